This is an optimization exercise on Yosys and OpenROAD, whose aim is small area, not a production implementation. At most, simulation tests tie the RTL to the original design; equivalence was not proved. The runs stand in the order in which they began. Some may have run side by side, so a run need not build on the results above it, and the first need not be the original design. The series may have gaps, and a smaller design here may also do less where the tests do not look. Only the layout flow was run in run 7; the RTL was not checked for function there. No activity file was given, so power comes from the tool's default toggle rates.

**run.sh**
```bash
#!/bin/bash
# synth_recipe.tcl (not shown) runs the flow's synth.tcl, then flattens the netlist and writes it again
# the make line also repeats each setting of config.mk as NAME=value (left out here)
make -C /OpenROAD-flow-scripts/flow DESIGN_CONFIG=/design/flow/config.mk WORK_HOME=/design/flow/orfs CLKGATE_MAP_FILE= SYNTH_SCRIPT=/design/flow/synth_recipe.tcl finish
```
**design.v**
```verilog
package rename_pkg;
  localparam int ARCH_REGS = 32;
  localparam int PHYS_REGS = 64;
  localparam int AREG_W = 5;
  localparam int PREG_W = 6;
  localparam int SLOTS = 2;
  localparam int RQ_DEPTH = 16;
  localparam int RQ_PTR_W = 4;
  localparam int RQ_CNT_W = 5;
  localparam int FREE_CNT_W = 7;
  localparam logic [6:0] OPC_OP = 7'b0110011;
  localparam logic [6:0] OPC_IMM = 7'b0010011;
  typedef struct packed {
    logic [6:0] funct7;
    logic [4:0] rs2;
    logic [4:0] rs1;
    logic [2:0] funct3;
    logic [4:0] rd;
    logic [6:0] opcode;
  } insn_r_t;
  typedef struct packed {
    logic [11:0] imm12;
    logic [4:0] rs1;
    logic [2:0] funct3;
    logic [4:0] rd;
    logic [6:0] opcode;
  } insn_i_t;
  typedef union packed {
    insn_r_t r;
    insn_i_t i;
  } insn_word_t;
endpackage
import rename_pkg::*;
module insn_decode (
  input  logic clk,
  input  logic rst,
  input  logic in_valid,
  output logic in_ready,
  input  logic [rename_pkg::SLOTS-1:0] in_slot_en,
  input  logic [rename_pkg::SLOTS-1:0][31:0] in_insn,
  output logic dec_valid,
  input  logic dec_ready,
  output logic [rename_pkg::SLOTS-1:0] dec_slot_en,
  output logic [rename_pkg::SLOTS-1:0][rename_pkg::AREG_W-1:0] dec_rs1,
  output logic [rename_pkg::SLOTS-1:0][rename_pkg::AREG_W-1:0] dec_rs2,
  output logic [rename_pkg::SLOTS-1:0] dec_rs2_en,
  output logic [rename_pkg::SLOTS-1:0][rename_pkg::AREG_W-1:0] dec_rd,
  output logic [rename_pkg::SLOTS-1:0] dec_wr_en
);
  logic [SLOTS-1:0] is_op;
  logic [SLOTS-1:0] is_imm;
  logic [SLOTS-1:0][AREG_W-1:0] nxt_rs1;
  logic [SLOTS-1:0][AREG_W-1:0] nxt_rs2;
  logic [SLOTS-1:0][AREG_W-1:0] nxt_rd;
  logic [SLOTS-1:0] nxt_rs2_en;
  logic [SLOTS-1:0] nxt_wr_en;
  always_comb begin
    for (int s = 0; s < SLOTS; s++) begin
      is_op[s] = in_insn[s][6:0] == OPC_OP;
      is_imm[s] = in_insn[s][6:0] == OPC_IMM;
      nxt_rs1[s] = in_insn[s][19:15];
      nxt_rd[s] = in_insn[s][11:7];
      nxt_rs2[s] = is_op[s] ? in_insn[s][24:20] : '0;
      nxt_rs2_en[s] = in_slot_en[s] && is_op[s];
      nxt_wr_en[s] = in_slot_en[s] && (is_op[s] || is_imm[s]) && (nxt_rd[s] != '0);
    end
  end
  assign in_ready = !dec_valid || dec_ready;
  always_ff @(posedge clk) begin
    if (rst) begin
      dec_valid <= 1'b0;
    end else if (in_ready) begin
      dec_valid <= in_valid;
    end
  end
  always_ff @(posedge clk) begin
    if (in_valid && in_ready) begin
      dec_slot_en <= in_slot_en;
      dec_rs1 <= nxt_rs1;
      dec_rs2 <= nxt_rs2;
      dec_rs2_en <= nxt_rs2_en;
      dec_rd <= nxt_rd;
      dec_wr_en <= nxt_wr_en;
    end
  end
endmodule
import rename_pkg::*;
module rename_map (
  input  logic clk,
  input  logic rst,
  input  logic [rename_pkg::SLOTS-1:0][rename_pkg::AREG_W-1:0] rs1,
  input  logic [rename_pkg::SLOTS-1:0][rename_pkg::AREG_W-1:0] rs2,
  input  logic [rename_pkg::SLOTS-1:0][rename_pkg::AREG_W-1:0] rd,
  input  logic [rename_pkg::SLOTS-1:0] wr_en,
  input  logic [rename_pkg::SLOTS-1:0][rename_pkg::PREG_W-1:0] new_preg,
  output logic [rename_pkg::SLOTS-1:0][rename_pkg::PREG_W-1:0] psrc1,
  output logic [rename_pkg::SLOTS-1:0][rename_pkg::PREG_W-1:0] psrc2,
  output logic [rename_pkg::SLOTS-1:0][rename_pkg::PREG_W-1:0] pold
);
  logic [ARCH_REGS-1:0][PREG_W-1:0] map_q;
  always_comb begin
    for (int s = 0; s < SLOTS; s++) begin
      psrc1[s] = map_q[rs1[s]];
      psrc2[s] = map_q[rs2[s]];
      pold[s] = map_q[rd[s]];
      for (int o = 0; o < s; o++) begin
        if (wr_en[o] && rd[o] == rs1[s]) begin
          psrc1[s] = new_preg[o];
        end
        if (wr_en[o] && rd[o] == rs2[s]) begin
          psrc2[s] = new_preg[o];
        end
        if (wr_en[o] && rd[o] == rd[s]) begin
          pold[s] = new_preg[o];
        end
      end
    end
  end
  always_ff @(posedge clk) begin
    if (rst) begin
      for (int a = 0; a < ARCH_REGS; a++) begin
        map_q[a] <= PREG_W'(a);
      end
    end else begin
      for (int s = 0; s < SLOTS; s++) begin
        if (wr_en[s]) begin
          map_q[rd[s]] <= new_preg[s];
        end
      end
    end
  end
endmodule
import rename_pkg::*;
module free_list (
  input  logic clk,
  input  logic rst,
  input  logic [rename_pkg::SLOTS-1:0] pop_en,
  input  logic [rename_pkg::SLOTS-1:0] push_en,
  input  logic [rename_pkg::SLOTS-1:0][rename_pkg::PREG_W-1:0] push_reg,
  output logic [rename_pkg::SLOTS-1:0][rename_pkg::PREG_W-1:0] head_preg,
  output logic [rename_pkg::FREE_CNT_W-1:0] num_free
);
  logic [PHYS_REGS-1:0][PREG_W-1:0] fifo_q;
  logic [PREG_W-1:0] tail_q;
  logic [PREG_W-1:0] head_q;
  logic [FREE_CNT_W-1:0] count_q;
  logic [FREE_CNT_W-1:0] num_pop;
  logic [FREE_CNT_W-1:0] num_push;
  logic [SLOTS-1:0][PREG_W-1:0] push_addr;
  logic [SLOTS-1:0][PREG_W-1:0] pop_addr;
  always_comb begin
    num_pop = '0;
    num_push = '0;
    for (int s = 0; s < SLOTS; s++) begin
      push_addr[s] = head_q + PREG_W'(num_push);
      num_push = num_push + FREE_CNT_W'(push_en[s]);
      num_pop = num_pop + FREE_CNT_W'(pop_en[s]);
    end
  end
  always_comb begin
    for (int s = 0; s < SLOTS; s++) begin
      pop_addr[s] = tail_q + PREG_W'(s);
      head_preg[s] = fifo_q[pop_addr[s]];
    end
  end
  assign num_free = count_q;
  always_ff @(posedge clk) begin
    if (rst) begin
      tail_q <= '0;
      head_q <= PREG_W'(PHYS_REGS - ARCH_REGS);
      count_q <= FREE_CNT_W'(PHYS_REGS - ARCH_REGS);
      for (int i = 0; i < PHYS_REGS; i++) begin
        fifo_q[i] <= PREG_W'(ARCH_REGS + i);
      end
    end else begin
      for (int s = 0; s < SLOTS; s++) begin
        if (push_en[s]) begin
          fifo_q[push_addr[s]] <= push_reg[s];
        end
      end
      tail_q <= tail_q + PREG_W'(num_pop);
      head_q <= head_q + PREG_W'(num_push);
      count_q <= count_q + num_push - num_pop;
    end
  end
endmodule
import rename_pkg::*;
module rename_stage (
  input  logic clk,
  input  logic rst,
  input  logic dec_valid,
  output logic dec_ready,
  input  logic [rename_pkg::SLOTS-1:0] dec_slot_en,
  input  logic [rename_pkg::SLOTS-1:0][rename_pkg::AREG_W-1:0] dec_rs1,
  input  logic [rename_pkg::SLOTS-1:0][rename_pkg::AREG_W-1:0] dec_rs2,
  input  logic [rename_pkg::SLOTS-1:0] dec_rs2_en,
  input  logic [rename_pkg::SLOTS-1:0][rename_pkg::AREG_W-1:0] dec_rd,
  input  logic [rename_pkg::SLOTS-1:0] dec_wr_en,
  output logic ren_valid,
  input  logic ren_ready,
  output logic [rename_pkg::SLOTS-1:0] ren_slot_en,
  output logic [rename_pkg::SLOTS-1:0][rename_pkg::PREG_W-1:0] ren_pdst,
  output logic [rename_pkg::SLOTS-1:0][rename_pkg::PREG_W-1:0] ren_psrc1,
  output logic [rename_pkg::SLOTS-1:0][rename_pkg::PREG_W-1:0] ren_psrc2,
  output logic [rename_pkg::SLOTS-1:0] ren_src2_en,
  output logic [rename_pkg::SLOTS-1:0][rename_pkg::PREG_W-1:0] ren_pold,
  output logic [rename_pkg::SLOTS-1:0] ren_wr_en,
  input  logic [rename_pkg::FREE_CNT_W-1:0] num_free,
  input  logic [rename_pkg::SLOTS-1:0][rename_pkg::PREG_W-1:0] head_preg,
  output logic [rename_pkg::SLOTS-1:0] pop_en,
  input  logic [rename_pkg::RQ_CNT_W-1:0] rq_space,
  output logic [rename_pkg::SLOTS-1:0] rq_push_en,
  output logic [rename_pkg::SLOTS-1:0][rename_pkg::PREG_W-1:0] rq_pold,
  output logic [rename_pkg::SLOTS-1:0] rq_wr_en
);
  logic [FREE_CNT_W-1:0] wr_cnt;
  logic [RQ_CNT_W-1:0] uop_cnt;
  logic [SLOTS-1:0][PREG_W-1:0] new_preg;
  logic [SLOTS-1:0] map_wr;
  logic [SLOTS-1:0][PREG_W-1:0] psrc1;
  logic [SLOTS-1:0][PREG_W-1:0] psrc2;
  logic [SLOTS-1:0][PREG_W-1:0] pold;
  logic out_free;
  logic accept;
  int unsigned alloc_idx;
  always_comb begin
    wr_cnt = '0;
    uop_cnt = '0;
    alloc_idx = 0;
    for (int s = 0; s < SLOTS; s++) begin
      new_preg[s] = head_preg[alloc_idx];
      alloc_idx = alloc_idx + 32'(dec_wr_en[s]);
      wr_cnt = wr_cnt + FREE_CNT_W'(dec_wr_en[s]);
      uop_cnt = uop_cnt + RQ_CNT_W'(dec_slot_en[s]);
    end
  end
  assign out_free = !ren_valid || ren_ready;
  assign dec_ready = out_free && (num_free >= wr_cnt) && (rq_space >= uop_cnt);
  assign accept = dec_valid && dec_ready;
  assign map_wr = dec_wr_en & {SLOTS{accept}};
  assign pop_en = map_wr;
  assign rq_push_en = dec_slot_en & {SLOTS{accept}};
  assign rq_pold = pold;
  assign rq_wr_en = dec_wr_en;
  rename_map u_rename_map (
    .clk      (clk),
    .rst      (rst),
    .rs1      (dec_rs1),
    .rs2      (dec_rs2),
    .rd       (dec_rd),
    .wr_en    (map_wr),
    .new_preg (new_preg),
    .psrc1    (psrc1),
    .psrc2    (psrc2),
    .pold     (pold)
  );
  always_ff @(posedge clk) begin
    if (rst) begin
      ren_valid <= 1'b0;
    end else if (out_free) begin
      ren_valid <= accept;
    end
  end
  always_ff @(posedge clk) begin
    if (accept) begin
      ren_slot_en <= dec_slot_en;
      ren_psrc1 <= psrc1;
      ren_psrc2 <= psrc2;
      ren_src2_en <= dec_rs2_en;
      ren_wr_en <= dec_wr_en;
      for (int s = 0; s < SLOTS; s++) begin
        ren_pdst[s] <= dec_wr_en[s] ? new_preg[s] : '0;
        ren_pold[s] <= dec_wr_en[s] ? pold[s] : '0;
      end
    end
  end
endmodule
import rename_pkg::*;
module retire_queue (
  input  logic clk,
  input  logic rst,
  input  logic [rename_pkg::SLOTS-1:0] rq_push_en,
  input  logic [rename_pkg::SLOTS-1:0][rename_pkg::PREG_W-1:0] rq_pold,
  input  logic [rename_pkg::SLOTS-1:0] rq_wr_en,
  output logic [rename_pkg::RQ_CNT_W-1:0] rq_space,
  input  logic commit_valid,
  input  logic commit_two,
  output logic commit_ready,
  output logic [rename_pkg::SLOTS-1:0] freed_en,
  output logic [rename_pkg::SLOTS-1:0][rename_pkg::PREG_W-1:0] freed_preg
);
  logic [RQ_DEPTH-1:0][PREG_W-1:0] pold_q;
  logic [RQ_DEPTH-1:0] wr_q;
  logic [RQ_PTR_W-1:0] rd_ptr;
  logic [RQ_PTR_W-1:0] wr_ptr;
  logic [RQ_CNT_W-1:0] count_q;
  logic [RQ_CNT_W-1:0] commit_cnt;
  logic [RQ_CNT_W-1:0] num_push;
  logic [RQ_CNT_W-1:0] num_pop;
  logic [SLOTS-1:0][RQ_PTR_W-1:0] push_addr;
  logic commit_fire;
  logic [SLOTS-1:0][RQ_PTR_W-1:0] pop_addr;
  assign rq_space = RQ_CNT_W'(RQ_DEPTH) - count_q;
  assign commit_cnt = commit_two ? RQ_CNT_W'(2) : RQ_CNT_W'(1);
  assign commit_ready = count_q >= commit_cnt;
  assign commit_fire = commit_valid && commit_ready;
  assign num_pop = commit_fire ? commit_cnt : '0;
  always_comb begin
    num_push = '0;
    for (int s = 0; s < SLOTS; s++) begin
      push_addr[s] = wr_ptr + RQ_PTR_W'(num_push);
      num_push = num_push + RQ_CNT_W'(rq_push_en[s]);
    end
  end
  always_comb begin
    for (int s = 0; s < SLOTS; s++) begin
      pop_addr[s] = rd_ptr + RQ_PTR_W'(s);
      freed_preg[s] = pold_q[pop_addr[s]];
      freed_en[s] = commit_fire && (RQ_CNT_W'(s) < commit_cnt) &&
                    wr_q[pop_addr[s]];
    end
  end
  always_ff @(posedge clk) begin
    if (rst) begin
      rd_ptr <= '0;
      wr_ptr <= '0;
      count_q <= '0;
    end else begin
      rd_ptr <= rd_ptr + RQ_PTR_W'(num_pop);
      wr_ptr <= wr_ptr + RQ_PTR_W'(num_push);
      count_q <= count_q + num_push - num_pop;
    end
  end
  always_ff @(posedge clk) begin
    for (int s = 0; s < SLOTS; s++) begin
      if (rq_push_en[s]) begin
        pold_q[push_addr[s]] <= rq_pold[s];
        wr_q[push_addr[s]] <= rq_wr_en[s];
      end
    end
  end
endmodule
import rename_pkg::*;
module rename_top (
  input  logic clk,
  input  logic rst,
  input  logic in_valid,
  output logic in_ready,
  input  logic [rename_pkg::SLOTS-1:0] in_slot_en,
  input  logic [rename_pkg::SLOTS-1:0][31:0] in_insn,
  output logic ren_valid,
  input  logic ren_ready,
  output logic [rename_pkg::SLOTS-1:0] ren_slot_en,
  output logic [rename_pkg::SLOTS-1:0][rename_pkg::PREG_W-1:0] ren_pdst,
  output logic [rename_pkg::SLOTS-1:0][rename_pkg::PREG_W-1:0] ren_psrc1,
  output logic [rename_pkg::SLOTS-1:0][rename_pkg::PREG_W-1:0] ren_psrc2,
  output logic [rename_pkg::SLOTS-1:0] ren_src2_en,
  output logic [rename_pkg::SLOTS-1:0][rename_pkg::PREG_W-1:0] ren_pold,
  output logic [rename_pkg::SLOTS-1:0] ren_wr_en,
  input  logic commit_valid,
  input  logic commit_two,
  output logic commit_ready,
  output logic [rename_pkg::SLOTS-1:0] freed_en,
  output logic [rename_pkg::SLOTS-1:0][rename_pkg::PREG_W-1:0] freed_preg
);
  logic dec_valid;
  logic dec_ready;
  logic [SLOTS-1:0] dec_slot_en;
  logic [SLOTS-1:0][AREG_W-1:0] dec_rs1;
  logic [SLOTS-1:0][AREG_W-1:0] dec_rs2;
  logic [SLOTS-1:0] dec_rs2_en;
  logic [SLOTS-1:0][AREG_W-1:0] dec_rd;
  logic [SLOTS-1:0] dec_wr_en;
  logic [FREE_CNT_W-1:0] num_free;
  logic [SLOTS-1:0][PREG_W-1:0] head_preg;
  logic [SLOTS-1:0] pop_en;
  logic [RQ_CNT_W-1:0] rq_space;
  logic [SLOTS-1:0] rq_push_en;
  logic [SLOTS-1:0][PREG_W-1:0] rq_pold;
  logic [SLOTS-1:0] rq_wr_en;
  insn_decode u_insn_decode (
    .clk(clk), .rst(rst),
    .in_valid(in_valid), .in_ready(in_ready),
    .in_slot_en(in_slot_en), .in_insn(in_insn),
    .dec_valid(dec_valid), .dec_ready(dec_ready),
    .dec_slot_en(dec_slot_en), .dec_rs1(dec_rs1), .dec_rs2(dec_rs2),
    .dec_rs2_en(dec_rs2_en), .dec_rd(dec_rd), .dec_wr_en(dec_wr_en)
  );
  rename_stage u_rename_stage (
    .clk(clk), .rst(rst),
    .dec_valid(dec_valid), .dec_ready(dec_ready),
    .dec_slot_en(dec_slot_en), .dec_rs1(dec_rs1), .dec_rs2(dec_rs2),
    .dec_rs2_en(dec_rs2_en), .dec_rd(dec_rd), .dec_wr_en(dec_wr_en),
    .ren_valid(ren_valid), .ren_ready(ren_ready), .ren_slot_en(ren_slot_en),
    .ren_pdst(ren_pdst), .ren_psrc1(ren_psrc1), .ren_psrc2(ren_psrc2),
    .ren_src2_en(ren_src2_en), .ren_pold(ren_pold), .ren_wr_en(ren_wr_en),
    .num_free(num_free), .head_preg(head_preg), .pop_en(pop_en),
    .rq_space(rq_space), .rq_push_en(rq_push_en),
    .rq_pold(rq_pold), .rq_wr_en(rq_wr_en)
  );
  retire_queue u_retire_queue (
    .clk(clk), .rst(rst),
    .rq_push_en(rq_push_en), .rq_pold(rq_pold), .rq_wr_en(rq_wr_en),
    .rq_space(rq_space),
    .commit_valid(commit_valid), .commit_two(commit_two),
    .commit_ready(commit_ready),
    .freed_en(freed_en), .freed_preg(freed_preg)
  );
  free_list u_free_list (
    .clk(clk), .rst(rst),
    .pop_en(pop_en), .push_en(freed_en), .push_reg(freed_preg),
    .head_preg(head_preg), .num_free(num_free)
  );
endmodule
```
**constraint.sdc**
```tcl
create_clock -name core_clock -period 7.0 [get_ports {clk}]
set_input_delay 1.4000 -clock core_clock [delete_from_list [all_inputs] [get_ports {clk}]]
set_output_delay 1.4000 -clock core_clock [all_outputs]
set_load 0.01 [all_outputs]
```
**config.mk**
```make
export PLATFORM = sky130hd
export DESIGN_NAME = rename_top
export DESIGN_NICKNAME = rename_top
export VERILOG_FILES = /design/flow/design.v
export SDC_FILE = /design/flow/constraint.sdc
export NUM_CORES = 4
export LEC_CHECK = 0
export CAP_MARGIN = 20
export CORE_MARGIN = 2
export CORE_UTILIZATION = 40
export SLEW_MARGIN = 20
```
==> flow_summary.toml, run 1 <==
[die]
fp.dieH_um = 405
chipWidth_um = 405
die_area_um2 = 164000
placementRows = 147
starting_utilization_of_the_core_area = 0.402
floorplan.io_pins = 143
core_area_um2 = 160000

[power_and_ir_drop]
pwr-share-comb = 0.577
p_seq_frac = 0.208
clock_power_share = 0.214
cell_pwr_density_nw_per_um2 = 346
vdd_drop_max_mv = 1.01
power_leakage_nw = 25.8
power.internal_mw = 12.7
power.switching_fraction = 0.514
p_sw_mw = 13.5

[synthesis]
mappedNetlistArea_um2 = 64400
ys_async_sr_fraction = 0
ys_warn_count = 5
synth_largest_type_area_fraction = 0.224
post_synth_inst_count = 7058
synth.cells.most_frequent = "825 x nand2_1, 722 x dfxtp_1, 609 x mux4_2"
synth.lib_cells_used.distinct = 111
synth-seq-cells = 812
ys_seq_area_frac = 0.266
synth_compound_area_frac = 0.254
area_share_of_fa_ha_maj_cells_after_synthesis = 0.0242
synth_top_cell_by_area = "dfxtp_1"
synth_ff_type = "dfxtp_1"
synth_simple_gate_area_frac = 0.152
synth.avg_cell_area_um2 = 9.13
yosys-mux-area-fraction = 0.239
yosys.cell_count.top_type = "nand2_1"
synth.top_cells.by_area = "dfxtp_1 22%, mux4_2 21%, nand2_1 4.8%, edfxtp_1 4.2%, o21ai_0 4.0%"
synth_comb_area_leader = "compound AO/OA/AOI/OAI gates"
post_synthesis_share_of_cell_area_spent_on_xor_and_xnor_gates = 0.0153
synth_enable_flop_cells = 90
synth.net_count = 7247

[critical_path]
crit_required_ns = 7.73
timing.reg2reg.setup_slack_ns = 0.54
criticalPathCategory = "in -> reg"
critical_path.reg2reg.endpoint = "u_retire_queue.pold_q[29]"
worstSetupEndpointType = "flop"
cp-startpoint = "commit_two"
critical_path_source_type = "primary input"
crit_arrival_ns = 7.38
peak_fanout_along_the_critical_path = 10
crit-reg2reg-launch = "u_insn_decode.dec_slot_en[1]"
crit_path_end = "u_free_list.fifo_q[285]"
reg2regPathDepth = 23

[final_layout]
fin_nets = 7542
fraction_of_the_core_area_covered_by_cells_at_the_end_of_the_flow = 0.474
drive_gt1_frac = 0.226
multiInputGateArea_um2 = 44600
ff_latch_area_um2 = 17200
layout.filler_cells = 15274
stdcell_area_um2 = 75900
syn2layout_area_growth_pct = 17.8

[clock_network]
cts_made_buffers = 102
cts.sink_count = 812
worstSkewPairLatency_ns = 0.84
cts-root-buf = "clkbuf_16"
clock_tree_from_tritoncts = "done"
cts.path.max_buffers = 3
cts.clk_slew.worst_paths_ns = 0.06
cts-htree-levels = 3

[timing]
slew_headroom = 0.142
final.min_clock_period_ns = 6.65
rsz_0062_raised_after_global_routing = "false"
final_max_slew_viol_count = 0
setup-tns-final_ns = 0
timing.clock.skew_ns = 0.0714
post-route-period-util = 0.950
finalHoldViolCount = 0
fmax_mhz = 150
max_slew.worst_pin.slew_ns = 1.28
report.final.setup_viol = 0

[drt]
average_vias_per_placed_instance = 7.49
drt_pass1_iterations = 9
detailed_route_wire_length_mm = 385
initialDrtViolationCount = 12565
wl_per_cell_um = 40.0
residual_drc_count = 0
postRouteAntennaNets = 0
detailroute.via_count = 71935

[global_route]
grt.total_usage = 0.458
first_pass_grt_wire_length_mm = 530
grt_overflow_total = 0
antenna_found_initial = 34
first_global_vias = 66455
grt_max_degree = 160

[worst_hold_path]
hold_path.class = "reg -> reg"

[placed_design]
detailed_place_hpwl_mm = 276
place_area_um2 = 72300
place.port_buffers = 122
finalWeightedCongestion = 1.10

[outcome]
status = "complete, no violations"

[job]
maxCapViolCount = 0
-- cells by family after synthesis --
logic type                 Yosys count
AOI/OAI and AO/OA                 2364
and+or+nand+nor                   2161
DFF                                812
muxes                              761
buffers and inverters              738
adders and majority gates          117
xor gates and xnor gates           105
-- power groups by stage --
stage | combinational, mW | clock (mW) | sequential [mW]
after floorplan | 6.75 | 0 | 5.33
after global placement | 14.1 | 0 | 5.52
final | 15.2 | 5.63 | 5.47
after CTS | 14.2 | 5.60 | 5.44
after global routing | 15.3 | 5.77 | 5.47
after detailed placement | 14.1 | 0 | 5.53
-- cell type report --
type                            count  share of cell area
Multi-Input combinational cell   5508               0.587
Sequential cell                   812               0.226
Timing Repair Buffer              810              0.0994
Clock buffer                      134              0.0369
Tap cell                         2160              0.0356
Clock inverter                     50             0.00793
Inverter                          119             0.00595
Antenna cell                       14            0.000462
-- state kept, by name, indices dropped and copies added (netlist names), 4 cells and up --
| name | flops |
|---|---|
| u_rename_stage.u_rename_map.map_q | 192 |
| u_rename_stage.ren_psrc1 | 12 |
| u_retire_queue.wr_q | 16 |
| u_free_list.fifo_q | 384 |
| u_free_list.count_q | 7 |
| u_retire_queue.pold_q | 96 |
| u_rename_stage.ren_psrc2 | 12 |
| u_rename_stage.ren_pold | 12 |
| u_insn_decode.dec_rd | 10 |
| u_insn_decode.dec_rs1 | 10 |
| u_retire_queue.rd_ptr | 4 |
| u_retire_queue.wr_ptr | 4 |
| u_insn_decode.dec_rs2 | 10 |
| u_free_list.tail_q | 6 |
| u_free_list.head_q | 6 |
| u_retire_queue.count_q | 5 |
| u_rename_stage.ren_pdst | 12 |
-- how the worst min path moves through the flow --
| stage | startpoint | to | depth (start not counted) |
|---|---|---|---|
| floorplan | u_insn_decode.dec_rs2_en[0] | u_rename_stage.ren_src2_en[0] | 0 |
| global placement | u_insn_decode.dec_rs2_en[1] | u_rename_stage.ren_src2_en[1] | 0 |
| detailed placement | u_insn_decode.dec_rs2_en[1] | u_rename_stage.ren_src2_en[1] | 0 |
| CTS | u_insn_decode.dec_rs2_en[1] | u_rename_stage.ren_src2_en[1] | 0 |
| global route | u_insn_decode.dec_rs2_en[1] | u_rename_stage.ren_src2_en[1] | 0 |
| finish | u_insn_decode.dec_rs2_en[1] | u_rename_stage.ren_src2_en[1] | 0 |
-- what timing repair did --
action | in CTS | in global routing
gates resized for setup | 0 | 5
hold buffers | 0 | 0
setup endpoints to repair | 0 | 101
setup buffers | 0 | 0
-- per-stage QoR --
step           cells  hold slack [ns]  total power [mW]  setup slack (ns)
6_report        9607            0.422              26.2             0.350
5_1_grt         9594            0.424              26.5           0.00338
4_1_cts         9589            0.422              25.2             0.270
3_5_place_dp    9405            0.408              19.6            -0.538
3_3_place_gp    9405            0.402              19.6            -0.455
2_1_floorplan   7058            0.400              12.1            0.0295
-- cells in the final DEF, fill, tap and decap left out, types with 52 or more instances in the layout --
| master | count |
|---|---|
| o211ai_1 | 65 |
| a22oi_1 | 299 |
| o22ai_1 | 100 |
| edfxtp_1 | 90 |
| dfxtp_1 | 717 |
| buf_4 | 595 |
| a22o_1 | 213 |
| o221ai_1 | 90 |
| mux4_2 | 609 |
| clkbuf_16 | 103 |
| a21oi_1 | 393 |
| o2bb2ai_1 | 52 |
| xnor2_1 | 61 |
| nor3_1 | 121 |
| ha_1 | 102 |
| o32ai_1 | 97 |
| inv_1 | 103 |
| nand3_1 | 239 |
| buf_12 | 89 |
| nand2_1 | 825 |
| a32oi_1 | 61 |
| o21ai_0 | 506 |
| and3_1 | 63 |
| clkdlybuf4s50_1 | 121 |
| nor2_1 | 542 |
| mux2i_1 | 96 |
| a31oi_1 | 54 |
| and2_1 | 68 |
-- critical path, cell delays in order --
cell and delay [ns]:
clkdlybuf4s50_1 0.56, inv_1 0.09, ha_1 0.31, nand4b_1 0.11, nand4_1 0.21, buf_4 0.17
nand2_1 0.10, a211oi_4 0.28, buf_12 0.15, buf_4 0.13, ha_1 0.24, buf_12 0.15
buf_4 0.10, nand2_1 0.07, buf_4 0.16, mux2i_1 0.22, xor2_1 0.14, a221oi_2 0.35
mux2_2 0.38, and2_1 0.14, ha_1 0.20, buf_4 0.18, inv_1 0.13, o21ai_2 0.15
a2111oi_4 0.62, nor2_2 0.11, buf_4 0.25, o221ai_1 0.22
-- metal layers --
layer | part of all wire | track usage
met5 | 0.00078 | 0.00416
met3 | 0.15 | 0.187
met4 | 0.11 | 0.388
met2 | 0.40 | 0.645
met1 | 0.34 | 0.540
==> run 2, diff against run 1 <==
==> design.v (replaced) <==
package rename_pkg;
  localparam int ARCH_REGS = 32;
  localparam int PHYS_REGS = 64;
  localparam int AREG_W = 5;
  localparam int PREG_W = 6;
  localparam int SLOTS = 2;
  localparam int RQ_DEPTH = 16;
  localparam int RQ_PTR_W = 4;
  localparam int RQ_CNT_W = 5;
  localparam int FREE_CNT_W = 7;
  localparam logic [6:0] OPC_OP = 7'b0110011;
  localparam logic [6:0] OPC_IMM = 7'b0010011;
  typedef struct packed {
    logic [6:0] funct7;
    logic [4:0] rs2;
    logic [4:0] rs1;
    logic [2:0] funct3;
    logic [4:0] rd;
    logic [6:0] opcode;
  } insn_r_t;
  typedef struct packed {
    logic [11:0] imm12;
    logic [4:0] rs1;
    logic [2:0] funct3;
    logic [4:0] rd;
    logic [6:0] opcode;
  } insn_i_t;
  typedef union packed {
    insn_r_t r;
    insn_i_t i;
  } insn_word_t;
endpackage
import rename_pkg::*;
module insn_decode (
  input  logic clk,
  input  logic rst,
  input  logic in_valid,
  output logic in_ready,
  input  logic [rename_pkg::SLOTS-1:0] in_slot_en,
  input  logic [rename_pkg::SLOTS-1:0][31:0] in_insn,
  output logic dec_valid,
  input  logic dec_ready,
  output logic [rename_pkg::SLOTS-1:0] dec_slot_en,
  output logic [rename_pkg::SLOTS-1:0][rename_pkg::AREG_W-1:0] dec_rs1,
  output logic [rename_pkg::SLOTS-1:0][rename_pkg::AREG_W-1:0] dec_rs2,
  output logic [rename_pkg::SLOTS-1:0] dec_rs2_en,
  output logic [rename_pkg::SLOTS-1:0][rename_pkg::AREG_W-1:0] dec_rd,
  output logic [rename_pkg::SLOTS-1:0] dec_wr_en
);
  logic [SLOTS-1:0] is_op;
  logic [SLOTS-1:0] is_imm;
  logic [SLOTS-1:0] nxt_rs2_en;
  logic [SLOTS-1:0] nxt_wr_en;
  always_comb begin
    for (int s = 0; s < SLOTS; s++) begin
      is_op[s] = in_insn[s][6:0] == OPC_OP;
      is_imm[s] = in_insn[s][6:0] == OPC_IMM;
      nxt_rs2_en[s] = in_slot_en[s] && is_op[s];
      nxt_wr_en[s] = in_slot_en[s] && (is_op[s] || is_imm[s]) && (in_insn[s][11:7] != '0);
    end
  end
  assign in_ready = !dec_valid || dec_ready;
  always_ff @(posedge clk) begin
    if (rst) begin
      dec_valid <= 1'b0;
    end else if (in_ready) begin
      dec_valid <= in_valid;
    end
  end
  always_ff @(posedge clk) begin
    if (in_ready) begin
      dec_slot_en <= in_slot_en;
      dec_rs2_en <= nxt_rs2_en;
      dec_wr_en <= nxt_wr_en;
      for (int s = 0; s < SLOTS; s++) begin
        dec_rs1[s] <= in_insn[s][19:15];
        dec_rs2[s] <= in_insn[s][24:20];
        dec_rd[s] <= in_insn[s][11:7];
      end
    end
  end
endmodule
import rename_pkg::*;
module rename_map (
  input  logic clk,
  input  logic rst,
  input  logic [rename_pkg::SLOTS-1:0][rename_pkg::AREG_W-1:0] rs1,
  input  logic [rename_pkg::SLOTS-1:0][rename_pkg::AREG_W-1:0] rs2,
  input  logic [rename_pkg::SLOTS-1:0][rename_pkg::AREG_W-1:0] rd,
  input  logic [rename_pkg::SLOTS-1:0] wr_en,
  input  logic wr_fire,
  input  logic [rename_pkg::SLOTS-1:0][rename_pkg::PREG_W-1:0] new_preg,
  output logic [rename_pkg::SLOTS-1:0][rename_pkg::PREG_W-1:0] psrc1,
  output logic [rename_pkg::SLOTS-1:0][rename_pkg::PREG_W-1:0] psrc2,
  output logic [rename_pkg::SLOTS-1:0][rename_pkg::PREG_W-1:0] pold
);
  logic [ARCH_REGS-1:0][PREG_W-1:0] map_q;
  always_comb begin
    for (int s = 0; s < SLOTS; s++) begin
      psrc1[s] = map_q[rs1[s]];
      psrc2[s] = map_q[rs2[s]];
      pold[s] = map_q[rd[s]];
      for (int o = 0; o < s; o++) begin
        if (wr_en[o] && rd[o] == rs1[s]) psrc1[s] = new_preg[o];
        if (wr_en[o] && rd[o] == rs2[s]) psrc2[s] = new_preg[o];
        if (wr_en[o] && rd[o] == rd[s]) pold[s] = new_preg[o];
      end
    end
  end
  always_ff @(posedge clk) begin
    if (rst) begin
      for (int a = 0; a < ARCH_REGS; a++) begin
        map_q[a] <= PREG_W'(a);
      end
    end else if (wr_fire) begin
      for (int s = 0; s < SLOTS; s++) begin
        if (wr_en[s]) begin
          map_q[rd[s]] <= new_preg[s];
        end
      end
    end
  end
endmodule
import rename_pkg::*;
module free_list (
  input  logic clk,
  input  logic rst,
  input  logic alloc_fire,
  input  logic [rename_pkg::SLOTS-1:0] alloc_en,
  input  logic [rename_pkg::SLOTS-1:0] alloc_wr,
  input  logic [rename_pkg::SLOTS-1:0][rename_pkg::PREG_W-1:0] alloc_pold,
  output logic [rename_pkg::SLOTS-1:0][rename_pkg::PREG_W-1:0] alloc_preg,
  input  logic commit_fire,
  input  logic commit_two,
  output logic [rename_pkg::SLOTS-1:0] free_en,
  output logic [rename_pkg::SLOTS-1:0][rename_pkg::PREG_W-1:0] free_preg
);
  logic [RQ_DEPTH-1:0][PREG_W-1:0] ring_q;
  logic [RQ_DEPTH-1:0] wr_q;
  logic [RQ_PTR_W-1:0] free_ptr;
  logic [RQ_PTR_W-1:0] old_ptr;
  logic [RQ_PTR_W-1:0] free_ptr1;
  logic [RQ_PTR_W-1:0] old_ptr1;
  logic [RQ_PTR_W-1:0] slot1_ptr;
  assign free_ptr1 = free_ptr + RQ_PTR_W'(1);
  assign old_ptr1 = old_ptr + RQ_PTR_W'(1);
  assign slot1_ptr = alloc_en[0] ? free_ptr1 : free_ptr;
  assign alloc_preg[0] = ring_q[free_ptr];
  assign alloc_preg[1] = ring_q[slot1_ptr];
  assign free_preg[0] = ring_q[old_ptr];
  assign free_preg[1] = ring_q[old_ptr1];
  assign free_en[0] = commit_fire && wr_q[old_ptr];
  assign free_en[1] = commit_fire && commit_two && wr_q[old_ptr1];
  always_ff @(posedge clk) begin
    if (rst) begin
      free_ptr <= '0;
      old_ptr <= '0;
      for (int i = 0; i < RQ_DEPTH; i++) begin
        ring_q[i] <= PREG_W'(ARCH_REGS + i);
      end
    end else begin
      if (alloc_fire) begin
        if (alloc_wr[0]) ring_q[free_ptr] <= alloc_pold[0];
        if (alloc_wr[1]) ring_q[slot1_ptr] <= alloc_pold[1];
        free_ptr <= free_ptr + RQ_PTR_W'(alloc_en[0]) + RQ_PTR_W'(alloc_en[1]);
      end
      if (commit_fire) begin
        old_ptr <= commit_two ? old_ptr + RQ_PTR_W'(2) : old_ptr1;
      end
    end
  end
  always_ff @(posedge clk) begin
    if (alloc_fire) begin
      if (alloc_en[0]) wr_q[free_ptr] <= alloc_wr[0];
      if (alloc_en[1]) wr_q[slot1_ptr] <= alloc_wr[1];
    end
  end
endmodule
import rename_pkg::*;
module rename_stage (
  input  logic clk,
  input  logic rst,
  input  logic dec_valid,
  output logic dec_ready,
  input  logic [rename_pkg::SLOTS-1:0] dec_slot_en,
  input  logic [rename_pkg::SLOTS-1:0][rename_pkg::AREG_W-1:0] dec_rs1,
  input  logic [rename_pkg::SLOTS-1:0][rename_pkg::AREG_W-1:0] dec_rs2,
  input  logic [rename_pkg::SLOTS-1:0] dec_rs2_en,
  input  logic [rename_pkg::SLOTS-1:0][rename_pkg::AREG_W-1:0] dec_rd,
  input  logic [rename_pkg::SLOTS-1:0] dec_wr_en,
  input  logic rq_room,
  output logic dec_move,
  output logic ren_valid,
  input  logic ren_ready,
  output logic ren_fire,
  output logic [rename_pkg::SLOTS-1:0] ren_slot_en,
  output logic [rename_pkg::SLOTS-1:0] ren_src2_en,
  output logic [rename_pkg::SLOTS-1:0] ren_wr_en,
  output logic [rename_pkg::SLOTS-1:0][rename_pkg::AREG_W-1:0] r_rs1,
  output logic [rename_pkg::SLOTS-1:0][rename_pkg::AREG_W-1:0] r_rs2,
  output logic [rename_pkg::SLOTS-1:0][rename_pkg::AREG_W-1:0] r_rd
);
  logic out_free;
  assign out_free = !ren_valid || ren_ready;
  assign dec_ready = out_free && rq_room;
  assign dec_move = dec_valid && dec_ready;
  assign ren_fire = ren_valid && ren_ready;
  always_ff @(posedge clk) begin
    if (rst) begin
      ren_valid <= 1'b0;
    end else if (out_free) begin
      ren_valid <= dec_move;
    end
  end
  always_ff @(posedge clk) begin
    if (out_free) begin
      ren_slot_en <= dec_slot_en;
      ren_src2_en <= dec_rs2_en;
      ren_wr_en <= dec_wr_en;
      r_rs1 <= dec_rs1;
      r_rs2 <= dec_rs2;
      r_rd <= dec_rd;
    end
  end
endmodule
import rename_pkg::*;
module retire_queue (
  input  logic clk,
  input  logic rst,
  input  logic push_fire,
  input  logic [rename_pkg::SLOTS-1:0] push_en,
  output logic room,
  input  logic commit_valid,
  input  logic commit_two,
  output logic commit_ready,
  output logic commit_fire
);
  logic [RQ_CNT_W-1:0] count_q;
  logic [RQ_CNT_W-1:0] num_push;
  logic [RQ_CNT_W-1:0] num_pop;
  assign num_push = RQ_CNT_W'(push_en[0]) + RQ_CNT_W'(push_en[1]);
  assign room = count_q + num_push <= RQ_CNT_W'(RQ_DEPTH);
  assign commit_ready = (count_q != '0) && (!commit_two || count_q != RQ_CNT_W'(1));
  assign commit_fire = commit_valid && commit_ready;
  assign num_pop = commit_fire ? (commit_two ? RQ_CNT_W'(2) : RQ_CNT_W'(1)) : '0;
  always_ff @(posedge clk) begin
    if (rst) begin
      count_q <= '0;
    end else begin
      count_q <= count_q + (push_fire ? num_push : '0) - num_pop;
    end
  end
endmodule
import rename_pkg::*;
module rename_top (
  input  logic clk,
  input  logic rst,
  input  logic in_valid,
  output logic in_ready,
  input  logic [rename_pkg::SLOTS-1:0] in_slot_en,
  input  logic [rename_pkg::SLOTS-1:0][31:0] in_insn,
  output logic ren_valid,
  input  logic ren_ready,
  output logic [rename_pkg::SLOTS-1:0] ren_slot_en,
  output logic [rename_pkg::SLOTS-1:0][rename_pkg::PREG_W-1:0] ren_pdst,
  output logic [rename_pkg::SLOTS-1:0][rename_pkg::PREG_W-1:0] ren_psrc1,
  output logic [rename_pkg::SLOTS-1:0][rename_pkg::PREG_W-1:0] ren_psrc2,
  output logic [rename_pkg::SLOTS-1:0] ren_src2_en,
  output logic [rename_pkg::SLOTS-1:0][rename_pkg::PREG_W-1:0] ren_pold,
  output logic [rename_pkg::SLOTS-1:0] ren_wr_en,
  input  logic commit_valid,
  input  logic commit_two,
  output logic commit_ready,
  output logic [rename_pkg::SLOTS-1:0] freed_en,
  output logic [rename_pkg::SLOTS-1:0][rename_pkg::PREG_W-1:0] freed_preg
);
  logic dec_valid;
  logic dec_ready;
  logic dec_move;
  logic [SLOTS-1:0] dec_slot_en;
  logic [SLOTS-1:0][AREG_W-1:0] dec_rs1;
  logic [SLOTS-1:0][AREG_W-1:0] dec_rs2;
  logic [SLOTS-1:0] dec_rs2_en;
  logic [SLOTS-1:0][AREG_W-1:0] dec_rd;
  logic [SLOTS-1:0] dec_wr_en;
  logic ren_fire;
  logic [SLOTS-1:0][AREG_W-1:0] r_rs1;
  logic [SLOTS-1:0][AREG_W-1:0] r_rs2;
  logic [SLOTS-1:0][AREG_W-1:0] r_rd;
  logic rq_room;
  logic commit_fire;
  insn_decode u_insn_decode (
    .clk(clk), .rst(rst),
    .in_valid(in_valid), .in_ready(in_ready),
    .in_slot_en(in_slot_en), .in_insn(in_insn),
    .dec_valid(dec_valid), .dec_ready(dec_ready),
    .dec_slot_en(dec_slot_en), .dec_rs1(dec_rs1), .dec_rs2(dec_rs2),
    .dec_rs2_en(dec_rs2_en), .dec_rd(dec_rd), .dec_wr_en(dec_wr_en)
  );
  rename_stage u_rename_stage (
    .clk(clk), .rst(rst),
    .dec_valid(dec_valid), .dec_ready(dec_ready),
    .dec_slot_en(dec_slot_en), .dec_rs1(dec_rs1), .dec_rs2(dec_rs2),
    .dec_rs2_en(dec_rs2_en), .dec_rd(dec_rd), .dec_wr_en(dec_wr_en),
    .rq_room(rq_room), .dec_move(dec_move),
    .ren_valid(ren_valid), .ren_ready(ren_ready), .ren_fire(ren_fire),
    .ren_slot_en(ren_slot_en), .ren_src2_en(ren_src2_en), .ren_wr_en(ren_wr_en),
    .r_rs1(r_rs1), .r_rs2(r_rs2), .r_rd(r_rd)
  );
  rename_map u_rename_map (
    .clk(clk), .rst(rst),
    .rs1(r_rs1), .rs2(r_rs2), .rd(r_rd),
    .wr_en(ren_wr_en), .wr_fire(ren_fire), .new_preg(ren_pdst),
    .psrc1(ren_psrc1), .psrc2(ren_psrc2), .pold(ren_pold)
  );
  free_list u_free_list (
    .clk(clk), .rst(rst),
    .alloc_fire(ren_fire), .alloc_en(ren_slot_en), .alloc_wr(ren_wr_en),
    .alloc_pold(ren_pold), .alloc_preg(ren_pdst),
    .commit_fire(commit_fire), .commit_two(commit_two),
    .free_en(freed_en), .free_preg(freed_preg)
  );
  retire_queue u_retire_queue (
    .clk(clk), .rst(rst),
    .push_fire(dec_move), .push_en(dec_slot_en),
    .room(rq_room),
    .commit_valid(commit_valid), .commit_two(commit_two),
    .commit_ready(commit_ready), .commit_fire(commit_fire)
  );
endmodule
==> run 2 against run 1 <==
Final cell count is 38% lower. Global-route usage is 5.6 points higher. Maximum frequency is 1.4% lower. Combinational power is 55% lower. Via count is 35% lower. Critical endpoint is now ren_pold[6]. Largest cell class unchanged.
==> flow_summary.toml, run 2 <==
[synthesis]
mappedNetlistArea_um2 = 39600
synth.top_cells.by_area = "mux4_2 23%, dfxtp_1 15%, edfxtp_1 6.7%, nand2_1 4.5%, a21oi_1 3.9%"
synth_comb_area_leader = "multiplexers"
yosys.cell_count.top_type = "nand2_1"
area_share_of_fa_ha_maj_cells_after_synthesis = 0.0208
synth_compound_area_frac = 0.249
ys_async_sr_fraction = 0
synth.avg_cell_area_um2 = 8.84
synth_enable_flop_cells = 88
synth_top_cell_by_area = "mux4_2"
synth_largest_type_area_fraction = 0.227
synth.cells.most_frequent = "478 x nand2_1, 399 x mux4_2, 379 x nor2_1"
synth_simple_gate_area_frac = 0.177
ys_seq_area_frac = 0.220
post_synth_inst_count = 4482
synth.net_count = 4615
post_synthesis_share_of_cell_area_spent_on_xor_and_xnor_gates = 0.0159
yosys-mux-area-fraction = 0.268
synth-seq-cells = 391
synth_ff_type = "dfxtp_1"
synth.lib_cells_used.distinct = 104
ys_warn_count = 5

[die]
fp.dieH_um = 319
floorplan.io_pins = 143
placementRows = 115
core_area_um2 = 98300
starting_utilization_of_the_core_area = 0.403
die_area_um2 = 102000
chipWidth_um = 319

[timing]
report.final.setup_viol = 0
final.min_clock_period_ns = 6.75
fmax_mhz = 148
setup-tns-final_ns = 0
timing.clock.skew_ns = 0.0420
max_slew.worst_pin.slew_ns = 1.30
rsz_0062_raised_after_global_routing = "false"
final_max_slew_viol_count = 0
post-route-period-util = 0.964
finalHoldViolCount = 0
slew_headroom = 0.127

[critical_path]
worstSetupEndpointType = "output port"
critical_path_source_type = "flop"
criticalPathCategory = "reg -> out"
crit_arrival_ns = 5.35
peak_fanout_along_the_critical_path = 10
crit_required_ns = 5.60

[global_route]
antenna_found_initial = 29
grt.total_usage = 0.514
grt_max_degree = 66
first_pass_grt_wire_length_mm = 363
grt_overflow_total = 0
first_global_vias = 42053

[placed_design]
finalWeightedCongestion = 1.12
detailed_place_hpwl_mm = 205
place.port_buffers = 122

[power_and_ir_drop]
vdd_drop_max_mv = 0.268
cell_pwr_density_nw_per_um2 = 278
power_leakage_nw = 15.2

[drt]
initialDrtViolationCount = 8925
average_vias_per_placed_instance = 7.89
drt_pass1_iterations = 9
postRouteAntennaNets = 0
residual_drc_count = 0
wl_per_cell_um = 45.3
detailed_route_wire_length_mm = 270
detailroute.via_count = 46953

[clock_network]
postCtsSetupBuffers = 0
cts_made_buffers = 53
worstSkewPairLatency_ns = 0.71
clock_tree_from_tritoncts = "done"
cts.sink_count = 391
postCtsHoldBufs = 0
post_cts_resized = 0
cts-htree-levels = 2
cts.clk_slew.worst_paths_ns = 0.06
cts.path.max_buffers = 3
cts-root-buf = "clkbuf_16"

[outcome]
status = "complete, no violations"

[final_layout]
commonest_non_fill_non_tap_cell_in_the_layout = "nand2_1"
drive_gt1_frac = 0.213
largest_register = "u_rename_map.map_q"
syn2layout_area_growth_pct = 15.2
fin_nets = 4739
fraction_of_the_core_area_covered_by_cells_at_the_end_of_the_flow = 0.465
flip_flop_count_of_the_largest_register_all_copies_and_words_added = 192
commonest_cells_after_routing_fill_and_taps_aside = "475 x nand2_1, 399 x mux4_2, 370 x nor2_1"

[job]
maxCapViolCount = 0

[worst_hold_path]
hold_path.class = "reg -> reg"
==> run 2: area by class of cell <==
cell class,instances,area [um^2]
Sequential cell,391,8720
Fill cell,9642,52600
Timing Repair Buffer,461,3860
Inverter,73,283
Tap cell,1287,1610
Clock buffer,66,1410
Clock inverter,32,390
Antenna cell,16,40.0
Multi-Input combinational cell,3626,29300
==> run 2: where the power goes <==
part           total (mW)  switching, mW  leakage [nW]  internal [mW]
clock network        3.02           1.30         0.877           1.72
logic                6.88           4.79          11.0           2.09
registers            2.78          0.312          3.37           2.46
==> run 2: cell families (layout without fill, tap and decap cells) <==
group,after synthesis,count (layout)
AOI/OAI and AO/OA,1447,1447
DFF,391,391
and+or+nand+nor,1494,1494
adders and majority gates,61,61
xor gates and xnor gates,65,65
muxes,559,559
other,0,16
buffers and inverters,465,632
==> run 2: routing by layer <==
layer | track usage | vias to the layer above | part of all wire
li1 | - | 18054 | -
met5 | 0.0194 | - | 0.0023
met2 | 0.637 | 4555 | 0.36
met3 | 0.321 | 874 | 0.19
met4 | 0.249 | 34 | 0.059
met1 | 0.679 | 23436 | 0.38
==> run 2: worst paths after layout <==
kind / start / slack (ns) / to / depth (start not counted)
hold / removal: u_insn_decode.dec_rd[5] / 0.41 / u_rename_stage.r_rd[5] / 0
hold reg to reg: u_insn_decode.dec_rd[5] / 0.41 / u_rename_stage.r_rd[5] / 0
setup / recovery: u_rename_stage.r_rd[1] / 0.25 / ren_pold[6] / 7
setup reg to reg: u_free_list.free_ptr[0] / 0.93 / u_free_list.ring_q[70] / 17
==> run 2: worst max-delay path, cell delays in order, from the launching register on <==
cell and delay [ns]:
edfxtp_1 1.17, xor2_1 0.16, nor4_1 1.00, nand2_1 0.76, o2111ai_1 0.70, o21ai_1 0.14, buf_4 0.23, clkdlybuf4s50_1 0.49
==> run 2: per-stage QoR <==
step / cell area (um^2) / hold slack [ns] / total power, mW / worst slack, ns / std cells
floorplan: 39600 / 0.400 / 6.07 / 1.66 / 4482
global placement: 43800 / 0.401 / 9.18 / 1.45 / 5837
detailed placement: 43800 / 0.405 / 9.19 / 1.36 / 5837
CTS: 45600 / 0.414 / 12.2 / 0.684 / 5935
global route: 45600 / 0.419 / 12.7 / 0.434 / 5940
finish: 45700 / 0.410 / 12.7 / 0.254 / 5952
==> run 3, diff against run 2 <==
--- a/design.v
+++ b/design.v
@@ -95,6 +95,9 @@
   output logic [rename_pkg::SLOTS-1:0][rename_pkg::PREG_W-1:0] pold
 );
   logic [ARCH_REGS-1:0][PREG_W-1:0] map_q;
+  logic [ARCH_REGS-1:1][PREG_W-1:0] map_r;
+  assign map_q[0] = '0;
+  assign map_q[ARCH_REGS-1:1] = map_r;
   always_comb begin
     for (int s = 0; s < SLOTS; s++) begin
       psrc1[s] = map_q[rs1[s]];
@@ -107,15 +110,26 @@
       end
     end
   end
+  logic [SLOTS-1:0][PREG_W-1:0] wd_zero;
+  logic [SLOTS-1:0][PREG_W-1:0] wd_one;
+  logic [ARCH_REGS-1:1] we_any;
+  logic [ARCH_REGS-1:1] we_last;
+  always_comb begin
+    for (int s = 0; s < SLOTS; s++) begin
+      wd_zero[s] = rst ? '0 : new_preg[s];
+      wd_one[s] = rst ? '1 : new_preg[s];
+    end
+    for (int a = 1; a < ARCH_REGS; a++) begin
+      we_last[a] = wr_en[1] && rd[1] == AREG_W'(a);
+      we_any[a] = rst || (wr_fire && (we_last[a] || (wr_en[0] && rd[0] == AREG_W'(a))));
+    end
+  end
   always_ff @(posedge clk) begin
-    if (rst) begin
-      for (int a = 0; a < ARCH_REGS; a++) begin
-        map_q[a] <= PREG_W'(a);
-      end
-    end else if (wr_fire) begin
-      for (int s = 0; s < SLOTS; s++) begin
-        if (wr_en[s]) begin
-          map_q[rd[s]] <= new_preg[s];
+    for (int a = 1; a < ARCH_REGS; a++) begin
+      if (we_any[a]) begin
+        for (int b = 0; b < PREG_W; b++) begin
+          if (a & (1 << b)) map_r[a][b] <= we_last[a] ? wd_one[1][b] : wd_one[0][b];
+          else map_r[a][b] <= we_last[a] ? wd_zero[1][b] : wd_zero[0][b];
         end
       end
     end
@@ -135,44 +149,98 @@
   output logic [rename_pkg::SLOTS-1:0] free_en,
   output logic [rename_pkg::SLOTS-1:0][rename_pkg::PREG_W-1:0] free_preg
 );
-  logic [RQ_DEPTH-1:0][PREG_W-1:0] ring_q;
-  logic [RQ_DEPTH-1:0] wr_q;
+  localparam int HALF = RQ_DEPTH / 2;
+  localparam int HPTR_W = RQ_PTR_W - 1;
+  logic [1:0][HALF-1:0][PREG_W:0] bank_q;
   logic [RQ_PTR_W-1:0] free_ptr;
   logic [RQ_PTR_W-1:0] old_ptr;
-  logic [RQ_PTR_W-1:0] free_ptr1;
-  logic [RQ_PTR_W-1:0] old_ptr1;
-  logic [RQ_PTR_W-1:0] slot1_ptr;
-  assign free_ptr1 = free_ptr + RQ_PTR_W'(1);
-  assign old_ptr1 = old_ptr + RQ_PTR_W'(1);
-  assign slot1_ptr = alloc_en[0] ? free_ptr1 : free_ptr;
-  assign alloc_preg[0] = ring_q[free_ptr];
-  assign alloc_preg[1] = ring_q[slot1_ptr];
-  assign free_preg[0] = ring_q[old_ptr];
-  assign free_preg[1] = ring_q[old_ptr1];
-  assign free_en[0] = commit_fire && wr_q[old_ptr];
-  assign free_en[1] = commit_fire && commit_two && wr_q[old_ptr1];
+  logic [1:0][HPTR_W-1:0] f_rows;
+  logic [1:0][HPTR_W-1:0] o_rows;
+  logic [1:0][PREG_W:0] f_bank;
+  logic [1:0][PREG_W:0] o_bank;
+  logic [1:0][PREG_W:0] f_pair;
+  logic [1:0][PREG_W:0] o_pair;
+  assign f_rows[0] = free_ptr[RQ_PTR_W-1:1] + HPTR_W'(free_ptr[0]);
+  assign f_rows[1] = free_ptr[RQ_PTR_W-1:1];
+  assign o_rows[0] = old_ptr[RQ_PTR_W-1:1] + HPTR_W'(old_ptr[0]);
+  assign o_rows[1] = old_ptr[RQ_PTR_W-1:1];
+  always_comb begin
+    for (int b = 0; b < 2; b++) begin
+      f_bank[b] = bank_q[b][f_rows[b]];
+      o_bank[b] = bank_q[b][o_rows[b]];
+    end
+    f_pair[0] = free_ptr[0] ? f_bank[1] : f_bank[0];
+    f_pair[1] = free_ptr[0] ? f_bank[0] : f_bank[1];
+    o_pair[0] = old_ptr[0] ? o_bank[1] : o_bank[0];
+    o_pair[1] = old_ptr[0] ? o_bank[0] : o_bank[1];
+  end
+  assign alloc_preg[0] = f_pair[0][PREG_W-1:0];
+  assign alloc_preg[1] = alloc_en[0] ? f_pair[1][PREG_W-1:0] : f_pair[0][PREG_W-1:0];
+  assign free_preg[0] = o_pair[0][PREG_W-1:0];
+  assign free_preg[1] = o_pair[1][PREG_W-1:0];
+  assign free_en[0] = commit_fire && o_pair[0][PREG_W];
+  assign free_en[1] = commit_fire && commit_two && o_pair[1][PREG_W];
+  logic [1:0] e_take;
+  logic [1:0] e_wr;
+  logic [1:0][PREG_W-1:0] e_pold;
+  always_comb begin
+    e_take[0] = alloc_en[0] || alloc_en[1];
+    e_wr[0] = alloc_en[0] ? alloc_wr[0] : alloc_wr[1];
+    e_pold[0] = alloc_en[0] ? alloc_pold[0] : alloc_pold[1];
+    e_take[1] = alloc_en[0] && alloc_en[1];
+    e_wr[1] = alloc_wr[1];
+    e_pold[1] = alloc_pold[1];
+  end
+  logic [1:0] b_take;
+  logic [1:0] b_wr;
+  logic [1:0][PREG_W-1:0] b_pold;
+  always_comb begin
+    for (int b = 0; b < 2; b++) begin
+      b_take[b] = alloc_fire && (free_ptr[0] == b[0] ? e_take[0] : e_take[1]);
+      b_wr[b] = free_ptr[0] == b[0] ? e_wr[0] : e_wr[1];
+      b_pold[b] = free_ptr[0] == b[0] ? e_pold[0] : e_pold[1];
+    end
+  end
   always_ff @(posedge clk) begin
     if (rst) begin
       free_ptr <= '0;
       old_ptr <= '0;
-      for (int i = 0; i < RQ_DEPTH; i++) begin
-        ring_q[i] <= PREG_W'(ARCH_REGS + i);
-      end
     end else begin
       if (alloc_fire) begin
-        if (alloc_wr[0]) ring_q[free_ptr] <= alloc_pold[0];
-        if (alloc_wr[1]) ring_q[slot1_ptr] <= alloc_pold[1];
         free_ptr <= free_ptr + RQ_PTR_W'(alloc_en[0]) + RQ_PTR_W'(alloc_en[1]);
       end
       if (commit_fire) begin
-        old_ptr <= commit_two ? old_ptr + RQ_PTR_W'(2) : old_ptr1;
+        old_ptr <= old_ptr + (commit_two ? RQ_PTR_W'(2) : RQ_PTR_W'(1));
+      end
+    end
+  end
+  logic [1:0][PREG_W-1:0] wd_zero;
+  logic [1:0][PREG_W-1:0] wd_one;
+  logic [1:0][HALF-1:0] row_we;
+  logic [1:0][HALF-1:0] row_take;
+  always_comb begin
+    for (int b = 0; b < 2; b++) begin
+      wd_zero[b] = rst ? '0 : b_pold[b];
+      wd_one[b] = rst ? '1 : b_pold[b];
+      for (int r = 0; r < HALF; r++) begin
+        row_take[b][r] = b_take[b] && f_rows[b] == HPTR_W'(r);
+        row_we[b][r] = rst || (row_take[b][r] && b_wr[b]);
       end
     end
   end
   always_ff @(posedge clk) begin
-    if (alloc_fire) begin
-      if (alloc_en[0]) wr_q[free_ptr] <= alloc_wr[0];
-      if (alloc_en[1]) wr_q[slot1_ptr] <= alloc_wr[1];
+    for (int b = 0; b < 2; b++) begin
+      for (int r = 0; r < HALF; r++) begin
+        if (row_we[b][r]) begin
+          for (int i = 0; i < PREG_W; i++) begin
+            if ((ARCH_REGS + 2 * r + b) & (1 << i)) bank_q[b][r][i] <= wd_one[b][i];
+            else bank_q[b][r][i] <= wd_zero[b][i];
+          end
+        end
+        if (row_take[b][r]) begin
+          bank_q[b][r][PREG_W] <= b_wr[b];
+        end
+      end
     end
   end
 endmodule
--- a/config.mk
+++ b/config.mk
@@ -7,5 +7,6 @@
 export LEC_CHECK = 0
 export CAP_MARGIN = 20
 export CORE_MARGIN = 2
-export CORE_UTILIZATION = 40
+export CORE_UTILIZATION = 60
 export SLEW_MARGIN = 20
+export SYNTH_HIERARCHICAL = 1
==> run 3 against run 2 <==
Critical path depth rose by 2. Final cell count decreased by 54%. Sequential share of layout area up 18 points. Count of clock-buffer cells in the layout decreased by 8. Still clean on timing, DRC and antenna. Synthesized area decreased by 31%. Clock power decreased by 21%. Sequential power increased by 23%.
==> flow_summary.toml, run 3 <==
[final_layout]
syn2layout_area_growth_pct = 11.6
fin_nets = 2206
commonest_non_fill_non_tap_cell_in_the_layout = "edfxtp_1"
commonest_cells_after_routing_fill_and_taps_aside = "370 x edfxtp_1, 305 x mux4_2, 160 x mux2i_1"
layout.filler_cells = 3244
fraction_of_the_core_area_covered_by_cells_at_the_end_of_the_flow = 0.676
drive_gt1_frac = 0.260
flip_flop_count_of_the_largest_register_all_copies_and_words_added = 186
largest_register = "u_rename_map.map_r"
final_cell_count_no_fill = 2748

[power_and_ir_drop]
vdd_drop_max_mv = 0.256
power_leakage_nw = 10.4
power.internal_mw = 6.33
cell_pwr_density_nw_per_um2 = 326
power.switching_fraction = 0.364
pwr-share-comb = 0.416
p_seq_frac = 0.342
clock_power_share = 0.242
p_sw_mw = 3.63

[critical_path]
crit_arrival_ns = 5.21
criticalPathCategory = "reg -> out"
peak_fanout_along_the_critical_path = 23
stage_delay_of_the_slowest_cell_on_the_critical_path_ns = 0.85
slowest_stage = "ha_1"
worstSetupEndpointType = "output port"
critPathMostFrequentCell = "nor2_1"
crit_required_ns = 5.60
critical_path_source_type = "flop"
crit_chain = "ha_1, mux4_1, mux2_2, nor2_1, a21oi_2, buf_4, nor2_1, a31oi_1, clkdlybuf4s50_1"

[synthesis]
ys_async_sr_fraction = 0
synth-seq-cells = 385
synth_enable_flop_cells = 370
synth.cells.most_frequent = "370 x edfxtp_1, 305 x mux4_2, 160 x mux2i_1"
synth_largest_type_area_fraction = 0.406
ys_warn_count = 11
synth_ff_type = "edfxtp_1"
synth.net_count = 2177
synth.avg_cell_area_um2 = 13.1
mappedNetlistArea_um2 = 27300
synth.lib_cells_used.distinct = 85
post_synth_inst_count = 2082
ys_seq_area_frac = 0.417
synth_top_cell_by_area = "edfxtp_1"
synth.top_cells.by_area = "edfxtp_1 41%, mux4_2 25%, mux2i_1 5.9%, mux2_2 2.6%, a21oi_1 2.0%"
yosys.cell_count.top_type = "edfxtp_1"

[clock_network]
cts-htree-levels = 2
cts.sink_count = 385
postCtsHoldBufs = 0
cts-root-buf = "clkbuf_16"
post_cts_resized = 0
cts.clk_slew.worst_paths_ns = 0.06
cts_made_buffers = 44
cts.path.max_buffers = 3
postCtsSetupBuffers = 0
worstSkewPairLatency_ns = 0.59
clock_tree_from_tritoncts = "done"

[die]
core_area_um2 = 45200
starting_utilization_of_the_core_area = 0.605
placementRows = 78
fp.dieH_um = 217
chipWidth_um = 217
floorplan.io_pins = 143
die_area_um2 = 47300

[global_route]
grt_max_degree = 92
antenna_found_initial = 1
first_pass_grt_wire_length_mm = 142
grt_overflow_total = 0
grt.total_usage = 0.430
first_global_vias = 20603

[drt]
postRouteAntennaNets = 0
average_vias_per_placed_instance = 7.71
detailroute.via_count = 21184
drt_pass1_iterations = 8
detailed_route_wire_length_mm = 101
initialDrtViolationCount = 3577
wl_per_cell_um = 36.6
residual_drc_count = 0

[placed_design]
finalWeightedCongestion = 1.00
detailed_place_hpwl_mm = 67.2
numPlacedInstances = 2665
place.port_buffers = 122

[outcome]
status = "complete, no violations"

[timing]
fin_hold_ws_ns = 0.416
timing.clock.skew_ns = 0.0163
post-route-period-util = 0.945
fmax_mhz = 151
rsz_0062_raised_after_global_routing = "false"
slew_headroom = 0.201
final.min_clock_period_ns = 6.61
finalHoldViolCount = 0
setup-tns-final_ns = 0
max_slew.worst_pin.slew_ns = 1.19
report.final.setup_viol = 0
final_max_slew_viol_count = 0

[worst_hold_path]
hold_path.class = "reg -> reg"

[job]
maxCapViolCount = 0
==> run 3: cell count changes in the layout (fill, tap and decap cells not counted), sizes merged, moves of 50 or more <==
cell | before | now
edfxtp | 88 | 370
nand3 | 196 | 19
nand2 | 478 | 109
nor2 | 381 | 117
buf | 340 | 74
dfxtp | 303 | 15
a21oi | 310 | 108
a221oi | 64 | 14
a31oi | 104 | 10
o21ai | 290 | 86
a22oi | 139 | 15
mux4 | 399 | 313
==> run 3: worst paths after layout <==
kind,cells past startpoint,slack [ns],to,from
setup / recovery,9,0.39,ren_psrc2[6],u_free_list.free_ptr[1]
hold / removal,0,0.42,u_rename_stage.r_rs1[9],u_insn_decode.dec_rs1[9]
setup reg to reg,7,2.57,u_rename_map.map_r[14],u_free_list.free_ptr[1]
hold reg to reg,0,0.42,u_rename_stage.r_rs1[9],u_insn_decode.dec_rs1[9]
==> run 3: layout make-up <==
| type | instances | area, um^2 | share of cell area |
|---|---|---|---|
| inverters | 32 | 120 | 0.00393 |
| diodes | 2 | 5.00 | 0.000164 |
| flip-flops and latches | 385 | 11400 | 0.374 |
| repair buffers | 195 | 1850 | 0.0606 |
| clock inverters | 23 | 272 | 0.00889 |
| multi-input cells | 1453 | 14900 | 0.488 |
| clock buffers | 58 | 1230 | 0.0402 |
| well taps | 600 | 751 | 0.0246 |
==> run 3: worst max-delay path: cells and delay by family (launching register included) <==
family / cells / cell delay [ns]
compound gates: 2 / 1.21
buf+inv: 2 / 0.98
fa+ha+maj: 1 / 0.85
flops: 1 / 0.82
mux: 2 / 0.61
simple gates: 2 / 0.13
==> run 3: layer usage <==
layer  global-route usage  wire, um
met1                0.515     32300
met4                0.296      8390
met5                    0         0
met3                0.166     15100
met2                0.645     44900
==> run 3: stage by stage <==
step / power [mW] / cell area [um^2] / setup WS, ns
floorplan: 5.85 / 27300 / 2.65
global placement: 7.35 / 29000 / 1.24
detailed placement: 7.43 / 29000 / 1.24
CTS: 9.81 / 30500 / 0.592
global route: 10.2 / 30500 / 0.341
finish: 9.95 / 30500 / 0.385
==> run 3: cell families after synthesis <==
| group | synth area share |
|---|---|
| buf+inv | 0.0396 |
| flops | 0.417 |
| mux | 0.345 |
| xor+xnor | 0.00929 |
| compound gates | 0.0852 |
| simple gates | 0.0910 |
| fa+ha+maj | 0.0126 |
==> run 3: Yosys stat by module (local to each module, per instance), excerpt <==
module        times used  cells  flops+latches
free_list              1    444            120
retire_queue           1     59              5
rename_stage           1     43             37
rename_map             1   1483            186
insn_decode            1     53             37
==> run 3: power by group through the flow <==
stage | Combinational, mW | Sequential (mW) | Clock (mW)
after detailed placement | 4.01 | 3.42 | 0
after global routing | 4.29 | 3.43 | 2.50
after global placement | 3.96 | 3.39 | 0
after floorplan | 2.64 | 3.21 | 0
final | 4.14 | 3.41 | 2.40
after CTS | 4.03 | 3.38 | 2.41
==> run 4, diff against run 3 <==
==> flow/run.sh (new file) <==
#!/bin/bash
set -euo pipefail
bash standard.sh \
  "BUFFER_PORTS_ARGS=-buffer_cell sky130_fd_sc_hd__buf_1" \
  "CTS_ARGS=-sink_clustering_enable -repair_clock_nets -dont_use_dummy_load -buf_list sky130_fd_sc_hd__clkbuf_8 -sink_clustering_size 16 -sink_clustering_max_diameter 60" \
  "RECOVER_POWER=100" \
  finish > flow_make.log 2>&1
==> standard.sh (new file) <==
#!/bin/bash
# synth_recipe.tcl (not shown) runs the flow's synth.tcl, then flattens the netlist and writes it again
# the make line also repeats each setting of config.mk as NAME=value (left out here)
make -C /OpenROAD-flow-scripts/flow DESIGN_CONFIG=/design/flow/config.mk WORK_HOME=/design/flow/orfs CLKGATE_MAP_FILE= SYNTH_SCRIPT=/design/flow/synth_recipe.tcl "${@:-finish}"
removed: run.sh
==> run 4 against run 3 <==
Now fails the layout checks on max-capacitance violations, max-slew violations. Via count shrank 1.1%. Combinational power down 7.5%. Final cell count decreased by 1.9%. Hold slack got worse by 0.018 ns. Sequential share of layout area increased by 2.5 points. Largest cell class unchanged. Largest power group unchanged.
==> flow_summary.toml, run 4 <==
[power_and_ir_drop]
vdd_drop_max_mv = 0.195
power.internal_mw = 5.08
design_power_total_mw = 8.46
p_seq_frac = 0.402
power_leakage_nw = 9.50
power.switching_fraction = 0.400
pwr-share-comb = 0.453
cell_pwr_density_nw_per_um2 = 296
p_sw_mw = 3.38
clock_power_share = 0.145

[final_layout]
drive_gt1_frac = 0.223
fin_nets = 2191
flip_flop_count_of_the_largest_register_all_copies_and_words_added = 186
commonest_non_fill_non_tap_cell_in_the_layout = "edfxtp_1"
largest_register = "u_rename_map.map_r"
commonest_cells_after_routing_fill_and_taps_aside = "370 x edfxtp_1, 305 x mux4_2, 160 x mux2i_1"
stdcell_area_um2 = 28600
syn2layout_area_growth_pct = 4.51

[critical_path]
cp-startpoint = "u_free_list.free_ptr[1]"
worstSetupEndpointType = "output port"
peak_fanout_along_the_critical_path = 23
crit_arrival_ns = 4.89
timing.reg2reg.setup_slack_ns = 1.91
slowest_stage = "clkbuf_1"
crit_chain = "ha_1, mux4_2, mux2_1, nor2_1, a21oi_1, clkbuf_1, nand2_1, o31ai_1, buf_1"
stage_delay_of_the_slowest_cell_on_the_critical_path_ns = 1.07
crit-reg2reg-launch = "u_free_list.free_ptr[1]"
criticalPathCategory = "reg -> out"
crit_required_ns = 5.60
critical_path_source_type = "flop"

[outcome]
checkFailReasons = "max-capacitance violations, max-slew violations"
status = "failed layout checks"

[worst_hold_path]
hold_path.class = "reg -> reg"
hold_start = "u_insn_decode.dec_rd[5]"

[clock_network]
postCtsHoldBufs = 0
clock_tree_from_tritoncts = "done"
cts-root-buf = "clkbuf_8"
cts.sink_count = 385
postCtsSetupBuffers = 0
cts.clk_slew.worst_paths_ns = 0.10
cts_made_buffers = 37
cts.path.max_buffers = 3
worstSkewPairLatency_ns = 0.68
post_cts_resized = 0
cts-htree-levels = 2

[global_route]
grt.total_usage = 0.424
antenna_found_initial = 1
first_pass_grt_wire_length_mm = 141
grt_max_degree = 146
grt_overflow_total = 0
first_global_vias = 20062

[placed_design]
place.port_buffers = 122
place_area_um2 = 28200
finalWeightedCongestion = 0.991
detailed_place_hpwl_mm = 67.3

[synthesis]
synth_top_cell_by_area = "edfxtp_1"
synth-seq-cells = 385
synth.avg_cell_area_um2 = 13.1
ys_warn_count = 11
synth.net_count = 2177
yosys.cell_count.top_type = "edfxtp_1"
ys_seq_area_frac = 0.417
synth.cells.most_frequent = "370 x edfxtp_1, 305 x mux4_2, 160 x mux2i_1"
synth_largest_type_area_fraction = 0.406
ys_async_sr_fraction = 0
post_synth_inst_count = 2082
synth_enable_flop_cells = 370
synth_ff_type = "edfxtp_1"
mappedNetlistArea_um2 = 27300
synth.top_cells.by_area = "edfxtp_1 41%, mux4_2 25%, mux2i_1 5.9%, mux2_2 2.6%, a21oi_1 2.0%"
synth.lib_cells_used.distinct = 85

[timing]
fin_hold_ws_ns = 0.398
slew_headroom = -0.467
rsz_0062_raised_after_global_routing = "false"
max_slew.worst_pin.slew_ns = 2.20
final_max_slew_viol_count = 189
final.min_clock_period_ns = 6.29
fmax_mhz = 159
report.final.setup_viol = 0
finalHoldViolCount = 0
setup-tns-final_ns = 0
post-route-period-util = 0.898
timing.clock.skew_ns = 0.0848

[die]
chipWidth_um = 217
fp.dieH_um = 217
starting_utilization_of_the_core_area = 0.605
floorplan.io_pins = 143
placementRows = 78
core_area_um2 = 45200
die_area_um2 = 47300

[drt]
postRouteAntennaNets = 0
initialDrtViolationCount = 3350
residual_drc_count = 0
wl_per_cell_um = 36.7
drt_pass1_iterations = 7
detailed_route_wire_length_mm = 98.9
detailroute.via_count = 20955
average_vias_per_placed_instance = 7.77

[job]
maxCapViolCount = 8
[run 4: cell types whose count changed in the layout (fill, tap and decap cells not counted), sizes merged]
cell           previous run  this run
clkbuf                   58        56
clkinv                   14         1
bufinv                    5         0
clkdlybuf4s50           121         0
buf                      74       168
clkinvlp                  5         0
[run 4: final cells by class]
cell class	count	area, um^2
Antenna cell	2	5.00
Tap cell	600	751
Clock buffer	37	509
Inverter	32	120
Fill cell	3525	16600
Timing Repair Buffer	187	938
Multi-Input combinational cell	1453	14800
Sequential cell	385	11400
[run 4: metrics by stage]
step                      setup slack [ns]  std cells   util
after floorplan                       2.65       2082      -
after global placement                1.88       2655  0.623
after detailed placement              1.84       2656  0.623
after CTS                             1.15       2693  0.635
after global routing                 0.509       2694  0.632
final                                0.714       2696  0.632
[run 4: kinds of logic after synthesis]
group | share of synthesized area
mux | 0.345
simple gates | 0.0910
flops | 0.417
compound gates | 0.0852
buf+inv | 0.0396
xor+xnor | 0.00929
fa+ha+maj | 0.0126
[run 4: critical path, delay by kind of cell, from the launching register on]
family	cells	cell delay, ns
flip-flops	1	0.84
multiplexers	2	0.56
AND/OR/NAND/NOR	2	0.17
buffers and inverters	2	1.29
AO/OA/AOI/OAI	2	0.60
adder cells (fa/ha/maj)	1	0.80
[run 4: path summary, 6_finish.rpt]
| check | endpoint | depth (start not counted) |
|---|---|---|
| setup reg to reg | u_free_list.bank_q[25] | 10 |
| hold reg to reg | u_rename_stage.r_rd[5] | 0 |
| hold / removal | u_rename_stage.r_rd[5] | 0 |
| setup / recovery | ren_pold[10] | 9 |
[run 4: per-module statistics from Yosys, one instance, submodules excluded, excerpt]
module | copies in the design | area, um^2
insn_decode | 1 | 1200
rename_map | 1 | 18000
free_list | 1 | 6450
rename_stage | 1 | 1150
retire_queue | 1 | 536
[run 4: routing by layer]
layer  track usage  routed length [um]
met1         0.539               33500
met2         0.637               43800
met3         0.124               13200
met4         0.283                8360
met5             0                   0
[run 4: power groups by stage]
stage / clock network (mW) / logic, mW / registers [mW]
2_1_floorplan: 0 / 2.64 / 3.21
3_3_place_gp: 0 / 3.69 / 3.40
3_5_place_dp: 0 / 3.75 / 3.42
4_1_cts: 1.24 / 3.76 / 3.37
5_1_grt: 1.32 / 3.98 / 3.42
6_report: 1.23 / 3.83 / 3.40
==> run 5, diff against run 4 <==
==> run.sh (new file) <==
#!/bin/bash
# synth_recipe.tcl (not shown) runs the flow's synth.tcl, then flattens the netlist and writes it again
# the make line also repeats each setting of config.mk as NAME=value (left out here)
make -C /OpenROAD-flow-scripts/flow DESIGN_CONFIG=/design/flow/config.mk WORK_HOME=/design/flow/orfs CLKGATE_MAP_FILE= SYNTH_SCRIPT=/design/flow/synth_recipe.tcl finish
--- a/config.mk
+++ b/config.mk
@@ -8,5 +8,8 @@
 export CAP_MARGIN = 20
 export CORE_MARGIN = 2
 export CORE_UTILIZATION = 60
+export CTS_BUF_LIST = sky130_fd_sc_hd__clkbuf_8
+export CTS_CLUSTER_DIAMETER = 60
+export CTS_CLUSTER_SIZE = 16
 export SLEW_MARGIN = 20
 export SYNTH_HIERARCHICAL = 1
removed: flow/run.sh
removed: standard.sh
==> run 5 against run 4 <==
Now clean on timing, DRC and antenna. Critical path type unchanged. Sequential share of layout area is 1.6 points lower. Synthesized area is the same. Via count grew 0.62%. Design area is 4.3% higher. Register-to-register slack improved by 0.61 ns. First-iteration DRC count up 5.6%. Count of clock-buffer cells in the layout increased by 3. Highest routed layer is now met5.
==> flow_summary.toml, run 5 <==
[outcome]
status = "complete, no violations"

[critical_path]
worstSetupEndpointType = "output port"
peak_fanout_along_the_critical_path = 23
stage_delay_of_the_slowest_cell_on_the_critical_path_ns = 0.85
crit_required_ns = 5.60
critical_path_source_type = "flop"
crit_chain = "ha_1, mux4_1, mux2_2, nor2_1, a21oi_2, buf_4, nor2_1, a31oi_1, clkdlybuf4s50_1"
slowest_stage = "ha_1"
crit_arrival_ns = 5.22
critPathMostFrequentCell = "nor2_1"
criticalPathCategory = "reg -> out"

[power_and_ir_drop]
power_leakage_nw = 10.1
design_power_total_mw = 9.05
power.switching_fraction = 0.394
p_sw_mw = 3.57
clock_power_share = 0.167
p_seq_frac = 0.376
power.internal_mw = 5.48
vdd_drop_max_mv = 0.181
pwr-share-comb = 0.458
cell_pwr_density_nw_per_um2 = 304

[drt]
residual_drc_count = 0
detailed_route_wire_length_mm = 100
postRouteAntennaNets = 0
drt_pass1_iterations = 7
average_vias_per_placed_instance = 7.71
detailroute.via_count = 21085
initialDrtViolationCount = 3537
wl_per_cell_um = 36.6

[global_route]
antenna_found_initial = 0
first_pass_grt_wire_length_mm = 142
grt_max_degree = 92
grt.total_usage = 0.429
grt_overflow_total = 0
first_global_vias = 20490

[synthesis]
mappedNetlistArea_um2 = 27300
synth.avg_cell_area_um2 = 13.1
synth.lib_cells_used.distinct = 85
synth-seq-cells = 385
yosys.cell_count.top_type = "edfxtp_1"
synth.cells.most_frequent = "370 x edfxtp_1, 305 x mux4_2, 160 x mux2i_1"
synth_enable_flop_cells = 370
ys_warn_count = 11
synth_ff_type = "edfxtp_1"
synth.top_cells.by_area = "edfxtp_1 41%, mux4_2 25%, mux2i_1 5.9%, mux2_2 2.6%, a21oi_1 2.0%"
ys_async_sr_fraction = 0
synth.net_count = 2177
ys_seq_area_frac = 0.417
synth_largest_type_area_fraction = 0.406
synth_top_cell_by_area = "edfxtp_1"
post_synth_inst_count = 2082

[clock_network]
post_cts_resized = 0
cts.sink_count = 385
worstSkewPairLatency_ns = 0.67
postCtsHoldBufs = 0
cts.clk_slew.worst_paths_ns = 0.09
clock_tree_from_tritoncts = "done"
postCtsSetupBuffers = 0
cts-root-buf = "clkbuf_8"
cts.path.max_buffers = 3
cts_made_buffers = 39
cts-htree-levels = 2

[final_layout]
fin_nets = 2201
fraction_of_the_core_area_covered_by_cells_at_the_end_of_the_flow = 0.660
stdcell_area_um2 = 29800
largest_register = "u_rename_map.map_r"
commonest_cells_after_routing_fill_and_taps_aside = "370 x edfxtp_1, 305 x mux4_2, 160 x mux2i_1"
flip_flop_count_of_the_largest_register_all_copies_and_words_added = 186
commonest_non_fill_non_tap_cell_in_the_layout = "edfxtp_1"
drive_gt1_frac = 0.258
syn2layout_area_growth_pct = 8.99
final_cell_count_no_fill = 2736

[timing]
final_max_slew_viol_count = 0
rsz_0062_raised_after_global_routing = "false"
setup-tns-final_ns = 0
finalHoldViolCount = 0
report.final.setup_viol = 0
slew_headroom = 0.162
worst_slack_ns = 0.376
max_slew.worst_pin.slew_ns = 1.25
fin_hold_ws_ns = 0.414
post-route-period-util = 0.946
final.min_clock_period_ns = 6.62
timing.clock.skew_ns = 0.0295
fmax_mhz = 151

[placed_design]
place_area_um2 = 29000
place.port_buffers = 122
finalWeightedCongestion = 1.00
numPlacedInstances = 2665
detailed_place_hpwl_mm = 67.2
preCtsSetupSlack_ns = 1.24

[die]
chipWidth_um = 217
fp.dieH_um = 217
starting_utilization_of_the_core_area = 0.605
core_area_um2 = 45200
placementRows = 78
die_area_um2 = 47300
floorplan.io_pins = 143

[job]
maxCapViolCount = 0

[worst_hold_path]
hold_path.class = "reg -> reg"
[run 5: power by group through the flow]
| stage | sequential [mW] | clock [mW] | combinational (mW) |
|---|---|---|---|
| 2_1_floorplan | 3.21 | 0 | 2.64 |
| 3_3_place_gp | 3.39 | 0 | 3.96 |
| 3_5_place_dp | 3.42 | 0 | 4.01 |
| 4_1_cts | 3.37 | 1.52 | 4.02 |
| 5_1_grt | 3.43 | 1.60 | 4.28 |
| 6_report | 3.40 | 1.51 | 4.14 |
[run 5: per-module statistics from Yosys (local to each module, per instance), excerpt]
module | flip-flops and latches | cells | times used
rename_map | 186 | 1483 | 1
free_list | 120 | 444 | 1
insn_decode | 37 | 53 | 1
rename_stage | 37 | 43 | 1
retire_queue | 5 | 59 | 1
[run 5: metal layers]
metal | routed length [um] | track usage
met5 | 59 | 0.00938
met4 | 8330 | 0.280
met3 | 14600 | 0.157
met2 | 44900 | 0.649
met1 | 32300 | 0.520
[run 5: cell type report]
class                      instances  area (um^2)
antenna                            1         2.50
clock buffer                      40          551
clock inverter                    30          229
fill                            3324        15400
inverter                          32          120
multi-input combinational       1453        14900
sequential                       385        11400
tap                              600          751
timing repair buffer             195         1850
[run 5: cell families after synthesis]
family | Yosys count | synth area share
AND/OR/NAND/NOR | 500 | 0.0910
XOR/XNOR | 26 | 0.00929
adder cells (fa/ha/maj) | 25 | 0.0126
multiplexers | 539 | 0.345
buffers and inverters | 244 | 0.0396
AO/OA/AOI/OAI | 363 | 0.0852
flip-flops | 385 | 0.417
[run 5: final timing paths]
path / depth (start not counted) / startpoint / endpoint / slack [ns]
setup / recovery: 9 / u_free_list.free_ptr[1] / ren_psrc2[6] / 0.38
hold / removal: 0 / u_insn_decode.dec_rs1[7] / u_rename_stage.r_rs1[7] / 0.41
setup reg to reg: 7 / u_free_list.free_ptr[1] / u_rename_map.map_r[140] / 2.52
hold reg to reg: 0 / u_insn_decode.dec_rs1[7] / u_rename_stage.r_rs1[7] / 0.41
[run 5: worst max-delay path, delay by kind of cell, from the launching register on]
family	cells	cell delay [ns]
compound gates	2	1.16
fa+ha+maj	1	0.85
mux	2	0.61
flops	1	0.84
buf+inv	2	0.97
simple gates	2	0.13
==> run 6, diff against run 5 <==
==> flow/run.sh (new file) <==
#!/bin/bash
set -euo pipefail
bash standard.sh \
  "BUFFER_PORTS_ARGS=-buffer_cell sky130_fd_sc_hd__buf_1" \
  "CTS_ARGS=-sink_clustering_enable -repair_clock_nets -dont_use_dummy_load -buf_list sky130_fd_sc_hd__clkbuf_8 -sink_clustering_size 16 -sink_clustering_max_diameter 60" \
  finish > flow_make.log 2>&1
==> standard.sh (new file) <==
#!/bin/bash
# synth_recipe.tcl (not shown) runs the flow's synth.tcl, then flattens the netlist and writes it again
# the make line also repeats each setting of config.mk as NAME=value (left out here)
make -C /OpenROAD-flow-scripts/flow DESIGN_CONFIG=/design/flow/config.mk WORK_HOME=/design/flow/orfs CLKGATE_MAP_FILE= SYNTH_SCRIPT=/design/flow/synth_recipe.tcl "${@:-finish}"
--- a/config.mk
+++ b/config.mk
@@ -8,8 +8,5 @@
 export CAP_MARGIN = 20
 export CORE_MARGIN = 2
 export CORE_UTILIZATION = 60
-export CTS_BUF_LIST = sky130_fd_sc_hd__clkbuf_8
-export CTS_CLUSTER_DIAMETER = 60
-export CTS_CLUSTER_SIZE = 16
 export SLEW_MARGIN = 20
 export SYNTH_HIERARCHICAL = 1
removed: run.sh
==> run 6 against run 5 <==
Largest power group unchanged. Critical path type unchanged. Global-route usage is 0.49 points lower. Combinational power shrank 6.3%. Hold slack worse by 0.013 ns. Power shrank 5.9%.
==> flow_summary.toml, run 6 <==
[critical_path]
crit_required_ns = 5.60
stage_delay_of_the_slowest_cell_on_the_critical_path_ns = 0.86
critPathMostFrequentCell = "nor2_1"
criticalPathCategory = "reg -> out"
worstSetupEndpointType = "output port"
crit_family = "flip-flops"
slowest_stage = "dfxtp_1"
crit_arrival_ns = 4.46
cp_num_cells = 9
path_buf_inv = 2
peak_fanout_along_the_critical_path = 23
crit_chain = "ha_1, mux4_1, mux2_2, nor2_1, a21oi_2, buf_4, nor2_1, a31oi_1, buf_1"
reg2regPathDepth = 7
critical_path_source_type = "flop"

[clock_network]
cts.clk_slew.worst_paths_ns = 0.10
cts.sink_count = 385
clock_tree_from_tritoncts = "done"
postCtsSetupBuffers = 0
cts-htree-levels = 2
cts-root-buf = "clkbuf_8"
postCtsHoldBufs = 0
cts_made_buffers = 37
post_cts_resized = 0
cts.path.max_buffers = 3
worstSkewPairLatency_ns = 0.69

[global_route]
grt.met3_usage = 0.124
use_met2 = 0.637
grt_overflow_total = 0
grt_use_met1 = 0.539
first_global_vias = 20062
grt.total_usage = 0.424
grt_max_degree = 146
antenna_found_initial = 2
grt.busiest_layer = "met2"
first_pass_grt_wire_length_mm = 141

[synthesis]
post_synth_inst_count = 2082
synth_largest_type_area_fraction = 0.406
synth-seq-cells = 385
synth.net_count = 2177
synth.lib_cells_used.distinct = 85
ys_warn_count = 11
synth_top_cell_by_area = "edfxtp_1"
synth.avg_cell_area_um2 = 13.1
synth.cells.most_frequent = "370 x edfxtp_1, 305 x mux4_2, 160 x mux2i_1"
ys_seq_area_frac = 0.417
yosys.cell_count.top_type = "edfxtp_1"
synth.top_cells.by_area = "edfxtp_1 41%, mux4_2 25%, mux2i_1 5.9%, mux2_2 2.6%, a21oi_1 2.0%"
ys_async_sr_fraction = 0
mappedNetlistArea_um2 = 27300
synth_ff_type = "edfxtp_1"
synth_enable_flop_cells = 370

[timing]
setup-tns-final_ns = 0
post-route-period-util = 0.837
slew_headroom = 0.160
final_max_slew_viol_count = 0
max_slew.worst_pin.slew_ns = 1.23
rsz_0062_raised_after_global_routing = "false"
finalHoldViolCount = 0
final.min_clock_period_ns = 5.86
fmax_mhz = 171
report.final.setup_viol = 0
fin_hold_ws_ns = 0.401
timing.clock.skew_ns = 0.0878

[final_layout]
largest_register = "u_rename_map.map_r"
syn2layout_area_growth_pct = 5.03
multiInputGateArea_um2 = 14900
drive_gt1_frac = 0.247
flip_flop_count_of_the_largest_register_all_copies_and_words_added = 186
commonest_cells_after_routing_fill_and_taps_aside = "370 x edfxtp_1, 305 x mux4_2, 160 x mux2i_1"
commonest_non_fill_non_tap_cell_in_the_layout = "edfxtp_1"
fraction_of_the_core_area_covered_by_cells_at_the_end_of_the_flow = 0.636
layout.filler_cells = 3489
fin_nets = 2191
ff_latch_area_um2 = 11400

[die]
fp.dieH_um = 217
core_area_um2 = 45200
die_area_um2 = 47300
floorplan.io_pins = 143
chipWidth_um = 217
placementRows = 78
starting_utilization_of_the_core_area = 0.605

[power_and_ir_drop]
power_leakage_nw = 9.60
cell_pwr_density_nw_per_um2 = 296
vdd_drop_max_mv = 0.194

[placed_design]
finalWeightedCongestion = 0.991
place.port_buffers = 122
detailed_place_hpwl_mm = 67.3

[drt]
detailroute.via_count = 20983
detailed_route_wire_length_mm = 98.9
drt_pass1_iterations = 6
initialDrtViolationCount = 3374
residual_drc_count = 0
wl_per_cell_um = 36.7
average_vias_per_placed_instance = 7.77
postRouteAntennaNets = 0

[worst_hold_path]
timing.hold.worst_path_depth = 0
hold_path.class = "reg -> reg"

[job]
maxCapViolCount = 0

[outcome]
status = "complete, no violations"
run 6: cell counts after synthesis:
Identical to the previous run, type by type.
run 6: power breakdown:
| part | total, mW | switching, mW | internal (mW) | leakage, nW |
|---|---|---|---|---|
| Combinational | 3.88 | 2.23 | 1.66 | 5.58 |
| Sequential | 3.40 | 0.411 | 2.99 | 3.76 |
| Clock | 1.23 | 0.760 | 0.473 | 0.266 |
run 6: cell families after synthesis:
logic type                 after synthesis  share of synthesized area
DFF                                    385                      0.417
adders and majority gates               25                     0.0126
buffers and inverters                  244                     0.0396
muxes                                  539                      0.345
xor gates and xnor gates                26                    0.00929
AOI/OAI and AO/OA                      363                     0.0852
and+or+nand+nor                        500                     0.0910
run 6: per-layer routing:
layer,share of wire,routed length [um]
met5,0,0
met3,0.14,13800
met2,0.44,43800
met1,0.34,33200
met4,0.082,8100
run 6: area by class of cell:
type / instances / area share
Antenna cell: 5 / 0.000436
Clock buffer: 37 / 0.0177
Inverter: 32 / 0.00418
Multi-Input combinational cell: 1453 / 0.519
Sequential cell: 385 / 0.397
Tap cell: 600 / 0.0261
Timing Repair Buffer: 187 / 0.0353
run 6: worst register-to-register path, cell delays in order (launching register included):
cell	delay [ns]
dfxtp_1	0.86
ha_1	0.80
mux4_1	0.39
mux2_4	0.17
nor2_2	0.04
a21oi_2	0.88
nand2b_1	0.75
mux2i_1	0.32
run 6: path summary, 6_finish.rpt:
kind	start	endpoint	slack, ns
setup / recovery	u_free_list.free_ptr[1]	ren_psrc2[7]	1.14
hold / removal	u_insn_decode.dec_rd[5]	u_rename_stage.r_rd[5]	0.40
setup reg to reg	u_free_list.free_ptr[1]	u_rename_map.map_r[140]	2.58
hold reg to reg	u_insn_decode.dec_rd[5]	u_rename_stage.r_rd[5]	0.40
run 6: stage by stage:
step / power [mW] / instances / setup WS (ns) / area, um^2
5_1_grt: 8.77 / 2694 / 0.991 / 28700
6_report: 8.51 / 2699 / 1.14 / 28700
2_1_floorplan: 5.85 / 2082 / 2.65 / 27300
3_5_place_dp: 7.18 / 2656 / 1.84 / 28200
3_3_place_gp: 7.09 / 2655 / 1.88 / 28100
4_1_cts: 8.38 / 2693 / 1.15 / 28700
run 6: Yosys stat by module, one instance, submodules excluded, excerpt:
module        cells  flops+latches  times used  cell area [um^2]
rename_map     1483            186           1             18000
free_list       444            120           1              6450
insn_decode      53             37           1              1200
rename_stage     43             37           1              1150
retire_queue     59              5           1               536
==> run 7, diff against run 6 <==
--- a/design.v
+++ b/design.v
@@ -94,15 +94,20 @@
   output logic [rename_pkg::SLOTS-1:0][rename_pkg::PREG_W-1:0] psrc2,
   output logic [rename_pkg::SLOTS-1:0][rename_pkg::PREG_W-1:0] pold
 );
-  logic [ARCH_REGS-1:0][PREG_W-1:0] map_q;
   logic [ARCH_REGS-1:1][PREG_W-1:0] map_r;
-  assign map_q[0] = '0;
-  assign map_q[ARCH_REGS-1:1] = map_r;
+  logic [SLOTS-1:0][PREG_W-1:0] rd_src1;
+  logic [SLOTS-1:0][PREG_W-1:0] rd_src2;
+  logic [SLOTS-1:0][PREG_W-1:0] rd_old;
+  for (genvar g = 0; g < SLOTS; g++) begin : g_port
+    map_read u_src1 (.map(map_r), .idx(rs1[g]), .preg(rd_src1[g]));
+    map_read u_src2 (.map(map_r), .idx(rs2[g]), .preg(rd_src2[g]));
+    map_read u_old (.map(map_r), .idx(rd[g]), .preg(rd_old[g]));
+  end
   always_comb begin
     for (int s = 0; s < SLOTS; s++) begin
-      psrc1[s] = map_q[rs1[s]];
-      psrc2[s] = map_q[rs2[s]];
-      pold[s] = map_q[rd[s]];
+      psrc1[s] = rd_src1[s];
+      psrc2[s] = rd_src2[s];
+      pold[s] = rd_old[s];
       for (int o = 0; o < s; o++) begin
         if (wr_en[o] && rd[o] == rs1[s]) psrc1[s] = new_preg[o];
         if (wr_en[o] && rd[o] == rs2[s]) psrc2[s] = new_preg[o];
@@ -135,6 +140,15 @@
     end
   end
 endmodule
+module map_read (
+  input  logic [rename_pkg::ARCH_REGS-1:1][rename_pkg::PREG_W-1:0] map,
+  input  logic [rename_pkg::AREG_W-1:0] idx,
+  output logic [rename_pkg::PREG_W-1:0] preg
+);
+  logic [rename_pkg::ARCH_REGS-1:0][rename_pkg::PREG_W-1:0] full;
+  assign full = {map, rename_pkg::PREG_W'(0)};
+  assign preg = full[idx];
+endmodule
 import rename_pkg::*;
 module free_list (
   input  logic clk,
==> run 7 against run 6 <==
Still clean on timing, DRC and antenna. Clock skew shrank 0.0085 ns. Power grew 1.0%. Non-clock buffer count shrank 10. Global-route usage shrank 1.9 points. Clock power is essentially flat. Synthesized cell count grew 1.1%. Wire length grew 1.7%. Hold slack gained 0.014 ns. Core utilization shrank 0.76 points. Count of clock-buffer cells in the layout shrank 1. Critical endpoint is now ren_pold[7].
==> flow_summary.toml, run 7 <==
[outcome]
status = "complete, no violations"

[global_route]
first_pass_grt_wire_length_mm = 142
grt.total_usage = 0.405
first_global_vias = 20378
grt_overflow_total = 0
grt_max_degree = 149
antenna_found_initial = 2

[clock_network]
clock_tree_from_tritoncts = "done"
cts-htree-levels = 2
cts.clk_slew.worst_paths_ns = 0.10
worstSkewPairLatency_ns = 0.64
cts-root-buf = "clkbuf_8"
post_cts_resized = 0
postCtsHoldBufs = 0
postCtsSetupBuffers = 0
cts.sink_count = 385
cts_made_buffers = 36
cts.path.max_buffers = 3

[timing]
final_max_slew_viol_count = 0
finalHoldViolCount = 0
timing.clock.skew_ns = 0.0793
fin_hold_ws_ns = 0.415
rsz_0062_raised_after_global_routing = "false"
max_slew.worst_pin.slew_ns = 1.24
setup-tns-final_ns = 0
slew_headroom = 0.169
worst_slack_ns = 1.58
post-route-period-util = 0.774
final.min_clock_period_ns = 5.42
report.final.setup_viol = 0
fmax_mhz = 185

[power_and_ir_drop]
power.switching_fraction = 0.407
vdd_drop_max_mv = 0.240
p_seq_frac = 0.392
power_leakage_nw = 10.3
cell_pwr_density_nw_per_um2 = 294
design_power_total_mw = 8.60
clock_power_share = 0.141
pwr-share-comb = 0.467
p_sw_mw = 3.50
power.internal_mw = 5.10

[worst_hold_path]
timing.hold.worst_path_depth = 0
destination_of_the_worst_hold_path = "u_rename_stage.r_rs1[8]"
hold_path.class = "reg -> reg"
hold_start = "u_insn_decode.dec_rs1[8]"

[drt]
drt_pass1_iterations = 6
wl_per_cell_um = 36.9
detailed_route_wire_length_mm = 101
initialDrtViolationCount = 3465
detailroute.via_count = 21415
average_vias_per_placed_instance = 7.86
postRouteAntennaNets = 0
residual_drc_count = 0

[synthesis]
synth.net_count = 2200
synth.avg_cell_area_um2 = 13.4
yosys.cell_count.top_type = "edfxtp_1"
synth_top_cell_by_area = "edfxtp_1"
synth.top_cells.by_area = "edfxtp_1 39%, mux4_2 16%, mux2i_1 7.5%, mux4_1 4.7%, mux2_2 3.9%"
mappedNetlistArea_um2 = 28300
ys_async_sr_fraction = 0
synth_largest_type_area_fraction = 0.393
synth.lib_cells_used.distinct = 83
synth_ff_type = "edfxtp_1"
synth_enable_flop_cells = 370
ys_warn_count = 11
synth.cells.most_frequent = "370 x edfxtp_1, 211 x mux2i_1, 205 x mux4_2"
synth-seq-cells = 385
ys_seq_area_frac = 0.404
post_synth_inst_count = 2105

[placed_design]
place.port_buffers = 122
place_area_um2 = 28700
detailed_place_hpwl_mm = 68.4
preCtsSetupSlack_ns = 2.46
finalWeightedCongestion = 1.01

[job]
maxCapViolCount = 0

[critical_path]
peak_fanout_along_the_critical_path = 30
criticalPathCategory = "reg -> out"
slowest_stage = "edfxtp_1"
worstSetupEndpointType = "output port"
critical_path.reg2reg.endpoint = "u_free_list.bank_q[108]"
stage_delay_of_the_slowest_cell_on_the_critical_path_ns = 0.89
crit_chain = "buf_4, mux4_2, a22o_1, o21ai_1, o31ai_1, mux2_2, buf_1"
critical_path_source_type = "flop"
reg2regPathDepth = 8
timing.reg2reg.setup_slack_ns = 2.76
crit_arrival_ns = 4.02
crit-reg2reg-launch = "u_rename_stage.r_rd[7]"
crit_required_ns = 5.60

[die]
chipWidth_um = 221
die_area_um2 = 48900
core_area_um2 = 46600
placementRows = 79
fp.dieH_um = 221
floorplan.io_pins = 143
starting_utilization_of_the_core_area = 0.607

[final_layout]
commonest_non_fill_non_tap_cell_in_the_layout = "edfxtp_1"
fin_nets = 2214
commonest_cells_after_routing_fill_and_taps_aside = "370 x edfxtp_1, 211 x mux2i_1, 205 x mux4_2"
antennaDiodeCount = 0
largest_register = "u_rename_map.map_r"
drive_gt1_frac = 0.239
syn2layout_area_growth_pct = 3.44
stdcell_area_um2 = 29200
flip_flop_count_of_the_largest_register_all_copies_and_words_added = 186
[run 7: changes by cell type after synthesis, sizes merged, moves of 24 or more]
cell / delta
and2: +38
a31oi: +26
nor2: -39
nand2: -50
mux2: +36
clkbuf: -39
a22o: +48
a22oi: +24
mux2i: +51
o31ai: +32
buf: +28
mux4: -57
o221a: +36
[run 7: power by group through the flow]
stage | registers [mW] | logic, mW | clock network, mW
after floorplan | 3.22 | 2.77 | 0
after detailed placement | 3.40 | 3.88 | 0
final | 3.37 | 4.02 | 1.22
after CTS | 3.35 | 3.89 | 1.23
after global routing | 3.40 | 4.15 | 1.30
after global placement | 3.37 | 3.83 | 0
[run 7: logic make-up (layout without fill, tap and decap cells)]
logic type / after synthesis / in the layout / share of synthesized area
multiplexers: 569 / 569 / 0.326
AO/OA/AOI/OAI: 477 / 477 / 0.119
AND/OR/NAND/NOR: 398 / 398 / 0.0815
flip-flops: 385 / 385 / 0.404
buffers and inverters: 225 / 237 / 0.0485
XOR/XNOR: 26 / 26 / 0.00899
adder cells (fa/ha/maj): 25 / 25 / 0.0122
[run 7: worst max-delay path, delay by kind of cell (launching register included)]
family | cells | cell delay [ns]
AOI/OAI and AO/OA | 3 | 0.99
buffers and inverters | 2 | 0.72
muxes | 2 | 0.75
DFF | 1 | 0.89
[run 7: modules after synthesis, one instance, submodules excluded, excerpt]
| module | flip-flops and latches | cells inside |
|---|---|---|
| rename_map | 186 | 727 |
| rename_stage | 37 | 43 |
| retire_queue | 5 | 59 |
| free_list | 120 | 437 |
| insn_decode | 37 | 53 |
| map_read | 0 | 131 |
[run 7: stage by stage]
step,util,instances
after floorplan,-,2105
final,0.628,2724
after global routing,0.628,2724
after CTS,0.628,2722
after detailed placement,0.617,2686
after global placement,0.617,2686
[run 7: worst max path at each step]
stage | from | to | slack [ns]
6_report | u_rename_stage.r_rd[7] | ren_pold[7] | 1.58
5_1_grt | u_rename_stage.r_rd[7] | ren_pold[7] | 1.60
4_1_cts | u_free_list.free_ptr[1] | ren_pold[6] | 1.75
3_5_place_dp | u_free_list.free_ptr[1] | ren_pold[6] | 2.46
3_3_place_gp | u_free_list.free_ptr[1] | ren_pold[6] | 2.44
2_1_floorplan | ren_ready | in_ready | 2.65
[run 7: metal layers]
layer	vias to the layer above	wire (um)	share of wire	global-route usage
met4	2	6420	0.064	0.214
met5	-	13	0.00013	0
met2	1660	44100	0.44	0.600
li1	8633	-	-	-
met3	319	13500	0.13	0.113
met1	10801	36600	0.36	0.548
[run 7: cell type report]
class | instances | area, um^2
clock buffers | 36 | 495
inverters | 24 | 90.1
well taps | 607 | 759
flip-flops and latches | 385 | 11400
fillers | 3602 | 17300
multi-input cells | 1495 | 15500
repair buffers | 177 | 973
==> run 8, diff against run 7 <==
--- a/design.v
+++ b/design.v
@@ -94,20 +94,15 @@
   output logic [rename_pkg::SLOTS-1:0][rename_pkg::PREG_W-1:0] psrc2,
   output logic [rename_pkg::SLOTS-1:0][rename_pkg::PREG_W-1:0] pold
 );
+  logic [ARCH_REGS-1:0][PREG_W-1:0] map_q;
   logic [ARCH_REGS-1:1][PREG_W-1:0] map_r;
-  logic [SLOTS-1:0][PREG_W-1:0] rd_src1;
-  logic [SLOTS-1:0][PREG_W-1:0] rd_src2;
-  logic [SLOTS-1:0][PREG_W-1:0] rd_old;
-  for (genvar g = 0; g < SLOTS; g++) begin : g_port
-    map_read u_src1 (.map(map_r), .idx(rs1[g]), .preg(rd_src1[g]));
-    map_read u_src2 (.map(map_r), .idx(rs2[g]), .preg(rd_src2[g]));
-    map_read u_old (.map(map_r), .idx(rd[g]), .preg(rd_old[g]));
-  end
+  assign map_q[0] = '0;
+  assign map_q[ARCH_REGS-1:1] = map_r;
   always_comb begin
     for (int s = 0; s < SLOTS; s++) begin
-      psrc1[s] = rd_src1[s];
-      psrc2[s] = rd_src2[s];
-      pold[s] = rd_old[s];
+      psrc1[s] = map_q[rs1[s]];
+      psrc2[s] = map_q[rs2[s]];
+      pold[s] = map_q[rd[s]];
       for (int o = 0; o < s; o++) begin
         if (wr_en[o] && rd[o] == rs1[s]) psrc1[s] = new_preg[o];
         if (wr_en[o] && rd[o] == rs2[s]) psrc2[s] = new_preg[o];
@@ -140,15 +135,6 @@
     end
   end
 endmodule
-module map_read (
-  input  logic [rename_pkg::ARCH_REGS-1:1][rename_pkg::PREG_W-1:0] map,
-  input  logic [rename_pkg::AREG_W-1:0] idx,
-  output logic [rename_pkg::PREG_W-1:0] preg
-);
-  logic [rename_pkg::ARCH_REGS-1:0][rename_pkg::PREG_W-1:0] full;
-  assign full = {map, rename_pkg::PREG_W'(0)};
-  assign preg = full[idx];
-endmodule
 import rename_pkg::*;
 module free_list (
   input  logic clk,
==> flow/run.sh (replaced) <==
#!/bin/bash
set -euo pipefail
bash standard.sh \
  "BUFFER_PORTS_ARGS=-buffer_cell sky130_fd_sc_hd__buf_1" \
  "CTS_ARGS=-sink_clustering_enable -repair_clock_nets -dont_use_dummy_load -buf_list sky130_fd_sc_hd__clkbuf_4 -sink_clustering_size 10 -sink_clustering_max_diameter 50" \
  finish > flow_make.log 2>&1
--- a/config.mk
+++ b/config.mk
@@ -5,8 +5,8 @@
 export SDC_FILE = /design/flow/constraint.sdc
 export NUM_CORES = 4
 export LEC_CHECK = 0
-export CAP_MARGIN = 20
+export CAP_MARGIN = 10
 export CORE_MARGIN = 2
 export CORE_UTILIZATION = 60
-export SLEW_MARGIN = 20
+export SLEW_MARGIN = 10
 export SYNTH_HIERARCHICAL = 1
==> run 8 against run 7 <==
Still clean. Wire length shrank 1.3%. Sequential power increased by 1%. Non-clock buffer count up 8. Synthesized area decreased by 3.3%. Power shrank 2.8%. Critical path type unchanged.
==> flow_summary.toml, run 8 <==
[synthesis]
synth_simple_gate_area_frac = 0.0910
yosys-mux-area-fraction = 0.345
synth_enable_flop_cells = 370
synth_compound_area_frac = 0.0852
synth_ff_type = "edfxtp_1"
post_synth_inst_count = 2082
synth.net_count = 2177
synth.lib_cells_used.distinct = 85
ys_warn_count = 11
synth_comb_area_leader = "multiplexers"
area_share_of_fa_ha_maj_cells_after_synthesis = 0.0126
synth.avg_cell_area_um2 = 13.1
ys_seq_area_frac = 0.417
synth-seq-cells = 385
synth_top_cell_by_area = "edfxtp_1"
yosys.cell_count.top_type = "edfxtp_1"
synth.top_cells.by_area = "edfxtp_1 41%, mux4_2 25%, mux2i_1 5.9%, mux2_2 2.6%, a21oi_1 2.0%"
synth.cells.most_frequent = "370 x edfxtp_1, 305 x mux4_2, 160 x mux2i_1"
synth_largest_type_area_fraction = 0.406
post_synthesis_share_of_cell_area_spent_on_xor_and_xnor_gates = 0.00929
ys_async_sr_fraction = 0
mappedNetlistArea_um2 = 27300

[power_and_ir_drop]
p_sw_mw = 3.39
p_seq_frac = 0.408
cell_pwr_density_nw_per_um2 = 293
design_power_total_mw = 8.35
pwr-share-comb = 0.460
power.internal_mw = 4.97
clock_power_share = 0.132
power.switching_fraction = 0.405
vdd_drop_max_mv = 0.198
power_leakage_nw = 9.55

[clock_network]
clock_tree_from_tritoncts = "done"
post_cts_resized = 0
worstSkewPairLatency_ns = 0.91
cts.sink_count = 385
cts.clk_slew.worst_paths_ns = 0.11
postCtsSetupBuffers = 0
cts-htree-levels = 2
cts-root-buf = "clkbuf_4"
postCtsHoldBufs = 0
cts_made_buffers = 52
cts.path.max_buffers = 3

[die]
starting_utilization_of_the_core_area = 0.605
floorplan.io_pins = 143
placementRows = 78
core_area_um2 = 45200
chipWidth_um = 217
fp.dieH_um = 217
die_area_um2 = 47300

[timing]
fmax_mhz = 161
final.min_clock_period_ns = 6.22
max_slew.worst_pin.slew_ns = 1.40
timing.clock.skew_ns = 0.141
setup-tns-final_ns = 0
slew_headroom = 0.0646
post-route-period-util = 0.889
finalHoldViolCount = 0
final_max_slew_viol_count = 0
report.final.setup_viol = 0
rsz_0062_raised_after_global_routing = "false"

[critical_path]
criticalPathCategory = "reg -> out"
crit_arrival_ns = 4.82
crit-reg2reg-launch = "u_free_list.free_ptr[1]"
critPathMostFrequentCell = "nor2_1"
critical_path.reg2reg.endpoint = "u_free_list.bank_q[0]"
slowest_stage = "a21oi_2"
crit_chain = "ha_1, mux4_1, mux2_2, nor2_1, a21oi_2, nor2_1, a31oi_1, buf_1"
reg2regPathDepth = 9
stage_delay_of_the_slowest_cell_on_the_critical_path_ns = 0.98
path_buf_inv = 1
critical_path_source_type = "flop"
timing.reg2reg.setup_slack_ns = 2.41
worstSetupEndpointType = "output port"
peak_fanout_along_the_critical_path = 23
crit_family = "compound AO/OA/AOI/OAI gates"
crit_required_ns = 5.60

[drt]
wl_met3_mm = 14.0
detailed_route_wire_length_mm = 99.3
postRouteAntennaNets = 0
route.layer.met1.wl_mm = 33.3
top_signal_layer_used = "met5"
routed-wl-met2_mm = 44.3
residual_drc_count = 0
drt_pass1_iterations = 6
average_vias_per_placed_instance = 7.77
detailroute.via_count = 21069
initialDrtViolationCount = 3261
wl_per_cell_um = 36.6

[final_layout]
drive_gt1_frac = 0.250
final_cell_count_no_fill = 2710
fin_nets = 2204
flip_flop_count_of_the_largest_register_all_copies_and_words_added = 186
commonest_non_fill_non_tap_cell_in_the_layout = "edfxtp_1"
syn2layout_area_growth_pct = 4.34
commonest_cells_after_routing_fill_and_taps_aside = "370 x edfxtp_1, 305 x mux4_2, 160 x mux2i_1"
largest_register = "u_rename_map.map_r"

[outcome]
status = "complete, no violations"

[global_route]
grt_max_degree = 146
antenna_found_initial = 5
grt_overflow_total = 0
first_pass_grt_wire_length_mm = 141
grt.total_usage = 0.425
first_global_vias = 20018

[worst_hold_path]
timing.hold.worst_path_depth = 0
hold_start = "u_insn_decode.dec_rs1[6]"
destination_of_the_worst_hold_path = "u_rename_stage.r_rs1[6]"
hold_path.class = "reg -> reg"

[placed_design]
numPlacedInstances = 2655
finalWeightedCongestion = 0.991
detailed_place_hpwl_mm = 66.9
place.port_buffers = 122

[job]
maxCapViolCount = 0
run 8: kinds of logic after synthesis:
| kind of cell | after synthesis |
|---|---|
| simple gates | 500 |
| compound gates | 363 |
| buf+inv | 244 |
| xor+xnor | 26 |
| fa+ha+maj | 25 |
| mux | 539 |
| flops | 385 |
run 8: stage by stage:
| stage | instance area (um^2) | hold slack [ns] | utilization | setup WS [ns] |
|---|---|---|---|---|
| global route | 28500 | 0.427 | 0.631 | 0.639 |
| floorplan | 27300 | 0.400 | - | 2.65 |
| finish | 28500 | 0.421 | 0.631 | 0.777 |
| global placement | 28100 | 0.401 | 0.623 | 1.88 |
| detailed placement | 28100 | 0.405 | 0.623 | 1.85 |
| CTS | 28500 | 0.421 | 0.631 | 0.926 |
run 8: final cells by class:
| cell class | instances | area [um^2] |
|---|---|---|
| Fill cell | 3541 | 16700 |
| Multi-Input combinational cell | 1453 | 14900 |
| Sequential cell | 385 | 11400 |
| Timing Repair Buffer | 185 | 972 |
| Tap cell | 600 | 751 |
| Clock buffer | 52 | 390 |
| Inverter | 32 | 120 |
| Antenna cell | 3 | 7.51 |
run 8: metal layers:
metal / GRT usage / vias up
met1: 0.542 / 10345
li1: - / 8430
met3: 0.132 / 442
met2: 0.637 / 1848
met5: 0 / -
met4: 0.268 / 4
run 8: power by group through the flow:
stage          clock (mW)  combinational, mW  sequential [mW]
2_1_floorplan           0               2.64             3.21
3_3_place_gp            0               3.69             3.40
3_5_place_dp            0               3.74             3.43
4_1_cts              1.12               3.75             3.38
5_1_grt              1.20               4.00             3.44
6_report             1.10               3.84             3.41
run 8: worst max-delay path by stage:
stage,start,end,slack [ns],cells after the start
finish,u_free_list.free_ptr[1],ren_psrc2[6],0.78,8
global route,u_free_list.free_ptr[1],ren_psrc2[6],0.64,8
floorplan,ren_ready,in_ready,2.65,3
detailed placement,u_free_list.free_ptr[1],ren_psrc2[6],1.85,8
CTS,u_free_list.free_ptr[1],ren_psrc2[6],0.93,8
global placement,u_free_list.free_ptr[1],ren_psrc2[6],1.88,8
run 8: Yosys stat by module, one instance, submodules excluded, excerpt:
module,flip-flops and latches,area (um^2),copies in the design
rename_map,186,18000,1
free_list,120,6450,1
insn_decode,37,1200,1
rename_stage,37,1150,1
retire_queue,5,536,1
==> run 9, diff against run 8 <==
==> flow/run.sh (replaced) <==
#!/bin/bash
set -euo pipefail
bash standard.sh \
  "BUFFER_PORTS_ARGS=-buffer_cell sky130_fd_sc_hd__buf_1" \
  "CTS_ARGS=-sink_clustering_enable -repair_clock_nets -dont_use_dummy_load -buf_list sky130_fd_sc_hd__clkbuf_4 -sink_clustering_size 8 -sink_clustering_max_diameter 40" \
  finish > flow_make.log 2>&1
--- a/config.mk
+++ b/config.mk
@@ -5,8 +5,8 @@
 export SDC_FILE = /design/flow/constraint.sdc
 export NUM_CORES = 4
 export LEC_CHECK = 0
-export CAP_MARGIN = 10
+export CAP_MARGIN = 20
 export CORE_MARGIN = 2
 export CORE_UTILIZATION = 60
-export SLEW_MARGIN = 10
+export SLEW_MARGIN = 20
 export SYNTH_HIERARCHICAL = 1
==> run 9 against run 8 <==
Synthesized area unchanged. Combinational power rose by 1%. Clock power up 13%. Final cell count up 0.70%. Design area grew 0.70%. Setup slack better by 0.25 ns. Register-to-register slack gained 0.20 ns. Sequential share of layout area is 0.28 points lower. Count of clock-buffer cells in the layout up 17. Via count up 0.42%. Maximum frequency up 4.2%. Non-clock buffer count is 3 higher. Largest cell class unchanged. Highest routed layer is now met4.
==> flow_summary.toml, run 9 <==
[outcome]
status = "complete, no violations"

[final_layout]
fin_nets = 2224
ff_latch_area_um2 = 11400
syn2layout_area_growth_pct = 5.07
commonest_cells_after_routing_fill_and_taps_aside = "370 x edfxtp_1, 305 x mux4_2, 160 x mux2i_1"
commonest_non_fill_non_tap_cell_in_the_layout = "edfxtp_1"
drive_gt1_frac = 0.258
layout.filler_cells = 3505
flip_flop_count_of_the_largest_register_all_copies_and_words_added = 186
largest_register = "u_rename_map.map_r"
multiInputGateArea_um2 = 14900

[clock_network]
worstSkewPairLatency_ns = 0.84
postCtsSetupBuffers = 0
cts-htree-levels = 3
postCtsHoldBufs = 0
clock_tree_from_tritoncts = "done"
cts.sink_count = 385
post_cts_resized = 0
cts.clk_slew.worst_paths_ns = 0.09
cts-root-buf = "clkbuf_4"
cts.path.max_buffers = 3
cts_made_buffers = 69

[synthesis]
area_share_of_fa_ha_maj_cells_after_synthesis = 0.0126
synth.avg_cell_area_um2 = 13.1
synth_comb_area_leader = "multiplexers"
ys_seq_area_frac = 0.417
synth_compound_area_frac = 0.0852
synth_enable_flop_cells = 370
synth.net_count = 2177
synth_top_cell_by_area = "edfxtp_1"
synth_ff_type = "edfxtp_1"
post_synth_inst_count = 2082
synth_simple_gate_area_frac = 0.0910
synth.cells.most_frequent = "370 x edfxtp_1, 305 x mux4_2, 160 x mux2i_1"
synth.top_cells.by_area = "edfxtp_1 41%, mux4_2 25%, mux2i_1 5.9%, mux2_2 2.6%, a21oi_1 2.0%"
synth.lib_cells_used.distinct = 85
synth-seq-cells = 385
mappedNetlistArea_um2 = 27300
synth_largest_type_area_fraction = 0.406
post_synthesis_share_of_cell_area_spent_on_xor_and_xnor_gates = 0.00929
ys_async_sr_fraction = 0
yosys-mux-area-fraction = 0.345
yosys.cell_count.top_type = "edfxtp_1"
ys_warn_count = 11

[critical_path]
crit_arrival_ns = 4.57
stage_delay_of_the_slowest_cell_on_the_critical_path_ns = 0.86
critPathMostFrequentCell = "nor2_1"
peak_fanout_along_the_critical_path = 23
worstSetupEndpointType = "output port"
timing.reg2reg.setup_slack_ns = 2.61
crit-reg2reg-launch = "u_free_list.free_ptr[1]"
critical_path_source_type = "flop"
criticalPathCategory = "reg -> out"
reg2regPathDepth = 7
slowest_stage = "dfxtp_1"
crit_required_ns = 5.60
crit_chain = "ha_1, mux4_1, mux2_2, nor2_1, a21oi_2, buf_4, nor2_1, a31oi_1, buf_1"
critical_path.reg2reg.endpoint = "u_rename_map.map_r[140]"

[die]
core_area_um2 = 45200
chipWidth_um = 217
floorplan.io_pins = 143
starting_utilization_of_the_core_area = 0.605
die_area_um2 = 47300
fp.dieH_um = 217
placementRows = 78

[placed_design]
finalWeightedCongestion = 0.991
place.port_buffers = 122
detailed_place_hpwl_mm = 67.3

[global_route]
grt_overflow_total = 0
antenna_found_initial = 1
grt_max_degree = 146
first_pass_grt_wire_length_mm = 142
first_global_vias = 20366
grt.total_usage = 0.428

[timing]
finalHoldViolCount = 0
final.min_clock_period_ns = 5.97
timing.clock.skew_ns = 0.113
setup-tns-final_ns = 0
final_max_slew_viol_count = 0
report.final.setup_viol = 0
fmax_mhz = 167
rsz_0062_raised_after_global_routing = "false"
post-route-period-util = 0.853
fin_hold_ws_ns = 0.408
slew_headroom = 0.0979
max_slew.worst_pin.slew_ns = 1.35

[power_and_ir_drop]
power_leakage_nw = 9.67
cell_pwr_density_nw_per_um2 = 297
vdd_drop_max_mv = 0.190

[drt]
drt_pass1_iterations = 7
detailed_route_wire_length_mm = 99.7
detailroute.via_count = 21158
initialDrtViolationCount = 3030
wl_per_cell_um = 36.5
residual_drc_count = 0
average_vias_per_placed_instance = 7.75
postRouteAntennaNets = 0

[worst_hold_path]
destination_of_the_worst_hold_path = "u_rename_stage.r_rd[6]"
hold_start = "u_insn_decode.dec_rd[6]"
hold_path.class = "reg -> reg"
timing.hold.worst_path_depth = 0

[job]
maxCapViolCount = 0
## run 9: area by class of cell
type | instances | share of cell area
diodes | 2 | 0.000174
clock buffers | 69 | 0.0180
repair buffers | 188 | 0.0358
multi-input cells | 1453 | 0.519
well taps | 600 | 0.0261
flip-flops and latches | 385 | 0.397
inverters | 32 | 0.00418
## run 9: through the flow
stage          std cells   util  cell area [um^2]  total power, mW  setup WS, ns
2_1_floorplan       2082      -             27300             5.85          2.65
3_3_place_gp        2655  0.623             28100             7.09          1.88
3_5_place_dp        2656  0.623             28200             7.18          1.84
4_1_cts             2725  0.635             28700             8.39         0.970
5_1_grt             2728  0.636             28700             8.81         0.816
6_report            2729  0.636             28700             8.52          1.03
## run 9: worst max-delay path, delay by kind of cell (launching register included)
kind / cells / cell delay (ns)
fa+ha+maj: 1 / 0.81
simple gates: 2 / 0.12
flops: 1 / 0.86
compound gates: 2 / 0.79
mux: 2 / 0.58
buf+inv: 2 / 0.63
## run 9: how the worst max path moves through the flow
stage | startpoint | slack [ns] | depth (start not counted) | to
after floorplan | ren_ready | 2.65 | 3 | in_ready
after global placement | u_free_list.free_ptr[1] | 1.88 | 8 | ren_psrc2[6]
after detailed placement | u_free_list.free_ptr[1] | 1.84 | 8 | ren_psrc2[6]
after CTS | u_free_list.free_ptr[1] | 0.97 | 8 | ren_psrc2[6]
after global routing | u_free_list.free_ptr[1] | 0.82 | 9 | ren_psrc2[7]
final | u_free_list.free_ptr[1] | 1.03 | 9 | ren_psrc2[7]
## run 9: where the power goes
| group | internal, mW | leakage (nW) | switching (mW) |
|---|---|---|---|
| sequential | 2.99 | 3.76 | 0.413 |
| combinational | 1.66 | 5.59 | 2.23 |
| clock | 0.451 | 0.317 | 0.787 |
## run 9: metal layers
metal,up-vias,track usage,share of wire
met3,438,0.130,0.14
li1,8478,-,-
met5,-,0,0
met1,10484,0.539,0.34
met2,1758,0.637,0.44
met4,0,0.300,0.080
## run 9: cell families after synthesis
| kind of cell | after synthesis |
|---|---|
| adder cells (fa/ha/maj) | 25 |
| multiplexers | 539 |
| flip-flops | 385 |
| buffers and inverters | 244 |
| AND/OR/NAND/NOR | 500 |
| AO/OA/AOI/OAI | 363 |
| XOR/XNOR | 26 |
## run 9: Yosys stat by module, one instance, submodules excluded, a selection
module | cells | flip-flops and latches | cell area [um^2] | copies in the design
free_list | 444 | 120 | 6450 | 1
insn_decode | 53 | 37 | 1200 | 1
rename_map | 1483 | 186 | 18000 | 1
rename_stage | 43 | 37 | 1150 | 1
retire_queue | 59 | 5 | 536 | 1
==> run 10, diff against run 9 <==
==> flow/run.sh (replaced) <==
#!/bin/bash
set -euo pipefail
bash standard.sh \
  "BUFFER_PORTS_ARGS=-buffer_cell sky130_fd_sc_hd__buf_1" \
  "CTS_ARGS=-sink_clustering_enable -repair_clock_nets -dont_use_dummy_load -buf_list sky130_fd_sc_hd__clkbuf_8 -sink_clustering_size 16 -sink_clustering_max_diameter 60" \
  finish > flow_make.log 2>&1
--- a/config.mk
+++ b/config.mk
@@ -8,5 +8,6 @@
 export CAP_MARGIN = 20
 export CORE_MARGIN = 2
 export CORE_UTILIZATION = 60
+export PLACE_DENSITY = 0.75
 export SLEW_MARGIN = 20
 export SYNTH_HIERARCHICAL = 1
==> run 10 against run 9 <==
Via count up 0.21%. Final cell count down 1.5%. Synthesized cell count unchanged. Count of clock-buffer cells in the layout fell by 33. Still clean on timing, DRC and antenna. Sequential power about the same. Critical path depth up 1. Critical path type unchanged. Flip-flop and latch count unchanged. Hold slack worse by 0.0067 ns.
==> flow_summary.toml, run 10 <==
[final_layout]
fin_nets = 2183
fraction_of_the_core_area_covered_by_cells_at_the_end_of_the_flow = 0.633
flip_flop_count_of_the_largest_register_all_copies_and_words_added = 186
commonest_non_fill_non_tap_cell_in_the_layout = "edfxtp_1"
drive_gt1_frac = 0.243
commonest_cells_after_routing_fill_and_taps_aside = "370 x edfxtp_1, 305 x mux4_2, 160 x mux2i_1"
stdcell_area_um2 = 28600
multiInputGateArea_um2 = 14900
syn2layout_area_growth_pct = 4.56
ff_latch_area_um2 = 11400
layout.filler_cells = 3426
largest_register = "u_rename_map.map_r"

[timing]
fmax_mhz = 176
final_max_slew_viol_count = 0
final.min_clock_period_ns = 5.70
post-route-period-util = 0.814
finalHoldViolCount = 0
timing.clock.skew_ns = 0.0761
rsz_0062_raised_after_global_routing = "false"
setup-tns-final_ns = 0
max_slew.worst_pin.slew_ns = 1.33
slew_headroom = 0.113
fin_hold_ws_ns = 0.401
report.final.setup_viol = 0

[power_and_ir_drop]
vdd_drop_max_mv = 0.212
cell_pwr_density_nw_per_um2 = 298
power_leakage_nw = 9.54

[drt]
postRouteAntennaNets = 0
drt_pass1_iterations = 7
initialDrtViolationCount = 3992
average_vias_per_placed_instance = 7.89
wl_per_cell_um = 36.1
detailed_route_wire_length_mm = 97.0
residual_drc_count = 0
detailroute.via_count = 21203

[clock_network]
worstSkewPairLatency_ns = 0.67
cts.path.max_buffers = 3
cts.sink_count = 385
cts-root-buf = "clkbuf_8"
postCtsSetupBuffers = 0
cts.clk_slew.worst_paths_ns = 0.09
clock_tree_from_tritoncts = "done"
cts-htree-levels = 2
postCtsHoldBufs = 0
cts_made_buffers = 36
post_cts_resized = 0

[synthesis]
synth.net_count = 2177
post_synth_inst_count = 2082
synth-seq-cells = 385
synth_largest_type_area_fraction = 0.406
ys_async_sr_fraction = 0
synth.lib_cells_used.distinct = 85
mappedNetlistArea_um2 = 27300
synth_ff_type = "edfxtp_1"
ys_seq_area_frac = 0.417
synth.cells.most_frequent = "370 x edfxtp_1, 305 x mux4_2, 160 x mux2i_1"
synth.avg_cell_area_um2 = 13.1
yosys.cell_count.top_type = "edfxtp_1"
synth_top_cell_by_area = "edfxtp_1"
synth_enable_flop_cells = 370
ys_warn_count = 11
synth.top_cells.by_area = "edfxtp_1 41%, mux4_2 25%, mux2i_1 5.9%, mux2_2 2.6%, a21oi_1 2.0%"

[worst_hold_path]
hold_start = "u_insn_decode.dec_rs1[9]"
timing.hold.worst_path_depth = 0
hold_path.class = "reg -> reg"

[critical_path]
critical_path_source_type = "flop"
reg2regPathDepth = 8
crit_arrival_ns = 4.30
cp-startpoint = "u_free_list.free_ptr[0]"
worstSetupEndpointType = "output port"
crit_required_ns = 5.60
peak_fanout_along_the_critical_path = 24
critPathMostFrequentCell = "buf_4"
stage_delay_of_the_slowest_cell_on_the_critical_path_ns = 0.93
crit_chain = "buf_4, ha_1, mux4_1, mux2_2, nor2_1, a21oi_2, buf_4, nand2_1, o41ai_1, buf_1"
slowest_stage = "ha_1"
crit-reg2reg-launch = "u_free_list.free_ptr[0]"
crit_family = "adder cells"
criticalPathCategory = "reg -> out"
cp_num_cells = 10
path_buf_inv = 3

[global_route]
first_global_vias = 20268
grt.total_usage = 0.414
first_pass_grt_wire_length_mm = 139
antenna_found_initial = 3
grt_overflow_total = 0
grt_max_degree = 100

[job]
maxCapViolCount = 0

[placed_design]
detailed_place_hpwl_mm = 67.1
place.port_buffers = 122
finalWeightedCongestion = 1.04
place_area_um2 = 28100

[die]
floorplan.io_pins = 143
die_area_um2 = 47300
placementRows = 78
core_area_um2 = 45200
fp.dieH_um = 217
starting_utilization_of_the_core_area = 0.605
chipWidth_um = 217

[outcome]
status = "complete, no violations"
run 10: cell counts after synthesis:
Identical to the previous run, type by type.
run 10: stage by stage:
step / cells / setup WS (ns) / total power [mW]
detailed placement: 2650 / 2.06 / 7.16
floorplan: 2082 / 2.65 / 5.85
global route: 2687 / 1.17 / 8.75
CTS: 2686 / 1.41 / 8.34
global placement: 2650 / 2.09 / 7.06
finish: 2688 / 1.30 / 8.52
run 10: cell type report:
cell class | count | share of cell area
Timing Repair Buffer | 180 | 0.0318
Antenna cell | 2 | 0.000175
Sequential cell | 385 | 0.399
Clock buffer | 36 | 0.0173
Multi-Input combinational cell | 1453 | 0.521
Inverter | 32 | 0.00420
Tap cell | 600 | 0.0263
run 10: cell families after synthesis:
logic type / Yosys count / share of synthesized area
buffers and inverters: 244 / 0.0396
AO/OA/AOI/OAI: 363 / 0.0852
AND/OR/NAND/NOR: 500 / 0.0910
multiplexers: 539 / 0.345
adder cells (fa/ha/maj): 25 / 0.0126
flip-flops: 385 / 0.417
XOR/XNOR: 26 / 0.00929
run 10: worst paths after layout:
path                        endpoint  slack (ns)
min          u_rename_stage.r_rs1[9]        0.40
max reg2reg   u_rename_map.map_r[63]        2.65
max                     ren_psrc1[7]        1.30
min reg2reg  u_rename_stage.r_rs1[9]        0.40
run 10: layer usage:
| layer | GRT usage | share of wire | vias to the layer above |
|---|---|---|---|
| li1 | - | - | 8367 |
| met1 | 0.514 | 0.32 | 10370 |
| met2 | 0.600 | 0.43 | 1971 |
| met3 | 0.167 | 0.17 | 493 |
| met4 | 0.279 | 0.086 | 2 |
| met5 | 0 | 0.00023 | - |
run 10: Yosys stat by module, one instance, submodules excluded, a selection:
| module | cells inside | flops+latches | area [um^2] |
|---|---|---|---|
| rename_map | 1483 | 186 | 18000 |
| insn_decode | 53 | 37 | 1200 |
| retire_queue | 59 | 5 | 536 |
| rename_stage | 43 | 37 | 1150 |
| free_list | 444 | 120 | 6450 |
run 10: report_power, final:
group          total, mW  internal [mW]  switching, mW
sequential          3.42           2.99          0.435
combinational       3.87           1.64           2.23
clock               1.22          0.461          0.761

port drivers added, routing unchanged:
How much do the figures lean on ideal ports? The routed layouts below were timed once more, with nothing changed but the port constraints. Step 1: set_driving_cell puts a clkbuf_16 on clk and a buf_2 on each other input, an assumption about the parent block. Step 2 also shifts input and output timing later by t, the mid clock arrival at the registers, as if the neighbouring blocks saw the same clock. a / b / c = no drivers / after step 1 / after step 2; a / b = the first two.
| run | t, ns | setup slack, ns | hold slack, ns | slew at the worst register clock pin (ns) | worst slew at a driven data input, ns |
|---|---|---|---|---|---|
| run 1 | 0.897 | 0.350 / 0.418 / -0.478 | 0.422 / 0.422 / 0.422 | 0.07 / 0.07 | 0.08 |
| run 2 | 0.761 | 0.254 / 0.184 / 0.929 | 0.410 / 0.410 / 0.410 | 0.08 / 0.08 | 0.09 |
| run 3 | 0.644 | 0.385 / 0.323 / 0.967 | 0.416 / 0.416 / 0.416 | 0.07 / 0.07 | 0.06 |
| run 4 | 0.690 | 0.714 / 0.659 / 1.349 | 0.398 / 0.398 / 0.398 | 0.10 / 0.10 | 0.05 |
| run 5 | 0.714 | 0.376 / 0.318 / 1.032 | 0.414 / 0.414 / 0.414 | 0.12 / 0.12 | 0.06 |
| run 6 | 0.695 | 1.144 / 1.089 / 1.784 | 0.401 / 0.401 / 0.401 | 0.10 / 0.10 | 0.05 |
| run 7 | 0.660 | 1.581 / 1.521 / 2.181 | 0.415 / 0.415 / 0.415 | 0.11 / 0.11 | 0.06 |
| run 8 | 0.898 | 0.777 / 0.724 / 1.622 | 0.421 / 0.421 / 0.421 | 0.12 / 0.12 | 0.06 |
| run 9 | 0.839 | 1.028 / 0.973 / 1.812 | 0.408 / 0.408 / 0.408 | 0.11 / 0.11 | 0.06 |
| run 10 | 0.679 | 1.304 / 1.252 / 1.931 | 0.401 / 0.401 / 0.401 | 0.11 / 0.11 | 0.06 |
With both steps, setup timing fails in run 1, where it was met with ideal ports. For run 1, which loses most, drivers alone change the setup slack by +0.068 ns; drivers and shift together by -0.828 ns.
